Source: an optimization exercise on an open RTL-to-GDS flow (aim: a short achievable clock period and few clock cycles). Production flows keep margins and buffers that such runs may drop.
The RTL was checked by simulation tests, not by an equivalence proof against the original design.
Order is by start time. A run may have started before the one above it ended, and the first run may already hold edits.
The series may have gaps, and a smaller design here may also do less where the tests do not look.
No activity file was given, so power comes from the tool's default toggle rates.

## flow/run.sh

```bash
#!/bin/bash
# synth_recipe.tcl (not shown) runs the flow's synth.tcl, then flattens the netlist and writes it again
# the make line also repeats each setting of config.mk as NAME=value (left out here)
make -C /OpenROAD-flow-scripts/flow DESIGN_CONFIG=/design/flow/config.mk WORK_HOME=/design/flow/orfs CLKGATE_MAP_FILE= SYNTH_SCRIPT=/design/flow/synth_recipe.tcl finish
```

## flow/config.mk

```make
export PLATFORM = sky130hd
export DESIGN_NAME = y86_core
export DESIGN_NICKNAME = y86_core
export VERILOG_FILES = /design/flow/design.v
export SDC_FILE = /design/flow/constraint.sdc
export NUM_CORES = 4
export LEC_CHECK = 0
export ABC_CLOCK_PERIOD_IN_PS = 5000
export CAP_MARGIN = 20
export CORE_MARGIN = 2
export CORE_UTILIZATION = 40
export SETUP_SLACK_MARGIN = 4
export SLEW_MARGIN = 20
```

## flow/constraint.sdc

```tcl
create_clock -name core_clock -period 12.0 [get_ports {clk}]
set_input_delay 2.4000 -clock core_clock [delete_from_list [all_inputs] [get_ports {clk}]]
set_output_delay 2.4000 -clock core_clock [all_outputs]
set_load 0.01 [all_outputs]
```

## flow/design.v

```verilog
`timescale 1ns/100ps
package y86_pkg;
    localparam int WORD_W = 32;                  
    localparam int INST_W = 48;                  
    localparam int REG_W  = 4;
    localparam logic [REG_W-1:0] REG_NONE = 4'hf;
    localparam logic [REG_W-1:0] REG_RSP  = 4'h4;
    typedef enum logic [3:0] {
        I_HALT   = 4'h0,
        I_NOP    = 4'h1,
        I_CMOVXX = 4'h2,
        I_IRMOVL = 4'h3,
        I_RMMOVL = 4'h4,
        I_MRMOVL = 4'h5,
        I_OPL    = 4'h6,
        I_JXX    = 4'h7,
        I_CALL   = 4'h8,
        I_RET    = 4'h9,
        I_PUSHL  = 4'ha,
        I_POPL   = 4'hb
    } icode_e;
    typedef enum logic [3:0] {
        ALU_ADD = 4'h0,
        ALU_SUB = 4'h1,
        ALU_AND = 4'h2,
        ALU_XOR = 4'h3
    } alu_fn_e;
    typedef enum logic [3:0] {
        C_ALWAYS = 4'h0,
        C_LE     = 4'h1,
        C_L      = 4'h2,
        C_E      = 4'h3,
        C_NE     = 4'h4,
        C_GE     = 4'h5,
        C_G      = 4'h6
    } cond_fn_e;
    typedef enum logic [1:0] {
        AOK = 2'd0,
        HLT = 2'd1,
        INS = 2'd2
    } stat_e;
endpackage
`timescale 1ns/100ps
import y86_pkg::*;
module y86_fetch #(
    parameter int IMEM_ADDR_W = 16
) (
    input  logic                   clk,
    input  logic                   rst_n_i,
    input  logic [3:0]                 icode_i,
    input  logic                   instr_valid_i,
    input  logic                   cnd_i,
    input  logic [y86_pkg::WORD_W-1:0]      valc_i,
    input  logic [y86_pkg::WORD_W-1:0]      valp_i,
    input  logic [y86_pkg::WORD_W-1:0]      valm_i,
    output logic [IMEM_ADDR_W-1:0] pc_o,
    output logic [1:0]                  stat_o,
    output logic                   commit_o
);
    logic [IMEM_ADDR_W-1:0] pc_q;
    logic [1:0]                  stat_q;
    logic [WORD_W-1:0]      next_pc;
    assign commit_o = rst_n_i && (stat_q == AOK) && instr_valid_i && (icode_i != I_HALT);
    always_comb begin
        case (icode_i)
            I_CALL:  next_pc = valc_i;
            I_JXX:   next_pc = cnd_i ? valc_i : valp_i;
            I_RET:   next_pc = valm_i;            
            default: next_pc = valp_i;
        endcase
    end
    always_ff @(posedge clk) begin
        if (!rst_n_i) begin
            pc_q <= '0;
        end else if (commit_o) begin
            pc_q <= next_pc[IMEM_ADDR_W-1:0];    
        end
    end
    always_ff @(posedge clk) begin
        if (!rst_n_i) begin
            stat_q <= AOK;
        end else if (stat_q == AOK) begin
            if (!instr_valid_i) begin
                stat_q <= INS;
            end else if (icode_i == I_HALT) begin
                stat_q <= HLT;
            end
        end
    end
    assign pc_o   = pc_q;
    assign stat_o = stat_q;
endmodule
`timescale 1ns/100ps
import y86_pkg::*;
module y86_decode (
    input  logic [y86_pkg::INST_W-1:0] inst_i,
    input  logic [y86_pkg::WORD_W-1:0] pc_i,
    output logic [3:0]            icode_o,
    output logic [3:0]        ifun_o,
    output logic              instr_valid_o,
    output logic [y86_pkg::REG_W-1:0]  src_a_o,
    output logic [y86_pkg::REG_W-1:0]  src_b_o,
    output logic [y86_pkg::REG_W-1:0]  dst_e_o,
    output logic [y86_pkg::REG_W-1:0]  dst_m_o,
    output logic [y86_pkg::WORD_W-1:0] valc_o,
    output logic [y86_pkg::WORD_W-1:0] valp_o
);
    logic [REG_W-1:0] ra;
    logic [REG_W-1:0] rb;
    logic [2:0]       len;
    assign icode_o = inst_i[7:4];
    assign ifun_o  = inst_i[3:0];
    assign ra      = inst_i[15:12];
    assign rb      = inst_i[11:8];
    assign instr_valid_o = (inst_i[7:4] <= 4'hb);
    always_comb begin
        src_a_o = REG_NONE;
        src_b_o = REG_NONE;
        dst_e_o = REG_NONE;
        dst_m_o = REG_NONE;
        valc_o  = '0;
        len     = 3'd1;                           
        case (icode_o)
            I_CMOVXX: begin
                src_a_o = ra;
                dst_e_o = rb;
                len     = 3'd2;
            end
            I_IRMOVL: begin
                dst_e_o = rb;
                valc_o  = inst_i[47:16];
                len     = 3'd6;
            end
            I_RMMOVL: begin
                src_a_o = ra;
                src_b_o = rb;
                valc_o  = inst_i[47:16];
                len     = 3'd6;
            end
            I_MRMOVL: begin
                src_b_o = rb;
                dst_m_o = ra;
                valc_o  = inst_i[47:16];
                len     = 3'd6;
            end
            I_OPL: begin
                src_a_o = ra;
                src_b_o = rb;
                dst_e_o = rb;
                len     = 3'd2;
            end
            I_JXX: begin
                valc_o = inst_i[39:8];           
                len    = 3'd5;
            end
            I_CALL: begin
                src_b_o = REG_RSP;
                dst_e_o = REG_RSP;
                valc_o  = inst_i[39:8];
                len     = 3'd5;
            end
            I_RET: begin
                src_a_o = REG_RSP;
                src_b_o = REG_RSP;
                dst_e_o = REG_RSP;
            end
            I_PUSHL: begin
                src_a_o = ra;
                src_b_o = REG_RSP;
                dst_e_o = REG_RSP;
                len     = 3'd2;
            end
            I_POPL: begin
                src_a_o = REG_RSP;
                src_b_o = REG_RSP;
                dst_e_o = REG_RSP;
                dst_m_o = ra;
                len     = 3'd2;
            end
            default: ;
        endcase
    end
    assign valp_o = pc_i + WORD_W'(len);
endmodule
`timescale 1ns/100ps
import y86_pkg::*;
module y86_regfile (
    input  logic              clk,
    input  logic              rst_n_i,
    input  logic [y86_pkg::REG_W-1:0]  src_a_i,
    input  logic [y86_pkg::REG_W-1:0]  src_b_i,
    input  logic [y86_pkg::REG_W-1:0]  dst_e_i,
    input  logic [y86_pkg::WORD_W-1:0] val_e_i,
    input  logic [y86_pkg::REG_W-1:0]  dst_m_i,
    input  logic [y86_pkg::WORD_W-1:0] val_m_i,
    input  logic              we_i,
    input  logic [y86_pkg::REG_W-1:0]  dbg_sel_i,
    output logic [y86_pkg::WORD_W-1:0] val_a_o,
    output logic [y86_pkg::WORD_W-1:0] val_b_o,
    output logic [y86_pkg::WORD_W-1:0] dbg_val_o
);
    logic [WORD_W-1:0] regs [0:7];
    assign val_a_o   = src_a_i[3] ? '0 : regs[src_a_i[2:0]];
    assign val_b_o   = src_b_i[3] ? '0 : regs[src_b_i[2:0]];
    assign dbg_val_o = dbg_sel_i[3] ? '0 : regs[dbg_sel_i[2:0]];
    always_ff @(posedge clk) begin
        if (!rst_n_i) begin
            for (int i = 0; i < 8; i++) begin
                regs[i] <= '0;
            end
        end else if (we_i) begin
            if (!dst_e_i[3]) begin
                regs[dst_e_i[2:0]] <= val_e_i;
            end
            if (!dst_m_i[3]) begin
                regs[dst_m_i[2:0]] <= val_m_i;    
            end
        end
    end
endmodule
`timescale 1ns/100ps
import y86_pkg::*;
module y86_execute (
    input  logic              clk,
    input  logic              rst_n_i,
    input  logic [3:0]            icode_i,
    input  logic [3:0]        ifun_i,
    input  logic [y86_pkg::WORD_W-1:0] val_a_i,
    input  logic [y86_pkg::WORD_W-1:0] val_b_i,
    input  logic [y86_pkg::WORD_W-1:0] valc_i,
    input  logic [y86_pkg::REG_W-1:0]  dst_e_i,
    input  logic              commit_i,
    output logic [y86_pkg::WORD_W-1:0] val_e_o,
    output logic              cnd_o,
    output logic [y86_pkg::REG_W-1:0]  dst_e_o
);
    logic [WORD_W-1:0] alu_a;
    logic [WORD_W-1:0] alu_b;
    logic [3:0]           alu_fn;
    logic [WORD_W-1:0] alu_res;
    logic              alu_of;
    logic              zf_q;
    logic              sf_q;
    logic              of_q;
    logic              lt;
    always_comb begin
        alu_a  = valc_i;
        alu_b  = '0;
        alu_fn = ALU_ADD;
        case (icode_i)
            I_CMOVXX: alu_a = val_a_i;
            I_RMMOVL, I_MRMOVL: alu_b = val_b_i;
            I_OPL: begin
                alu_a  = val_a_i;
                alu_b  = val_b_i;
                alu_fn = ifun_i;
            end
            I_PUSHL, I_CALL: begin
                alu_a = 32'hffff_fffc;            
                alu_b = val_b_i;
            end
            I_POPL, I_RET: begin
                alu_a = 32'd4;
                alu_b = val_b_i;
            end
            default: ;
        endcase
    end
    always_comb begin
        case (alu_fn)
            ALU_ADD: alu_res = alu_b + alu_a;
            ALU_SUB: alu_res = alu_b - alu_a;
            ALU_AND: alu_res = alu_b & alu_a;
            ALU_XOR: alu_res = alu_b ^ alu_a;
            default: alu_res = '0;
        endcase
        case (alu_fn)
            ALU_ADD: alu_of = (alu_a[31] == alu_b[31]) && (alu_res[31] != alu_b[31]);
            ALU_SUB: alu_of = (alu_a[31] != alu_b[31]) && (alu_res[31] != alu_b[31]);
            default: alu_of = 1'b0;
        endcase
    end
    always_ff @(posedge clk) begin
        if (!rst_n_i) begin
            zf_q <= 1'b1;
            sf_q <= 1'b0;
            of_q <= 1'b0;
        end else if (commit_i && (icode_i == I_OPL)) begin
            zf_q <= (alu_res == '0);
            sf_q <= alu_res[31];
            of_q <= alu_of;
        end
    end
    assign lt = sf_q ^ of_q;
    always_comb begin
        case (ifun_i)
            C_ALWAYS: cnd_o = 1'b1;
            C_LE:     cnd_o = lt | zf_q;
            C_L:      cnd_o = lt;
            C_E:      cnd_o = zf_q;
            C_NE:     cnd_o = ~zf_q;
            C_GE:     cnd_o = ~lt;
            C_G:      cnd_o = ~lt & ~zf_q;
            default:  cnd_o = 1'b0;
        endcase
    end
    assign val_e_o = alu_res;
    assign dst_e_o = ((icode_i == I_CMOVXX) && !cnd_o) ? REG_NONE : dst_e_i;   
endmodule
`timescale 1ns/100ps
import y86_pkg::*;
module y86_mem_stage (
    input  logic [3:0]            icode_i,
    input  logic [y86_pkg::WORD_W-1:0] val_e_i,
    input  logic [y86_pkg::WORD_W-1:0] val_a_i,
    input  logic [y86_pkg::WORD_W-1:0] valp_i,
    input  logic              commit_i,
    input  logic [y86_pkg::WORD_W-1:0] dmem_rdata_i,
    output logic [y86_pkg::WORD_W-1:0] dmem_addr_o,
    output logic [y86_pkg::WORD_W-1:0] dmem_wdata_o,
    output logic              dmem_we_o,
    output logic              dmem_re_o,
    output logic [y86_pkg::WORD_W-1:0] valm_o
);
    logic is_write;
    logic is_read;
    assign is_write = (icode_i == I_RMMOVL) || (icode_i == I_PUSHL) || (icode_i == I_CALL);
    assign is_read  = (icode_i == I_MRMOVL) || (icode_i == I_POPL) || (icode_i == I_RET);
    assign dmem_addr_o = ((icode_i == I_POPL) || (icode_i == I_RET)) ? val_a_i : val_e_i;
    assign dmem_wdata_o = (icode_i == I_CALL) ? valp_i : val_a_i;   
    assign dmem_we_o = commit_i & is_write;
    assign dmem_re_o = commit_i & is_read;
    assign valm_o = dmem_rdata_i;
endmodule
`timescale 1ns/100ps
import y86_pkg::*;
module y86_core #(
    parameter int IMEM_ADDR_W = 16
) (
    input  logic                   clk,
    input  logic                   rst_n_i,
    input  logic [y86_pkg::INST_W-1:0]      imem_data_i,
    input  logic [y86_pkg::WORD_W-1:0]      dmem_rdata_i,
    input  logic [y86_pkg::REG_W-1:0]       dbg_sel_i,
    output logic [IMEM_ADDR_W-1:0] imem_addr_o,
    output logic [y86_pkg::WORD_W-1:0]      dmem_addr_o,
    output logic [y86_pkg::WORD_W-1:0]      dmem_wdata_o,
    output logic                   dmem_we_o,
    output logic                   dmem_re_o,
    output logic [IMEM_ADDR_W-1:0] pc_o,
    output logic [1:0]                  stat_o,
    output logic                   halted_o,
    output logic [y86_pkg::WORD_W-1:0]      dbg_val_o
);
    logic [IMEM_ADDR_W-1:0] pc;
    logic [WORD_W-1:0]      pc_word;
    logic [1:0]                  stat;
    logic                   commit;
    logic [3:0]                 icode;
    logic [3:0]             ifun;
    logic                   instr_valid;
    logic [REG_W-1:0]       src_a;
    logic [REG_W-1:0]       src_b;
    logic [REG_W-1:0]       dst_e_raw;
    logic [REG_W-1:0]       dst_e;
    logic [REG_W-1:0]       dst_m;
    logic [WORD_W-1:0]      valc;
    logic [WORD_W-1:0]      valp;
    logic [WORD_W-1:0]      val_a;
    logic [WORD_W-1:0]      val_b;
    logic [WORD_W-1:0]      val_e;
    logic [WORD_W-1:0]      valm;
    logic                   cnd;
    assign pc_word = {{(WORD_W-IMEM_ADDR_W){1'b0}}, pc};
    y86_fetch #(
        .IMEM_ADDR_W   (IMEM_ADDR_W)
    ) u_fetch (
        .clk           (clk),
        .rst_n_i       (rst_n_i),
        .icode_i       (icode),
        .instr_valid_i (instr_valid),
        .cnd_i         (cnd),
        .valc_i        (valc),
        .valp_i        (valp),
        .valm_i        (valm),
        .pc_o          (pc),
        .stat_o        (stat),
        .commit_o      (commit)
    );
    y86_decode u_decode (
        .inst_i        (imem_data_i),
        .pc_i          (pc_word),
        .icode_o       (icode),
        .ifun_o        (ifun),
        .instr_valid_o (instr_valid),
        .src_a_o       (src_a),
        .src_b_o       (src_b),
        .dst_e_o       (dst_e_raw),
        .dst_m_o       (dst_m),
        .valc_o        (valc),
        .valp_o        (valp)
    );
    y86_regfile u_regfile (
        .clk           (clk),
        .rst_n_i       (rst_n_i),
        .src_a_i       (src_a),
        .src_b_i       (src_b),
        .dst_e_i       (dst_e),
        .val_e_i       (val_e),
        .dst_m_i       (dst_m),
        .val_m_i       (valm),
        .we_i          (commit),
        .dbg_sel_i     (dbg_sel_i),
        .val_a_o       (val_a),
        .val_b_o       (val_b),
        .dbg_val_o     (dbg_val_o)
    );
    y86_execute u_execute (
        .clk           (clk),
        .rst_n_i       (rst_n_i),
        .icode_i       (icode),
        .ifun_i        (ifun),
        .val_a_i       (val_a),
        .val_b_i       (val_b),
        .valc_i        (valc),
        .dst_e_i       (dst_e_raw),
        .commit_i      (commit),
        .val_e_o       (val_e),
        .cnd_o         (cnd),
        .dst_e_o       (dst_e)
    );
    y86_mem_stage u_mem_stage (
        .icode_i       (icode),
        .val_e_i       (val_e),
        .val_a_i       (val_a),
        .valp_i        (valp),
        .commit_i      (commit),
        .dmem_rdata_i  (dmem_rdata_i),
        .dmem_addr_o   (dmem_addr_o),
        .dmem_wdata_o  (dmem_wdata_o),
        .dmem_we_o     (dmem_we_o),
        .dmem_re_o     (dmem_re_o),
        .valm_o        (valm)
    );
    assign imem_addr_o = pc;
    assign pc_o        = pc;
    assign stat_o      = stat;
    assign halted_o    = (stat != AOK);       
endmodule
```

==> results of run 1 <==
==> flip-flops by register name (all words and copies together) (netlist names) <==
name and flops:
u_execute.of_q 1, u_execute.sf_q 1, u_execute.zf_q 1, u_fetch.pc_q 16, u_fetch.stat_q 2, u_regfile.regs 256
==> per-layer routing <==
layer,global-route usage [%],vias to the layer above
li1,-,11578
met1,51.06,13399
met2,57.18,2265
met3,12.22,423
met4,19.35,0
met5,0,-
==> worst max-delay path, delay by kind of cell <==
family          cells  cell delay (ns)
compound gates      9             2.30
xor+xnor            1             0.17
fa+ha+maj           1             0.27
buf+inv             7             0.93
mux                 2             0.51
simple gates       10             1.95
==> how the worst max path moves through the flow <==
stage,slack (ns),endpoint,cells past startpoint
2_1_floorplan,1.34,dmem_addr_o[31],28
3_3_place_gp,0.03,dmem_addr_o[31],26
3_5_place_dp,0.02,dmem_addr_o[31],26
4_1_cts,1.12,dmem_addr_o[31],28
5_1_grt,0.80,dmem_addr_o[31],32
6_report,1.04,dmem_addr_o[31],30
==> synthesized netlist by cell type, types with 14 or more instances <==
| library cell | instances | area share, % |
|---|---|---|
| o21ai_0 | 294 | 6.0 |
| mux2i_1 | 115 | 4.7 |
| or3_1 | 23 | 0.59 |
| a221oi_1 | 107 | 3.8 |
| nand2b_1 | 19 | 0.49 |
| or2_2 | 15 | 0.39 |
| buf_2 | 16 | 0.33 |
| a211oi_1 | 19 | 0.59 |
| clkbuf_1 | 184 | 2.8 |
| nand4_1 | 20 | 0.51 |
| nand3_1 | 113 | 2.3 |
| inv_1 | 49 | 0.76 |
| a221o_1 | 19 | 0.78 |
| dfxtp_1 | 21 | 1.7 |
| a21o_1 | 20 | 0.62 |
| edfxtp_1 | 256 | 32 |
| nor2_1 | 216 | 3.3 |
| buf_1 | 42 | 0.65 |
| o22ai_1 | 29 | 0.74 |
| o31ai_1 | 29 | 0.89 |
| a22o_1 | 52 | 1.9 |
| nand2_1 | 498 | 7.7 |
| nor3_1 | 56 | 1.2 |
| xnor2_1 | 52 | 1.9 |
| and3_1 | 24 | 0.62 |
| buf_4 | 27 | 0.83 |
| a21oi_1 | 130 | 2.7 |
| ha_1 | 66 | 3.4 |
| a31oi_1 | 43 | 1.1 |
| and2_1 | 22 | 0.57 |
| o21a_1 | 14 | 0.43 |
| mux4_2 | 64 | 5.9 |
==> power breakdown <==
group	internal, mW	switching (mW)
combinational	0.626	0.895
clock	0.643	0.471
sequential	1.10	0.0542
==> cell families (layout without fill, tap and decap cells) <==
kind of cell / Yosys count / after routing / synth area share (%)
XOR/XNOR: 65 / 65 / 2.337
buffers and inverters: 334 / 724 / 5.948
AO/OA/AOI/OAI: 874 / 874 / 23.89
flip-flops: 277 / 277 / 33.29
other: 0 / 2 / 0
multiplexers: 190 / 190 / 11.15
AND/OR/NAND/NOR: 1071 / 1072 / 19.84
adder cells (fa/ha/maj): 68 / 68 / 3.555
==> metrics by stage <==
stage,util [%],instances,setup WS (ns),hold slack [ns],power (mW)
floorplan,-,2879,1.337,0.4493,1.820
global placement,47.68,3833,0.03300,0.4595,2.397
detailed placement,47.70,3833,0.02298,0.4719,2.405
CTS,52.07,3970,1.120,0.4824,3.613
global route,54.31,4052,0.8031,0.5064,3.870
finish,54.32,4054,1.036,0.4836,3.791
==> layout make-up <==
cell class | count | area, um^2
antenna | 2 | 5.005
clock buffer | 42 | 923.4
clock inverter | 19 | 241.5
fill | 5305 | 27520
inverter | 51 | 191.4
multi-input combinational | 2269 | 16510
sequential | 277 | 8108
tap | 782 | 978.4
timing repair buffer | 612 | 5764
==> repair_timing <==
| action | 4_1_cts | 5_1_grt |
|---|---|---|
| pin swaps | 73 | 57 |
| resized for setup | 255 | 166 |
| endpoints found under the setup margin | 140 | 75 |
| gates cloned | 8 | 5 |
| setup buffers | 68 | 77 |
| hold buffers | 0 | 0 |
==> placed cells by master, fill, tap and decap left out, types with 14 or more instances in the layout <==
master / n
edfxtp_1: 256
nor2_1: 194
buf_2: 21
nand2_1: 493
a21o_1: 20
o22ai_1: 22
a31oi_1: 34
inv_1: 47
buf_4: 310
a221oi_1: 95
buf_12: 18
nand3_1: 102
o21ai_1: 19
o21a_1: 14
o31ai_1: 21
nand4_1: 20
mux2i_1: 107
buf_6: 50
and3_1: 23
and2_1: 15
o21ai_2: 14
nand2b_1: 15
clkdlybuf4s50_1: 178
clkbuf_16: 41
ha_1: 61
xnor2_1: 43
a22o_1: 52
o21ai_0: 258
a21oi_1: 72
a21oi_2: 51
or2_2: 14
mux4_2: 64
dfxtp_1: 21
nor3_1: 47
a221o_1: 19
==> metrics.yaml, run 1 <==
synth:
  synth_edf_count: 256
  ys_ff_latch: 277
  netlist-cell-type-count: 95
  syn_area_um2: 24360
  ys_async_sr_fraction_pct: 0
  synth_ff_type: "edfxtp_1"
  yosysSeqAreaShare_pct: 33.29
  ys_warn_count: 4
  synth_cells: 2879
  syn_avg_cell_area_um2: 8.461
setup_path:
  cp.arrival_ns: 8.56
  slowest_stage: "or3_4"
  worst_path_largest_cell_delay_ns: 0.39
  crit_top_cell: "buf_6"
  cp_data_required_time_ns: 9.60
  startpoint_type: "primary input"
  reg2reg_setup_slack_ns: 4.85
  cp-startpoint: "imem_data_i[4]"
  cp-end-kind: "primary output"
  r2r_cells: 40
  worstReg2RegEnd: "u_execute.zf_q"
  r2r_start: "u_regfile.regs[3][1]"
  worst-path-max-fanout: 7
  crit_type: "primary input to primary output"
power:
  ir_drop_v: 0.00008439
  p_per_area_nw_per_um2: 115.8
  p_leak_nw: 12.55
timing:
  setup_tns_ns: 0
  tightest_slew_ns: 1.265
  clock.fmax_ghz: 0.09121
  fin_crit_sh_pct: 91.37
  final_hold_viol_count: 0
  rsz0062_at_grt: "true"
  timing.slew.headroom_pct: 15.43
  period_needed_ns: 10.96
  final-setup-viol-count: 0
  finalClockSkew_ns: 0.03486
  slew_violations: 0
routing:
  first_iter_violations: 4450
  via_per_inst: 6.824
  dr.max_layer_used: "met4"
  vias: 27665
  antenna_left: 0
  wl_mm: 128.7
  first_pass_iters: 6
  route.met3.wl_mm: 18.27
  wl_met1_mm: 48.43
  post_drt_wl_per_cell_um: 31.76
  route.detailed.drc: 0
  wl_met2_mm: 54.39
cts:
  cts_buffers: 35
  cts_buffer_depth: 3
  cts_sinks: 277
  cts_root_buf: "clkbuf_16"
  cts_tree: "done"
  cts_max_level: 2
  clock_latency_ns: 0.59
  clk_pin_slew_ns: 0.06
global_routing:
  first_global_vias: 25252
  grt_usage_pct: 38.71
  grt_start_max_net_pins: 74
  overflow: 0
  antenna_found_initial: 4
  grt_first_pass_wirelength_mm: 178.1
finish:
  final_area_um2: 32720
  drive_gt1_share_pct: 26.09
  fin_nets: 3400
  area_growth_syn_to_layout_pct: 34.34
placed_design:
  port_buffers: 218
  placed_area_um2: 28740
  place_congestion: 1.014
  hpwl_mm: 87.55
min_path:
  hold_path.startpoint: "u_execute.of_q"
  hold_path_depth: 2
  hold_end: "u_execute.of_q"
  hold_path.class: "flip-flop to flip-flop"
run:
  maxCapViolCount: 0
die:
  rows: 90
  coreArea_um2: 60250
  dieArea_um2: 62890
  fp.dieH_um: 250.8
  start_util_pct: 40.43
  die_x_um: 250.8
  ios: 219
run_status:
  status: "complete, no violations"
Testbench counts, summed over its fixed seeds: cycles 70,576.
==> run 2: changes to the inputs <==
==> flow/design.v (replaced) <==
`timescale 1ns/100ps
package y86_pkg;
    localparam int WORD_W = 32;                  
    localparam int INST_W = 48;                  
    localparam int REG_W  = 4;
    localparam logic [REG_W-1:0] REG_NONE = 4'hf;
    localparam logic [REG_W-1:0] REG_RSP  = 4'h4;
    typedef enum logic [3:0] {
        I_HALT   = 4'h0,
        I_NOP    = 4'h1,
        I_CMOVXX = 4'h2,
        I_IRMOVL = 4'h3,
        I_RMMOVL = 4'h4,
        I_MRMOVL = 4'h5,
        I_OPL    = 4'h6,
        I_JXX    = 4'h7,
        I_CALL   = 4'h8,
        I_RET    = 4'h9,
        I_PUSHL  = 4'ha,
        I_POPL   = 4'hb
    } icode_e;
    typedef enum logic [3:0] {
        ALU_ADD = 4'h0,
        ALU_SUB = 4'h1,
        ALU_AND = 4'h2,
        ALU_XOR = 4'h3
    } alu_fn_e;
    typedef enum logic [3:0] {
        C_ALWAYS = 4'h0,
        C_LE     = 4'h1,
        C_L      = 4'h2,
        C_E      = 4'h3,
        C_NE     = 4'h4,
        C_GE     = 4'h5,
        C_G      = 4'h6
    } cond_fn_e;
    typedef enum logic [1:0] {
        AOK = 2'd0,
        HLT = 2'd1,
        INS = 2'd2
    } stat_e;
endpackage
`timescale 1ns/100ps
`timescale 1ns/100ps
`timescale 1ns/100ps
`timescale 1ns/100ps
`timescale 1ns/100ps
`timescale 1ns/100ps
import y86_pkg::*;
module y86_core #(
    parameter int IMEM_ADDR_W = 16
) (
    input  logic                   clk,
    input  logic                   rst_n_i,
    input  logic [y86_pkg::INST_W-1:0]      imem_data_i,
    input  logic [y86_pkg::WORD_W-1:0]      dmem_rdata_i,
    input  logic [y86_pkg::REG_W-1:0]       dbg_sel_i,
    output logic [IMEM_ADDR_W-1:0] imem_addr_o,
    output logic [y86_pkg::WORD_W-1:0]      dmem_addr_o,
    output logic [y86_pkg::WORD_W-1:0]      dmem_wdata_o,
    output logic                   dmem_we_o,
    output logic                   dmem_re_o,
    output logic [IMEM_ADDR_W-1:0] pc_o,
    output logic [1:0]                  stat_o,
    output logic                   halted_o,
    output logic [y86_pkg::WORD_W-1:0]      dbg_val_o
);
    logic [15:0]       pc_q;
    logic [1:0]        stat_q;
    logic [WORD_W-1:0] regs [0:7];
    logic              zf_q, sf_q, of_q;
    logic [WORD_W-1:0] e_a;           
    logic [WORD_W-1:0] e_b;           
    logic              e_cin;         
    logic              e_logic;       
    logic              e_xor;         
    logic              e_setcc;       
    logic [WORD_W-1:0] e_wdata;       
    logic [3:0]        e_dste;        
    logic [3:0]        e_dstm;        
    logic              e_rd;
    logic              e_wr;
    logic              e_addr_b;      
    logic              e_ret;
    logic [WORD_W-1:0] e_sum;
    logic [WORD_W-1:0] e_res;
    logic              e_of;
    logic              e_zf;
    assign e_sum = e_b + e_a + {31'd0, e_cin};
    assign e_res = e_logic ? (e_xor ? (e_b ^ e_a) : (e_b & e_a)) : e_sum;
    assign e_of  = ~e_logic & (e_a[31] == e_b[31]) & (e_sum[31] != e_b[31]);
    assign e_zf  = (e_res == '0);
    assign dmem_addr_o  = e_addr_b ? e_b : e_res;
    assign dmem_wdata_o = e_wdata;
    assign dmem_we_o    = rst_n_i & e_wr;
    assign dmem_re_o    = rst_n_i & e_rd;
    logic f_zf, f_sf, f_of;
    assign f_zf = e_setcc ? e_zf     : zf_q;
    assign f_sf = e_setcc ? e_res[31] : sf_q;
    assign f_of = e_setcc ? e_of     : of_q;
    logic [47:0] inst;
    logic [3:0]  icode, ifun, ra, rb;
    logic [15:0] pc_cur;
    logic        run;
    assign inst   = imem_data_i;
    assign icode  = inst[7:4];
    assign ifun   = inst[3:0];
    assign ra     = inst[15:12];
    assign rb     = inst[11:8];
    assign pc_cur = e_ret ? dmem_rdata_i[15:0] : pc_q;
    assign run    = (stat_q == AOK);
    logic is_halt, is_nop, is_cmov, is_irm, is_rmm, is_mrm, is_op, is_jxx;
    logic is_call, is_ret, is_push, is_pop, is_inv;
    assign is_halt = (icode == I_HALT);
    assign is_nop  = (icode == I_NOP);
    assign is_cmov = (icode == I_CMOVXX);
    assign is_irm  = (icode == I_IRMOVL);
    assign is_rmm  = (icode == I_RMMOVL);
    assign is_mrm  = (icode == I_MRMOVL);
    assign is_op   = (icode == I_OPL);
    assign is_jxx  = (icode == I_JXX);
    assign is_call = (icode == I_CALL);
    assign is_ret  = (icode == I_RET);
    assign is_push = (icode == I_PUSHL);
    assign is_pop  = (icode == I_POPL);
    assign is_inv  = (icode > 4'hb);
    logic stk;
    assign stk = is_call | is_ret | is_push | is_pop;
    logic lt, cnd;
    assign lt = f_sf ^ f_of;
    always_comb begin
        case (ifun)
            C_ALWAYS: cnd = 1'b1;
            C_LE:     cnd = lt | f_zf;
            C_L:      cnd = lt;
            C_E:      cnd = f_zf;
            C_NE:     cnd = ~f_zf;
            C_GE:     cnd = ~lt;
            C_G:      cnd = ~lt & ~f_zf;
            default:  cnd = 1'b0;
        endcase
    end
    function automatic logic [WORD_W-1:0] rd_reg(input logic [3:0] s);
        if (s[3])               rd_reg = 32'd0;
        else if (e_dstm == s)   rd_reg = dmem_rdata_i;
        else if (e_dste == s)   rd_reg = e_res;
        else                    rd_reg = regs[s[2:0]];
    endfunction
    logic [WORD_W-1:0] val_a, val_b, val_c;
    assign val_a = rd_reg(ra);
    assign val_b = rd_reg(stk ? REG_RSP : rb);
    assign val_c = (is_jxx | is_call) ? inst[39:8] : inst[47:16];
    logic [15:0] pc_p1, pc_p2, pc_p5, pc_p6, next_pc;
    logic [16:0] ret_addr;
    assign pc_p1    = pc_cur + 16'd1;
    assign pc_p2    = pc_cur + 16'd2;
    assign ret_addr = {1'b0, pc_cur} + 17'd5;
    assign pc_p5    = ret_addr[15:0];
    assign pc_p6    = pc_cur + 16'd6;
    always_comb begin
        case (icode)
            I_CMOVXX, I_OPL, I_PUSHL, I_POPL: next_pc = pc_p2;
            I_IRMOVL, I_RMMOVL, I_MRMOVL:     next_pc = pc_p6;
            I_JXX:                            next_pc = cnd ? val_c[15:0] : pc_p5;
            I_CALL:                           next_pc = val_c[15:0];
            default:                          next_pc = pc_p1;
        endcase
    end
    logic [WORD_W-1:0] d_a, d_b;
    logic              d_cin, d_logic, d_xor, op_ok;
    logic [3:0]        d_dste, d_dstm;
    assign op_ok = (ifun[3:2] == 2'b00);
    always_comb begin
        d_a     = val_c;
        d_b     = '0;
        d_cin   = 1'b0;
        d_logic = 1'b0;
        d_xor   = 1'b0;
        d_dste  = REG_NONE;
        d_dstm  = REG_NONE;
        if (is_cmov) begin
            d_a    = val_a;
            d_dste = cnd ? rb : REG_NONE;
        end
        if (is_irm) begin
            d_dste = rb;
        end
        if (is_rmm | is_mrm) begin
            d_b = val_b;
        end
        if (is_mrm) begin
            d_dstm = ra;
        end
        if (is_op) begin
            d_dste = rb;
            if (op_ok) begin
                d_a     = (ifun[1:0] == 2'd1) ? ~val_a : val_a;
                d_b     = val_b;
                d_cin   = (ifun[1:0] == 2'd1);
                d_logic = ifun[1];
                d_xor   = ifun[0];
            end else begin
                d_a = '0;
            end
        end
        if (stk) begin
            d_b    = val_b;
            d_a    = (is_push | is_call) ? 32'hffff_fffc : 32'd4;
            d_dste = REG_RSP;
        end
        if (is_pop) begin
            d_dstm = ra;
        end
    end
    logic issue;
    assign issue = run & ~is_halt & ~is_inv;
    always_ff @(posedge clk) begin
        if (!rst_n_i) begin
            pc_q   <= '0;
            stat_q <= AOK;
        end else if (run) begin
            if (is_inv) begin
                stat_q <= INS;
                pc_q   <= pc_cur;
            end else if (is_halt) begin
                stat_q <= HLT;
                pc_q   <= pc_cur;
            end else begin
                pc_q   <= next_pc;
            end
        end
    end
    always_ff @(posedge clk) begin
        if (!rst_n_i || !issue) begin
            e_dste  <= REG_NONE;
            e_dstm  <= REG_NONE;
            e_rd    <= 1'b0;
            e_wr    <= 1'b0;
            e_setcc <= 1'b0;
            e_ret   <= 1'b0;
        end else begin
            e_dste  <= d_dste;
            e_dstm  <= d_dstm;
            e_rd    <= is_mrm | is_pop | is_ret;
            e_wr    <= is_rmm | is_push | is_call;
            e_setcc <= is_op;
            e_ret   <= is_ret;
        end
    end
    always_ff @(posedge clk) begin
        e_a      <= d_a;
        e_b      <= d_b;
        e_cin    <= d_cin;
        e_logic  <= d_logic;
        e_xor    <= d_xor;
        e_addr_b <= is_pop | is_ret;
        e_wdata  <= is_call ? {15'd0, ret_addr} : val_a;
    end
    always_ff @(posedge clk) begin
        if (!rst_n_i) begin
            zf_q <= 1'b1;
            sf_q <= 1'b0;
            of_q <= 1'b0;
        end else if (e_setcc) begin
            zf_q <= e_zf;
            sf_q <= e_res[31];
            of_q <= e_of;
        end
    end
    always_ff @(posedge clk) begin
        if (!rst_n_i) begin
            for (int i = 0; i < 8; i++) begin
                regs[i] <= '0;
            end
        end else begin
            if (!e_dste[3]) begin
                regs[e_dste[2:0]] <= e_res;
            end
            if (!e_dstm[3]) begin
                regs[e_dstm[2:0]] <= dmem_rdata_i;    
            end
        end
    end
    assign dbg_val_o   = dbg_sel_i[3] ? '0 : regs[dbg_sel_i[2:0]];
    assign imem_addr_o = pc_cur;
    assign pc_o        = pc_q;
    assign stat_o      = stat_q;
    assign halted_o    = (stat_q != AOK);
endmodule
--- a/flow/config.mk
+++ b/flow/config.mk
@@ -7,7 +7,7 @@
 export LEC_CHECK = 0
-export ABC_CLOCK_PERIOD_IN_PS = 5000
-export CAP_MARGIN = 20
+export ABC_CLOCK_PERIOD_IN_PS = 3000
+export CAP_MARGIN = 40
 export CORE_MARGIN = 2
 export CORE_UTILIZATION = 40
-export SETUP_SLACK_MARGIN = 4
-export SLEW_MARGIN = 20
+export SETUP_SLACK_MARGIN = 5
+export SLEW_MARGIN = 40
==> metrics.yaml, run 2 <==
power:
  ir_drop_v: 0.0001074  # was 0.00008439 V
  total_power_mw: 4.292  # was 3.791 mW
  p_int_mw: 2.824  # was 2.371 mW
  combPwrFrac_pct: 29.1  # was 40.1%
  p_per_area_nw_per_um2: 130.3  # was 115.8 nW/um^2
  p_leak_nw: 11.74  # was 12.55 nW
  clkPwrFrac_pct: 34.4  # was 29.4%
  seqPwrFrac_pct: 36.6  # was 30.5%
  switchingPower_mw: 1.468  # was 1.420 mW
  switching_share_pct: 34.19  # was 37.46%
setup_path:
  worst-path-max-fanout: 11  # was 7
  cp.arrival_ns: 4.58  # was 8.56 ns
  cp_data_required_time_ns: 9.60  # about the same
  startpoint_type: "primary input"  # unchanged
  cp-end-kind: "primary output"  # unchanged
  crit_type: "primary input to primary output"  # unchanged
global_routing:
  met2_usage_pct: 50.83  # was 57.18%
  antenna_found_initial: 5  # was 4
  grt_start_max_net_pins: 65  # was 74
  grt_use_met3_pct: 6.456  # was 12.22%
  grt_first_pass_wirelength_mm: 181.0  # was 178.1 mm
  overflow: 0  # unchanged
  first_global_vias: 26401  # was 25252
  grt_usage_pct: 33.47  # was 38.71%
  gr-max-usage-layer: "met2"  # unchanged
  gr-usage-met1_pct: 44.15  # was 51.06%
finish:
  mostFrequentLayoutCell: "nand2_1"  # unchanged
  utilization_pct: 47.10  # was 54.32%
  area_growth_syn_to_layout_pct: 16.86  # was 34.34%
  largest_reg_flops: 256  # unchanged
  fin_nets: 3185  # was 3400
  final_area_um2: 32930  # was 32720 um^2
  n_fill_cell: 6547  # was 5305
  drive_gt1_share_pct: 14.90  # was 26.09%
  layout_common_cells: "nand2_1, o21ai_0, edfxtp_1, clkdlybuf4s50_1, nor2_1"  # was nand2_1, buf_4, o21ai_0, edfxtp_1, nor2_1
  largest_register: "regs"  # was u_regfile.regs
die:
  coreArea_um2: 69910  # was 60250 um^2
  ios: 219  # unchanged
  rows: 97  # was 90
  die_x_um: 269.4  # was 250.8 um
  dieArea_um2: 72580  # was 62890 um^2
  fp.dieH_um: 269.4  # was 250.8 um
  start_util_pct: 40.31  # was 40.43%
synth:
  ys_ff_latch: 389  # was 277
  synth_ff_type: "edfxtp_1"  # unchanged
  synth_top_cells_by_count: "nand2_1, o21ai_0, clkbuf_1"  # was nand2_1, o21ai_0, edfxtp_1
  netlist-cell-type-count: 88  # was 95
  yosys-top-cells-area: "edfxtp_1, mux4_2, dfxtp_1, nand2_1, o21ai_0"  # was edfxtp_1, nand2_1, o21ai_0, mux4_2, mux2i_1
  netlist.area_leader.share_pct: 27.28  # was 31.56%
  yosys.area.top_type: "edfxtp_1"  # unchanged
  synth.most_common_cell: "nand2_1"  # unchanged
  syn_avg_cell_area_um2: 9.355  # was 8.461 um^2
  ys_warn_count: 1  # was 4
  ys_async_sr_fraction_pct: 0  # unchanged
  synth_cells: 3012  # was 2879
  syn_area_um2: 28180  # was 24360 um^2
  synth_edf_count: 256  # unchanged
  yosysSeqAreaShare_pct: 36.73  # was 33.29%
run:
  maxCapViolCount: 0  # unchanged
placed_design:
  port_buffers: 218  # unchanged
  place_congestion: 0.9418  # was 1.014
  placed_area_um2: 31180  # was 28740 um^2
  hpwl_mm: 83.45  # was 87.55 mm
cts:
  cts_setup_buffers: 0  # was 68
  cts_tree: "done"  # unchanged
  cts_buffer_depth: 3  # unchanged
  clock_latency_ns: 0.62  # was 0.59 ns
  clk_pin_slew_ns: 0.06  # about the same
  cts_buffers: 48  # was 35
  cts_root_buf: "clkbuf_16"  # unchanged
  cts_max_level: 2  # unchanged
  cts_hold_buf: 0  # unchanged
  cts_sinks: 389  # was 277
timing:
  slew_violations: 0  # unchanged
  fin_crit_sh_pct: 58.19  # was 91.37%
  clock.fmax_ghz: 0.1432  # was 0.09121 GHz
  final_hold_viol_count: 0  # unchanged
  finalClockSkew_ns: 0.02611  # was 0.03486 ns
  rsz0062_at_grt: "true"  # unchanged
  period_needed_ns: 6.983  # was 10.96 ns
  timing.slew.headroom_pct: 38.27  # was 15.43%
  final-setup-viol-count: 0  # unchanged
  tightest_slew_ns: 0.9259  # was 1.265 ns
  setup_tns_ns: 0  # unchanged
routing:
  post_drt_wl_per_cell_um: 31.09  # was 31.76 um
  first_iter_violations: 3885  # was 4450
  vias: 27153  # was 27665
  via_per_inst: 6.716  # was 6.824
  wl_mm: 125.7  # was 128.7 mm
  first_pass_iters: 7  # was 6
  antenna_left: 0  # unchanged
  route.detailed.drc: 0  # unchanged
min_path:
  hold_path.class: "flip-flop to flip-flop"  # unchanged
run_status:
  status: "complete, no violations"  # unchanged
run 2: cell count changes after synthesis, moves of 61 or more:
| cell | before | now |
|---|---|---|
| dfxtp_1 | 21 | 133 |
| a21oi_1 | 130 | 191 |
| clkbuf_1 | 184 | 267 |
| mux4_2 | 64 | 163 |
| a221oi_1 | 107 | 32 |
| nand3_1 | 113 | 37 |
run 2: path summary, 6_finish.rpt:
path                            slack [ns]         endpoint  cells past startpoint        startpoint
worst max-delay path                  5.02  imem_addr_o[10]                      4  dmem_rdata_i[10]
worst min-delay path                  0.53        stat_q[0]                      2         stat_q[0]
worst max register to register        6.10         pc_q[12]                     14           e_logic
worst min register to register        0.53        stat_q[0]                      2         stat_q[0]
run 2: stage by stage:
stage / hold WS (ns) / setup slack (ns) / std cells
6_report: 0.5253 / 5.017 / 4043
5_1_grt: 0.5486 / 4.904 / 4042
4_1_cts: 0.5250 / 4.900 / 4038
3_5_place_dp: 0.5096 / 4.233 / 3949
3_3_place_gp: 0.5080 / 4.273 / 3946
2_1_floorplan: 0.4760 / 5.513 / 3012
run 2: per-layer routing:
metal | vias to the layer above | share of wire [%]
met5 | - | 0
met4 | 0 | 6.6
met3 | 414 | 12
met2 | 2054 | 44
met1 | 13250 | 38
li1 | 11435 | -
run 2: worst max-delay path, stage by stage:
cell	delay, ns
clkdlybuf4s50_1	0.85
mux2i_1	0.60
inv_1	0.20
clkdlybuf4s50_1	0.52
run 2: logic make-up (layout without fill, tap and decap cells):
kind of cell | after synthesis | in the layout | share of synthesized area [%]
AO/OA/AOI/OAI | 886 | 886 | 20.15
adder cells (fa/ha/maj) | 37 | 37 | 1.723
buffers and inverters | 357 | 446 | 4.778
flip-flops | 389 | 389 | 36.73
AND/OR/NAND/NOR | 930 | 930 | 14.74
XOR/XNOR | 72 | 72 | 2.287
other | 0 | 2 | 0
multiplexers | 341 | 341 | 19.59
run 2: area by class of cell:
cell class	instances	area (um^2)	share of cell area, %
antenna	2	5.005	0.01520
clock buffer	65	1338	4.062
inverter	45	168.9	0.5130
tap	940	1176	3.572
multi-input combinational	2266	16740	50.84
clock inverter	24	209.0	0.6345
timing repair buffer	312	2940	8.929
sequential	389	10350	31.44
run 2: power groups by stage:
| stage | clock network, mW | logic [mW] | registers, mW |
|---|---|---|---|
| detailed placement | 0 | 1.20 | 1.59 |
| floorplan | 0 | 0.685 | 1.57 |
| CTS | 1.48 | 1.21 | 1.57 |
| finish | 1.48 | 1.25 | 1.57 |
| global route | 1.53 | 1.31 | 1.57 |
| global placement | 0 | 1.18 | 1.59 |
run 2: timing repair:
action,CTS,global route
gates cloned,0,1
pin swaps,0,1
gates resized for setup,15,9
endpoints found under the setup margin,24,18
Testbench counts for the RTL of run 2, summed over its fixed seeds: cycles 70,576.
==> run 3: changes to the inputs <==
==> flow/flow/run.sh (new file) <==
#!/bin/bash
set -euo pipefail
bash standard.sh SETUP_SLACK_MARGIN=6.5 finish > standard.log 2>&1
==> flow/standard.sh (new file) <==
#!/bin/bash
# synth_recipe.tcl (not shown) runs the flow's synth.tcl, then flattens the netlist and writes it again
# the make line also repeats each setting of config.mk as NAME=value (left out here)
make -C /OpenROAD-flow-scripts/flow DESIGN_CONFIG=/design/flow/config.mk WORK_HOME=/design/flow/orfs CLKGATE_MAP_FILE= SYNTH_SCRIPT=/design/flow/synth_recipe.tcl "${@:-finish}"
--- a/flow/config.mk
+++ b/flow/config.mk
@@ -11,3 +11,2 @@
 export CORE_UTILIZATION = 40
-export SETUP_SLACK_MARGIN = 5
 export SLEW_MARGIN = 40
removed: flow/run.sh
==> metrics.yaml, run 3 <==
setup_path:
  cp.arrival_ns: 3.69  # was 4.58 ns
  crit_type: "primary input to primary output"  # unchanged
  cp-end-kind: "primary output"  # unchanged
  worst_path_largest_cell_delay_ns: 0.52  # was 0.85 ns
  reg2reg_setup_slack_ns: 6.61  # was 6.10 ns
  cp_data_required_time_ns: 9.60  # about the same
  worst-path-max-fanout: 6  # was 11
  slowest_stage: "mux4_2"  # was clkdlybuf4s50_1
  startpoint_type: "primary input"  # unchanged
  worstPathCellList: "buf_16 > buf_4 > mux4_2 > mux2i_4 > nor2_1 > buf_2"  # was clkdlybuf4s50_1 > mux2i_1 > inv_1 > clkdlybuf4s50_1
synth:
  yosysSeqAreaShare_pct: 36.73  # unchanged
  yosys.area.top_type: "edfxtp_1"  # unchanged
  ys_ff_latch: 389  # unchanged
  synth_ff_type: "edfxtp_1"  # unchanged
  synth_edf_count: 256  # unchanged
  yosys-top-cells-area: "edfxtp_1, mux4_2, dfxtp_1, nand2_1, o21ai_0"  # unchanged
  synth.most_common_cell: "nand2_1"  # unchanged
  ys_warn_count: 1  # unchanged
  netlist.area_leader.share_pct: 27.28  # unchanged
  ys_async_sr_fraction_pct: 0  # unchanged
  syn_avg_cell_area_um2: 9.355  # unchanged
  syn_area_um2: 28180  # unchanged
  synth_top_cells_by_count: "nand2_1, o21ai_0, clkbuf_1"  # unchanged
  synth_cells: 3012  # unchanged
  netlist-cell-type-count: 88  # unchanged
die:
  die_x_um: 269.4  # unchanged
  ios: 219  # unchanged
  rows: 97  # unchanged
  dieArea_um2: 72580  # unchanged
  coreArea_um2: 69910  # unchanged
  start_util_pct: 40.31  # unchanged
  fp.dieH_um: 269.4  # unchanged
routing:
  via_per_inst: 6.790  # was 6.716
  first_pass_iters: 8  # was 7
  vias: 28463  # was 27153
  wl_mm: 134.4  # was 125.7 mm
  antenna_left: 0  # unchanged
  route.detailed.drc: 0  # unchanged
  first_iter_violations: 4338  # was 3885
  post_drt_wl_per_cell_um: 32.06  # was 31.09 um
placed_design:
  place_ws_ns: 4.310  # was 4.233 ns
  port_buffers: 218  # unchanged
  place_congestion: 0.9481  # was 0.9418
  placed_area_um2: 31170  # was 31180 um^2
  hpwl_mm: 84.15  # was 83.45 mm
global_routing:
  grt_usage_pct: 35.65  # was 33.47%
  overflow: 0  # unchanged
  antenna_found_initial: 6  # was 5
  grt_start_max_net_pins: 57  # was 65
  grt_first_pass_wirelength_mm: 190.8  # was 181.0 mm
  first_global_vias: 27291  # was 26401
cts:
  cts_buffer_depth: 3  # unchanged
  cts_root_buf: "clkbuf_16"  # unchanged
  cts_buffers: 49  # was 48
  cts_tree: "done"  # unchanged
  cts_max_level: 2  # unchanged
  clock_latency_ns: 0.63  # was 0.62 ns
  cts_sinks: 389  # unchanged
  clk_pin_slew_ns: 0.06  # about the same
power:
  p_leak_nw: 13.10  # was 11.74 nW
  p_per_area_nw_per_um2: 129.9  # was 130.3 nW/um^2
  ir_drop_v: 0.0001008  # was 0.0001074 V
finish:
  regArea_um2: 10380  # was 10350 um^2
  n_fill_cell: 6368  # was 6547
  final_area_um2: 35770  # was 32930 um^2
  area_growth_syn_to_layout_pct: 26.94  # was 16.86%
  largest_reg_flops: 256  # unchanged
  largest_register: "regs"  # unchanged
  multiInputGateArea_um2: 17870  # was 16740 um^2
  fin_nets: 3332  # was 3185
  layout_common_cells: "nand2_1, o21ai_0, edfxtp_1, nor2_1, a21oi_1"  # was nand2_1, o21ai_0, edfxtp_1, clkdlybuf4s50_1, nor2_1
  utilization_pct: 51.17  # was 47.10%
  mostFrequentLayoutCell: "nand2_1"  # unchanged
  drive_gt1_share_pct: 26.01  # was 14.90%
timing:
  fin_crit_sh_pct: 50.76  # was 58.19%
  rsz0062_at_grt: "true"  # unchanged
  setup_tns_ns: 0  # unchanged
  final-setup-viol-count: 0  # unchanged
  timing.slew.headroom_pct: 34.84  # was 38.27%
  clock.fmax_ghz: 0.1642  # was 0.1432 GHz
  slew_violations: 0  # unchanged
  finalClockSkew_ns: 0.03302  # was 0.02611 ns
  final_hold_viol_count: 0  # unchanged
  tightest_slew_ns: 0.9738  # was 0.9259 ns
  worst_slack_ns: 5.908  # was 5.017 ns
  period_needed_ns: 6.092  # was 6.983 ns
min_path:
  hold_path.class: "flip-flop to flip-flop"  # unchanged
run_status:
  status: "complete, no violations"  # unchanged
run:
  maxCapViolCount: 0  # unchanged
[run 3: changes by cell type in the layout (fill, tap and decap cells not counted), moves of 24 or more]
cell / before / now
mux2i_1: 118 / 85
buf_4: 88 / 178
mux2i_4: 0 / 24
o21ai_0: 295 / 270
clkdlybuf4s50_1: 210 / 111
buf_6: 4 / 49
buf_2: 5 / 49
[run 3: final cells by class]
cell class,instances,share of cell area [%]
Tap cell,940,3.288
Timing Repair Buffer,458,12.43
Clock buffer,71,4.026
Antenna cell,3,0.02099
Multi-Input combinational cell,2266,49.97
Clock inverter,20,0.7800
Sequential cell,389,29.01
Inverter,45,0.4722
[run 3: through the flow]
| stage | std cells | hold WS [ns] | total power, mW |
|---|---|---|---|
| detailed placement | 3948 | 0.5107 | 2.801 |
| CTS | 4160 | 0.5281 | 4.551 |
| floorplan | 3012 | 0.4760 | 2.263 |
| global placement | 3947 | 0.5088 | 2.786 |
| global route | 4189 | 0.5877 | 4.758 |
| finish | 4192 | 0.5457 | 4.648 |
[run 3: cell families after synthesis]
group | count (synthesis) | synth area share (%)
compound gates | 886 | 20.15
xor+xnor | 72 | 2.287
fa+ha+maj | 37 | 1.723
buf+inv | 357 | 4.778
flops | 389 | 36.73
mux | 341 | 19.59
simple gates | 930 | 14.74
[run 3: worst max-delay path: cells and delay by family]
kind | cells | cell delay, ns
buffers and inverters | 3 | 0.40
muxes | 2 | 0.80
and+or+nand+nor | 1 | 0.07
[run 3: metal layers]
layer	vias up	global-route usage (%)	wire length, um
li1	11731	-	-
met1	13882	45.58	49110
met2	2321	54.29	59300
met3	527	8.523	16470
met4	2	22.60	9531
met5	-	0	6
[run 3: path summary, 6_finish.rpt]
path / startpoint / cells after the start / to
hold reg to reg: stat_q[1] / 2 / stat_q[1]
hold / removal: stat_q[1] / 2 / stat_q[1]
setup / recovery: dbg_sel_i[0] / 6 / dbg_val_o[11]
setup reg to reg: e_b[0] / 20 / pc_q[9]
[run 3: report_power, final]
part / internal [mW] / switching, mW / total [mW] / leakage (nW)
Combinational: 0.602 / 0.859 / 1.46 / 8.51
Clock: 0.963 / 0.645 / 1.61 / 0.843
Sequential: 1.51 / 0.0751 / 1.58 / 3.75
[run 3: repair_timing]
| item | in CTS | in global routing |
|---|---|---|
| setup endpoints to repair | 136 | 101 |
| pin swaps | 60 | 58 |
| gates resized for setup | 666 | 100 |
| setup buffers | 109 | 26 |
| hold buffers | 0 | 0 |
| cloned | 12 | 3 |
==> run 4: changes to the inputs <==
==> flow/design.v (replaced) <==
`timescale 1ns/100ps
package y86_pkg;
    localparam int WORD_W = 32;                  
    localparam int INST_W = 48;                  
    localparam int REG_W  = 4;
    localparam logic [REG_W-1:0] REG_NONE = 4'hf;
    localparam logic [REG_W-1:0] REG_RSP  = 4'h4;
    typedef enum logic [3:0] {
        I_HALT   = 4'h0,
        I_NOP    = 4'h1,
        I_CMOVXX = 4'h2,
        I_IRMOVL = 4'h3,
        I_RMMOVL = 4'h4,
        I_MRMOVL = 4'h5,
        I_OPL    = 4'h6,
        I_JXX    = 4'h7,
        I_CALL   = 4'h8,
        I_RET    = 4'h9,
        I_PUSHL  = 4'ha,
        I_POPL   = 4'hb
    } icode_e;
    typedef enum logic [3:0] {
        ALU_ADD = 4'h0,
        ALU_SUB = 4'h1,
        ALU_AND = 4'h2,
        ALU_XOR = 4'h3
    } alu_fn_e;
    typedef enum logic [3:0] {
        C_ALWAYS = 4'h0,
        C_LE     = 4'h1,
        C_L      = 4'h2,
        C_E      = 4'h3,
        C_NE     = 4'h4,
        C_GE     = 4'h5,
        C_G      = 4'h6
    } cond_fn_e;
    typedef enum logic [1:0] {
        AOK = 2'd0,
        HLT = 2'd1,
        INS = 2'd2
    } stat_e;
endpackage
`timescale 1ns/100ps
`timescale 1ns/100ps
`timescale 1ns/100ps
`timescale 1ns/100ps
`timescale 1ns/100ps
`timescale 1ns/100ps
import y86_pkg::*;
module y86_core #(
    parameter int IMEM_ADDR_W = 16
) (
    input  logic                   clk,
    input  logic                   rst_n_i,
    input  logic [y86_pkg::INST_W-1:0]      imem_data_i,
    input  logic [y86_pkg::WORD_W-1:0]      dmem_rdata_i,
    input  logic [y86_pkg::REG_W-1:0]       dbg_sel_i,
    output logic [IMEM_ADDR_W-1:0] imem_addr_o,
    output logic [y86_pkg::WORD_W-1:0]      dmem_addr_o,
    output logic [y86_pkg::WORD_W-1:0]      dmem_wdata_o,
    output logic                   dmem_we_o,
    output logic                   dmem_re_o,
    output logic [IMEM_ADDR_W-1:0] pc_o,
    output logic [1:0]                  stat_o,
    output logic                   halted_o,
    output logic [y86_pkg::WORD_W-1:0]      dbg_val_o
);
    logic [15:0]       pc_q;          
    logic [15:0]       fa_q;          
    logic [47:0]       buf_q;         
    logic [2:0]        nb_q;          
    logic [1:0]        stat_q;
    logic [WORD_W-1:0] regs [0:7];
    logic              zf_q, sf_q, of_q;
    logic [WORD_W-1:0] e1_a, e1_b;
    logic              e1_cin, e1_logic, e1_xor, e1_setcc, e1_cmov;
    logic [3:0]        e1_fn, e1_dste;
    logic [WORD_W-1:0] e2_a, e2_b;
    logic              e2_inv, e2_cin, e2_logic, e2_xor, e2_setcc, e2_cmov;
    logic [3:0]        e2_fn, e2_dste;
    logic [1:0]        e2_bypa, e2_bypb;    
    logic [WORD_W-1:0] e_ma, e_mb, e_wdata;
    logic              e_rd, e_wr, e_mslot2, e_ret;
    logic [3:0]        e_dstm;
    logic              e_jmp;
    logic [3:0]        e_jfn;
    logic [15:0]       e_jtgt, e_jfall;
    function automatic logic cond_of(input logic [3:0] fn, input logic zf,
                                     input logic sf, input logic of);
        logic lt;
        lt = sf ^ of;
        case (fn)
            C_ALWAYS: cond_of = 1'b1;
            C_LE:     cond_of = lt | zf;
            C_L:      cond_of = lt;
            C_E:      cond_of = zf;
            C_NE:     cond_of = ~zf;
            C_GE:     cond_of = ~lt;
            C_G:      cond_of = ~lt & ~zf;
            default:  cond_of = 1'b0;
        endcase
    endfunction
    function automatic logic sum_zero(input logic [WORD_W-1:0] a, input logic [WORD_W-1:0] b,
                                      input logic cin);
        sum_zero = ((a ^ b) == {(a[30:0] | b[30:0]), cin});
    endfunction
    logic [WORD_W-1:0] res1, sum1;
    logic              zf1, sf1, of1;
    assign sum1 = e1_b + e1_a + {31'd0, e1_cin};
    assign res1 = e1_logic ? (e1_xor ? (e1_b ^ e1_a) : (e1_b & e1_a)) : sum1;
    assign zf1  = e1_logic ? (e1_xor ? (e1_b == e1_a) : ((e1_b & e1_a) == '0))
                           : sum_zero(e1_a, e1_b, e1_cin);
    assign sf1  = res1[31];
    assign of1  = ~e1_logic & (e1_a[31] == e1_b[31]) & (sum1[31] != e1_b[31]);
    logic cnd1;
    assign cnd1 = cond_of(e1_fn, zf_q, sf_q, of_q);
    logic fa_zf, fa_sf, fa_of;
    assign fa_zf = e1_setcc ? zf1 : zf_q;
    assign fa_sf = e1_setcc ? sf1 : sf_q;
    assign fa_of = e1_setcc ? of1 : of_q;
    logic [WORD_W-1:0] valm;
    logic [WORD_W-1:0] a2, b2, res2, sum2;
    logic              zf2, sf2, of2;
    assign valm = dmem_rdata_i;
    assign a2   = ((e2_bypa == 2'd1) ? res1 : (e2_bypa == 2'd2) ? valm : e2_a) ^ {WORD_W{e2_inv}};
    assign b2   =  (e2_bypb == 2'd1) ? res1 : (e2_bypb == 2'd2) ? valm : e2_b;
    assign sum2 = b2 + a2 + {31'd0, e2_cin};
    assign res2 = e2_logic ? (e2_xor ? (b2 ^ a2) : (b2 & a2)) : sum2;
    assign zf2  = (res2 == '0);
    assign sf2  = res2[31];
    assign of2  = ~e2_logic & (a2[31] == b2[31]) & (sum2[31] != b2[31]);
    logic cnd2;
    assign cnd2 = cond_of(e2_fn, fa_zf, fa_sf, fa_of);
    logic [3:0] dste1, dste2;
    assign dste1 = (e1_cmov & ~cnd1) ? REG_NONE : e1_dste;
    assign dste2 = (e2_cmov & ~cnd2) ? REG_NONE : e2_dste;
    logic jcnd;
    assign jcnd = cond_of(e_jfn, fa_zf, fa_sf, fa_of);
    assign dmem_addr_o  = e_mb + e_ma;
    assign dmem_wdata_o = e_wdata;
    assign dmem_we_o    = rst_n_i & e_wr;
    assign dmem_re_o    = rst_n_i & e_rd;
    logic        redirect;
    logic [15:0] pc_cur;
    logic [2:0]  nbe;
    logic [3:0]  avail;
    logic [95:0] win;
    logic [47:0] buf_m;
    logic        run;
    assign redirect = e_ret | e_jmp;
    assign pc_cur   = e_ret ? valm[15:0] : e_jmp ? (jcnd ? e_jtgt : e_jfall) : pc_q;
    assign nbe      = redirect ? 3'd0 : nb_q;
    assign avail    = {1'b0, nbe} + 4'd6;
    assign run      = (stat_q == AOK);
    always_comb begin
        case (nbe)
            3'd0: buf_m = 48'd0;
            3'd1: buf_m = {40'd0, buf_q[7:0]};
            3'd2: buf_m = {32'd0, buf_q[15:0]};
            3'd3: buf_m = {24'd0, buf_q[23:0]};
            3'd4: buf_m = {16'd0, buf_q[31:0]};
            3'd5: buf_m = {8'd0,  buf_q[39:0]};
            default: buf_m = buf_q;
        endcase
    end
    assign win = ({48'd0, imem_data_i} << {nbe, 3'b000}) | {48'd0, buf_m};
    typedef struct packed {
        logic [3:0]  icode, ifun, ra, rb;
        logic [31:0] valc;
        logic [3:0]  len;
        logic        halt, cmov, irm, rmm, mrm, op, jxx, call, ret, push, pop, inv;
        logic        stk, mem, ctrl, op_ok;
        logic        use_a, use_b;         
        logic [3:0]  src_b;                
        logic [3:0]  dste, dstm;           
    } dec_t;
    function automatic dec_t decode(input logic [47:0] w);
        dec_t d;
        d.icode = w[7:4];
        d.ifun  = w[3:0];
        d.ra    = w[15:12];
        d.rb    = w[11:8];
        d.halt  = (d.icode == I_HALT);
        d.cmov  = (d.icode == I_CMOVXX);
        d.irm   = (d.icode == I_IRMOVL);
        d.rmm   = (d.icode == I_RMMOVL);
        d.mrm   = (d.icode == I_MRMOVL);
        d.op    = (d.icode == I_OPL);
        d.jxx   = (d.icode == I_JXX);
        d.call  = (d.icode == I_CALL);
        d.ret   = (d.icode == I_RET);
        d.push  = (d.icode == I_PUSHL);
        d.pop   = (d.icode == I_POPL);
        d.inv   = (d.icode > 4'hb);
        d.valc  = (d.jxx | d.call) ? w[39:8] : w[47:16];
        d.stk   = d.call | d.ret | d.push | d.pop;
        d.mem   = d.rmm | d.mrm | d.stk;
        d.ctrl  = d.jxx | d.call | d.ret;
        d.op_ok = (d.ifun[3:2] == 2'b00);
        case (d.icode)
            I_CMOVXX, I_OPL, I_PUSHL, I_POPL: d.len = 4'd2;
            I_IRMOVL, I_RMMOVL, I_MRMOVL:     d.len = 4'd6;
            I_JXX, I_CALL:                    d.len = 4'd5;
            default:                          d.len = 4'd1;
        endcase
        d.use_a = d.cmov | d.rmm | (d.op & d.op_ok) | d.push;
        d.use_b = d.rmm | d.mrm | (d.op & d.op_ok) | d.stk;
        d.src_b = d.stk ? REG_RSP : d.rb;
        d.dste  = (d.cmov | d.irm | d.op) ? d.rb : d.stk ? REG_RSP : REG_NONE;
        d.dstm  = (d.mrm | d.pop) ? d.ra : REG_NONE;
        decode = d;
    endfunction
    dec_t d1, d2;
    logic [47:0] w2;
    assign d1 = decode(win[47:0]);
    always_comb begin
        case (d1.len)
            4'd1:    w2 = win[55:8];
            4'd2:    w2 = win[63:16];
            4'd5:    w2 = win[87:40];
            default: w2 = win[95:48];
        endcase
    end
    assign d2 = decode(w2);
    logic [15:0] pc2;
    assign pc2 = pc_cur + {12'd0, d1.len};
    function automatic logic [WORD_W-1:0] rd_reg(input logic [3:0] s);
        if (s[3])                         rd_reg = 32'd0;
        else if (e_mslot2 && e_dstm == s) rd_reg = valm;
        else if (dste2 == s)              rd_reg = res2;
        else if (!e_mslot2 && e_dstm == s) rd_reg = valm;
        else if (dste1 == s)              rd_reg = res1;
        else                              rd_reg = regs[s[2:0]];
    endfunction
    logic [WORD_W-1:0] va1, vb1, va2, vb2;
    assign va1 = rd_reg(d1.ra);
    assign vb1 = rd_reg(d1.src_b);
    assign va2 = rd_reg(d2.ra);
    assign vb2 = rd_reg(d2.src_b);
    logic m1a, e1a, m1b, e1b, dep2;
    assign m1a  = ~d2.ra[3]    & (d2.ra    == d1.dstm);
    assign e1a  = ~d2.ra[3]    & (d2.ra    == d1.dste);
    assign m1b  = ~d2.src_b[3] & (d2.src_b == d1.dstm);
    assign e1b  = ~d2.src_b[3] & (d2.src_b == d1.dste);
    assign dep2 = (d2.use_a & (m1a | e1a)) | (d2.use_b & (m1b | e1b));
    logic issue1, issue2;
    assign issue1 = run & ~d1.halt & ~d1.inv;
    assign issue2 = issue1 & ~d1.ctrl & ~d2.halt & ~d2.inv
                  & ({1'b0, d1.len} + {1'b0, d2.len} <= {1'b0, avail})
                  & ~(d1.mem & d2.mem)
                  & (~dep2 | ((d2.op | d2.cmov) & ~d1.cmov));
    typedef struct packed {
        logic [31:0] a, b;
        logic        sub, logic_op, xor_op;
    } alu_t;
    function automatic alu_t alu_setup(input dec_t d, input logic [31:0] va,
                                       input logic [31:0] vb);
        alu_t x;
        x.a        = d.valc;
        x.b        = '0;
        x.sub      = 1'b0;
        x.logic_op = 1'b0;
        x.xor_op   = 1'b0;
        if (d.cmov) x.a = va;
        if (d.op) begin
            if (d.op_ok) begin
                x.a        = va;
                x.b        = vb;
                x.sub      = (d.ifun[1:0] == 2'd1);
                x.logic_op = d.ifun[1];
                x.xor_op   = d.ifun[0];
            end else begin
                x.a = '0;
            end
        end
        if (d.stk) begin
            x.b = vb;
            x.a = (d.push | d.call) ? 32'hffff_fffc : 32'd4;
        end
        alu_setup = x;
    endfunction
    alu_t x1, x2;
    assign x1 = alu_setup(d1, va1, vb1);
    assign x2 = alu_setup(d2, va2, vb2);
    logic        msel2;
    dec_t        dm;
    logic [15:0] pcm;
    logic [31:0] vam, vbm;
    logic [16:0] ret_addr;
    assign msel2    = issue2 & d2.mem;
    assign dm       = msel2 ? d2 : d1;
    assign pcm      = msel2 ? pc2 : pc_cur;
    assign vam      = msel2 ? va2 : va1;
    assign vbm      = msel2 ? vb2 : vb1;
    assign ret_addr = {1'b0, pcm} + 17'd5;
    logic        jsel2;
    dec_t        dj;
    logic [15:0] pcj;
    assign jsel2 = issue2 & d2.jxx;
    assign dj    = jsel2 ? d2 : d1;
    assign pcj   = jsel2 ? pc2 : pc_cur;
    logic [3:0]  used;
    logic        redir_next, call_next;
    logic [15:0] call_tgt;
    logic [47:0] buf_next;
    logic [3:0]  rem;
    logic [2:0]  nb_next;
    logic [3:0]  fa_off;
    logic [143:0] win_pad;
    assign win_pad = {48'd0, win};
    assign used       = d1.len + (issue2 ? d2.len : 4'd0);
    assign redir_next = d1.ctrl | (issue2 & d2.ctrl);
    assign call_next  = d1.call | (issue2 & d2.call);
    assign call_tgt   = (issue2 & d2.call) ? d2.valc[15:0] : d1.valc[15:0];
    assign buf_next   = win_pad[used*8 +: 48];
    assign rem        = avail - used;
    assign nb_next    = (rem > 4'd6) ? 3'd6 : rem[2:0];
    assign fa_off     = 4'd6 + ((used < {1'b0, nbe}) ? used : {1'b0, nbe});
    always_ff @(posedge clk) begin
        if (!rst_n_i) begin
            pc_q   <= '0;
            fa_q   <= '0;
            nb_q   <= '0;
            stat_q <= AOK;
        end else if (run) begin
            if (d1.inv) begin
                stat_q <= INS;
                pc_q   <= pc_cur;
            end else if (d1.halt) begin
                stat_q <= HLT;
                pc_q   <= pc_cur;
            end else if (call_next) begin
                pc_q   <= call_tgt;
                fa_q   <= call_tgt;
                nb_q   <= '0;
            end else if (redir_next) begin
                nb_q   <= '0;
            end else begin
                pc_q   <= pc_cur + {12'd0, used};
                fa_q   <= pc_cur + {12'd0, fa_off};
                nb_q   <= nb_next;
            end
        end
        buf_q <= buf_next;
    end
    always_ff @(posedge clk) begin
        if (!rst_n_i || !issue1) begin
            e1_dste  <= REG_NONE;
            e1_setcc <= 1'b0;
            e1_cmov  <= 1'b0;
            e_dstm   <= REG_NONE;
            e_rd     <= 1'b0;
            e_wr     <= 1'b0;
            e_ret    <= 1'b0;
            e_jmp    <= 1'b0;
        end else begin
            e1_dste  <= d1.dste;
            e1_setcc <= d1.op;
            e1_cmov  <= d1.cmov;
            e_dstm   <= dm.dstm;
            e_rd     <= dm.mrm | dm.pop | dm.ret;
            e_wr     <= dm.rmm | dm.push | dm.call;
            e_ret    <= dm.ret;
            e_jmp    <= dj.jxx;
        end
    end
    always_ff @(posedge clk) begin
        if (!rst_n_i || !issue2) begin
            e2_dste  <= REG_NONE;
            e2_setcc <= 1'b0;
            e2_cmov  <= 1'b0;
            e_mslot2 <= 1'b0;
        end else begin
            e2_dste  <= d2.dste;
            e2_setcc <= d2.op;
            e2_cmov  <= d2.cmov;
            e_mslot2 <= d2.mem;
        end
    end
    always_ff @(posedge clk) begin
        e1_a     <= x1.sub ? ~x1.a : x1.a;
        e1_b     <= x1.b;
        e1_cin   <= x1.sub;
        e1_logic <= x1.logic_op;
        e1_xor   <= x1.xor_op;
        e1_fn    <= d1.ifun;
        e2_a     <= x2.a;
        e2_b     <= x2.b;
        e2_inv   <= x2.sub;
        e2_cin   <= x2.sub;
        e2_logic <= x2.logic_op;
        e2_xor   <= x2.xor_op;
        e2_fn    <= d2.ifun;
        e2_bypa  <= (d2.use_a & m1a) ? 2'd2 : (d2.use_a & e1a) ? 2'd1 : 2'd0;
        e2_bypb  <= (d2.use_b & m1b) ? 2'd2 : (d2.use_b & e1b) ? 2'd1 : 2'd0;
        e_ma     <= (dm.rmm | dm.mrm) ? dm.valc : (dm.push | dm.call) ? 32'hffff_fffc : 32'd0;
        e_mb     <= vbm;
        e_wdata  <= dm.call ? {15'd0, ret_addr} : vam;
        e_jfn    <= dj.ifun;
        e_jtgt   <= dj.valc[15:0];
        e_jfall  <= pcj + 16'd5;
    end
    always_ff @(posedge clk) begin
        if (!rst_n_i) begin
            zf_q <= 1'b1;
            sf_q <= 1'b0;
            of_q <= 1'b0;
        end else if (e2_setcc) begin
            zf_q <= zf2;
            sf_q <= sf2;
            of_q <= of2;
        end else if (e1_setcc) begin
            zf_q <= zf1;
            sf_q <= sf1;
            of_q <= of1;
        end
    end
    always_ff @(posedge clk) begin
        if (!rst_n_i) begin
            for (int i = 0; i < 8; i++) begin
                regs[i] <= '0;
            end
        end else begin
            if (!dste1[3]) begin
                regs[dste1[2:0]] <= res1;
            end
            if (!e_mslot2 && !e_dstm[3]) begin
                regs[e_dstm[2:0]] <= valm;
            end
            if (!dste2[3]) begin
                regs[dste2[2:0]] <= res2;
            end
            if (e_mslot2 && !e_dstm[3]) begin
                regs[e_dstm[2:0]] <= valm;
            end
        end
    end
    assign dbg_val_o   = dbg_sel_i[3] ? '0 : regs[dbg_sel_i[2:0]];
    assign imem_addr_o = redirect ? pc_cur : fa_q;
    assign pc_o        = pc_q;
    assign stat_o      = stat_q;
    assign halted_o    = (stat_q != AOK);
endmodule
==> flow/run.sh (new file) <==
#!/bin/bash
# synth_recipe.tcl (not shown) runs the flow's synth.tcl, then flattens the netlist and writes it again
# the make line also repeats each setting of config.mk as NAME=value (left out here)
make -C /OpenROAD-flow-scripts/flow DESIGN_CONFIG=/design/flow/config.mk WORK_HOME=/design/flow/orfs CLKGATE_MAP_FILE= SYNTH_SCRIPT=/design/flow/synth_recipe.tcl finish
--- a/flow/config.mk
+++ b/flow/config.mk
@@ -11,2 +11,3 @@
 export CORE_UTILIZATION = 40
+export SETUP_SLACK_MARGIN = 5
 export SLEW_MARGIN = 40
removed: flow/flow/run.sh
removed: flow/standard.sh
==> metrics.yaml, run 4 <==
min_path:
  hold_path.class: "flip-flop to flip-flop"  # unchanged
routing:
  first_iter_violations: 16193  # was 4338
  wl_mm: 436.8  # was 134.4 mm
  post_drt_wl_per_cell_um: 41.46  # was 32.06 um
  via_per_inst: 7.420  # was 6.790
  route.detailed.drc: 0  # unchanged
  vias: 78179  # was 28463
  antenna_left: 0  # unchanged
  first_pass_iters: 13  # was 8
die:
  ios: 219  # unchanged
  coreArea_um2: 153900  # was 69910 um^2
  die_x_um: 397.4  # was 269.4 um
  rows: 144  # was 97
  fp.dieH_um: 397.4  # was 269.4 um
  start_util_pct: 40.23  # was 40.31%
  dieArea_um2: 157900  # was 72580 um^2
finish:
  multiInputGateArea_um2: 47920  # was 17870 um^2
  regArea_um2: 15480  # was 10380 um^2
  area_growth_syn_to_layout_pct: 28.08  # was 26.94%
  layout_common_cells: "nand2_1, nor2_1, a21oi_1, buf_4, o21ai_0"  # was nand2_1, o21ai_0, edfxtp_1, nor2_1, a21oi_1
  largest_reg_flops: 256  # unchanged
  largest_register: "regs"  # unchanged
  n_fill_cell: 14814  # was 6368
  stdcell_count: 10536  # was 4192
  fin_nets: 8628  # was 3332
  reg.largest.list: "regs x256, buf_q x48"
  drive_gt1_share_pct: 24.21  # was 26.01%
  mostFrequentLayoutCell: "nand2_1"  # unchanged
setup_path:
  crit_type: "primary input to flip-flop"  # was primary input to primary output
  slowest_stage: "fa_4"  # was mux4_2
  worst_path_largest_cell_delay_ns: 0.84  # was 0.52 ns
  crit_top_cell: "inv_2"
  worstReg2RegEnd: "fa_q[5]"  # was pc_q[9]
  cp_data_required_time_ns: 12.57  # was 9.60 ns
  cp.arrival_ns: 10.03  # was 3.69 ns
  cp.depth: 40  # was 6
  cp-end-kind: "flip-flop"  # was primary output
  r2r_cells: 39  # was 20
  cp-startpoint: "imem_data_i[13]"  # was dbg_sel_i[0]
  startpoint_type: "primary input"  # unchanged
  cpLargestDelayFamily: "compound AO/OA/AOI/OAI gates"  # was multiplexers
  crit_end: "fa_q[5]"  # was dbg_val_o[11]
  cp.buffers_inverters: 8  # was 3
  r2r_start: "nb_q[1]"  # was e_b[0]
  worst-path-max-fanout: 7  # was 6
  reg2reg_setup_slack_ns: 2.67  # was 6.61 ns
timing:
  final_hold_viol_count: 0  # unchanged
  clock.fmax_ghz: 0.1057  # was 0.1642 GHz
  setup_tns_ns: 0  # unchanged
  finalClockSkew_ns: 0.06364  # was 0.03302 ns
  rsz0062_at_grt: "true"  # unchanged
  final-setup-viol-count: 0  # unchanged
  slew_violations: 0  # unchanged
  tightest_slew_ns: 1.106  # was 0.9738 ns
  period_needed_ns: 9.462  # was 6.092 ns
  fin_crit_sh_pct: 78.85  # was 50.76%
  timing.slew.headroom_pct: 25.52  # was 34.84%
global_routing:
  grt_start_max_net_pins: 99  # was 57
  grt_usage_pct: 52.12  # was 35.65%
  overflow: 0  # unchanged
  grt_first_pass_wirelength_mm: 576.7  # was 190.8 mm
  antenna_found_initial: 70  # was 6
  first_global_vias: 68299  # was 27291
synth:
  ys_ff_latch: 643  # was 389
  yosys.area.top_type: "dfxtp_1"  # was edfxtp_1
  netlist.area_leader.share_pct: 12.51  # was 27.28%
  synth_top_cells_by_count: "nand2_1, a21oi_1, nor2_1"  # was nand2_1, o21ai_0, clkbuf_1
  synth_cells: 8075  # was 3012
  ys_warn_count: 1  # unchanged
  yosys-top-cells-area: "dfxtp_1, edfxtp_1, nand2_1, mux2i_1, a21oi_1"  # was edfxtp_1, mux4_2, dfxtp_1, nand2_1, o21ai_0
  synth_edf_count: 256  # unchanged
  syn_area_um2: 61910  # was 28180 um^2
  synth_ff_type: "dfxtp_1"  # was edfxtp_1
  yosysSeqAreaShare_pct: 24.93  # was 36.73%
  synth.most_common_cell: "nand2_1"  # unchanged
  syn_avg_cell_area_um2: 7.666  # was 9.355 um^2
  netlist-cell-type-count: 117  # was 88
  ys_async_sr_fraction_pct: 0  # unchanged
cts:
  cts_buffers: 85  # was 49
  clk_pin_slew_ns: 0.06  # about the same
  clock_latency_ns: 0.74  # was 0.63 ns
  cts_tree: "done"  # unchanged
  cts_sinks: 643  # was 389
  cts_max_level: 3  # was 2
  cts_buffer_depth: 3  # unchanged
  cts_hold_buf: 0  # unchanged
  cts_root_buf: "clkbuf_16"  # unchanged
placed_design:
  hpwl_mm: 301.9  # was 84.15 mm
  place_inst: 9968  # was 3948
  port_buffers: 218  # unchanged
  place_congestion: 1.123  # was 0.9481
run:
  maxCapViolCount: 0  # unchanged
run_status:
  status: "complete, no violations"  # unchanged
run 4: cell count changes in the layout (fill, tap and decap cells not counted), moves of 97 or more:
cell	previous run	this run
ha_1	14	130
a211oi_1	43	210
a221oi_1	30	130
dfxtp_1	117	362
a21oi_1	179	629
nand3_1	32	185
buf_4	178	595
nand2_1	451	1017
nor2_1	203	643
a22oi_1	1	98
mux2i_1	85	336
o21ai_0	270	432
nor3_1	32	159
inv_1	33	144
run 4: through the flow:
stage	area, um^2	hold slack, ns	setup WS [ns]	utilization, %
floorplan	62460	0.4116	2.298	-
global route	79200	0.5039	2.259	51.47
CTS	74570	0.4792	2.587	48.46
detailed placement	68070	0.4671	0.5755	44.24
global placement	67610	0.4695	0.4697	43.94
finish	79290	0.4749	2.538	51.53
run 4: cell families after synthesis:
group,Yosys count,share of synthesized area [%]
compound gates,2733,28.85
xor+xnor,222,3.141
fa+ha+maj,165,3.436
buf+inv,958,6.057
flops,643,24.93
mux,639,13.46
simple gates,2715,20.12
run 4: worst min path at each step:
stage | start | end | depth (start not counted)
finish | pc_q[15] | pc_q[15] | 2
global route | pc_q[15] | pc_q[15] | 2
CTS | pc_q[15] | pc_q[15] | 2
detailed placement | pc_q[15] | pc_q[15] | 2
global placement | pc_q[15] | pc_q[15] | 2
floorplan | buf_q[0] | e1_fn[0] | 2
run 4: timing repair:
action | 4_1_cts | 5_1_grt
gates cloned | 17 | 19
gates resized for setup | 578 | 681
endpoints found under the setup margin | 450 | 351
setup buffers | 152 | 175
pin swaps | 168 | 224
hold endpoints to repair | 0 | 0
run 4: cell type report:
type / count / share of cell area [%]
Antenna cell: 45 / 0.1420
Clock buffer: 107 / 2.926
Clock inverter: 48 / 0.6770
Inverter: 164 / 0.8048
Multi-Input combinational cell: 6480 / 60.43
Sequential cell: 643 / 19.52
Tap cell: 2044 / 3.225
Timing Repair Buffer: 1003 / 12.23
Timing Repair inverter: 2 / 0.04103
run 4: metal layers:
layer / global-route usage [%] / vias up / routed length (um) / part of all wire (%)
met5: 0.1816 / - / 1005 / 0.23
met3: 27.49 / 1955 / 77870 / 18
met4: 31.13 / 64 / 34660 / 7.9
met1: 66.57 / 37620 / 159700 / 37
li1: - / 30856 / - / -
met2: 68.25 / 7684 / 163500 / 37
run 4: worst reg2reg max path: cells and delay by family, from the launching register on:
kind            cells  cell delay, ns
mux                 1            0.13
simple gates        8            1.76
fa+ha+maj           7            2.37
compound gates     15            3.16
buf+inv             6            0.52
flops               1            0.91
xor+xnor            2            0.32
Testbench counts for the RTL of run 4, summed over its fixed seeds: cycles 58,948.
Power of run 4 is not shown: default switching activity piles up to over one toggle a cycle in this logic, so the estimate is an artifact.
==> run 5: changes to the inputs <==
==> flow/design.v (replaced) <==
`timescale 1ns/100ps
package y86_pkg;
    localparam int WORD_W = 32;                  
    localparam int INST_W = 48;                  
    localparam int REG_W  = 4;
    localparam logic [REG_W-1:0] REG_NONE = 4'hf;
    localparam logic [REG_W-1:0] REG_RSP  = 4'h4;
    typedef enum logic [3:0] {
        I_HALT   = 4'h0,
        I_NOP    = 4'h1,
        I_CMOVXX = 4'h2,
        I_IRMOVL = 4'h3,
        I_RMMOVL = 4'h4,
        I_MRMOVL = 4'h5,
        I_OPL    = 4'h6,
        I_JXX    = 4'h7,
        I_CALL   = 4'h8,
        I_RET    = 4'h9,
        I_PUSHL  = 4'ha,
        I_POPL   = 4'hb
    } icode_e;
    typedef enum logic [3:0] {
        ALU_ADD = 4'h0,
        ALU_SUB = 4'h1,
        ALU_AND = 4'h2,
        ALU_XOR = 4'h3
    } alu_fn_e;
    typedef enum logic [3:0] {
        C_ALWAYS = 4'h0,
        C_LE     = 4'h1,
        C_L      = 4'h2,
        C_E      = 4'h3,
        C_NE     = 4'h4,
        C_GE     = 4'h5,
        C_G      = 4'h6
    } cond_fn_e;
    typedef enum logic [1:0] {
        AOK = 2'd0,
        HLT = 2'd1,
        INS = 2'd2
    } stat_e;
    typedef struct packed {
        logic        issue1, issue2, halt1, inv1;
        logic [31:0] e1_a, e1_b;
        logic        e1_cin, e1_logic, e1_xor, e1_setcc, e1_cmov;
        logic [3:0]  e1_fn, e1_dste;
        logic [31:0] e2_a, e2_b;
        logic        e2_inv, e2_cin, e2_logic, e2_xor, e2_setcc, e2_cmov;
        logic [3:0]  e2_fn, e2_dste;
        logic        e2_bypa, e2_bypb;
        logic [31:0] ma, mb, wdata;
        logic        rd, wr, mslot2, ret;
        logic [3:0]  dstm;
        logic        jmp, call;
        logic [3:0]  jfn;
        logic [15:0] jtgt, jtgt12;
        logic [15:0] pc;
        logic [12:0] uoh;                 
    } dout_t;
endpackage
`timescale 1ns/100ps
`timescale 1ns/100ps
import y86_pkg::*;
module y86_dstage (
    input  logic                  run,
    input  logic [15:0]           pc,
    input  logic [3:0]            nbe,
    input  logic [95:0]           bufv,
    input  logic [8*32-1:0]       regs_flat,
    input  logic [31:0]           res1,
    input  logic [31:0]           res2,
    input  logic [31:0]           valm,
    input  logic [3:0]            dste1,
    input  logic [3:0]            dste2,
    input  logic [3:0]            e_dstm,
    input  logic                  e_mslot2,
    output y86_pkg::dout_t        o
);
    logic [95:0] win;
    assign win = bufv;
    logic [12:1] fits;
    always_comb begin
        for (int k = 1; k <= 12; k++) fits[k] = (k <= nbe);
    end
    typedef struct packed {
        logic [3:0]  icode, ifun, ra, rb;
        logic [31:0] valc;
        logic [3:0]  len;
        logic [12:1] len_oh;              
        logic        halt, cmov, irm, rmm, mrm, op, jxx, call, ret, push, pop, inv;
        logic        stk, mem, ctrl, op_ok;
        logic        use_a, use_b;         
        logic [3:0]  src_b;                
        logic [3:0]  dste, dstm;           
    } dec_t;
    function automatic dec_t decode(input logic [47:0] w);
        dec_t d;
        d.icode = w[7:4];
        d.ifun  = w[3:0];
        d.ra    = w[15:12];
        d.rb    = w[11:8];
        d.halt  = (d.icode == I_HALT);
        d.cmov  = (d.icode == I_CMOVXX);
        d.irm   = (d.icode == I_IRMOVL);
        d.rmm   = (d.icode == I_RMMOVL);
        d.mrm   = (d.icode == I_MRMOVL);
        d.op    = (d.icode == I_OPL);
        d.jxx   = (d.icode == I_JXX);
        d.call  = (d.icode == I_CALL);
        d.ret   = (d.icode == I_RET);
        d.push  = (d.icode == I_PUSHL);
        d.pop   = (d.icode == I_POPL);
        d.inv   = (d.icode > 4'hb);
        d.valc  = (d.jxx | d.call) ? w[39:8] : w[47:16];
        d.stk   = d.call | d.ret | d.push | d.pop;
        d.mem   = d.rmm | d.mrm | d.stk;
        d.ctrl  = d.jxx | d.call | d.ret;
        d.op_ok = (d.ifun[3:2] == 2'b00);
        case (d.icode)
            I_CMOVXX, I_OPL, I_PUSHL, I_POPL: d.len = 4'd2;
            I_IRMOVL, I_RMMOVL, I_MRMOVL:     d.len = 4'd6;
            I_JXX, I_CALL:                    d.len = 4'd5;
            default:                          d.len = 4'd1;
        endcase
        d.len_oh = '0;
        d.len_oh[d.len] = 1'b1;
        d.use_a = d.cmov | d.rmm | (d.op & d.op_ok) | d.push;
        d.use_b = d.rmm | d.mrm | (d.op & d.op_ok) | d.stk;
        d.src_b = d.stk ? REG_RSP : d.rb;
        d.dste  = (d.cmov | d.irm | d.op) ? d.rb : d.stk ? REG_RSP : REG_NONE;
        d.dstm  = (d.mrm | d.pop) ? d.ra : REG_NONE;
        decode = d;
    endfunction
    dec_t d1, d2, c1, c2, c5, c6;
    assign d1 = decode(win[47:0]);
    assign c1 = decode(win[55:8]);
    assign c2 = decode(win[63:16]);
    assign c5 = decode(win[87:40]);
    assign c6 = decode(win[95:48]);
    logic l1_1, l1_2, l1_5, l1_6;
    assign l1_1 = d1.len_oh[1];
    assign l1_2 = d1.len_oh[2];
    assign l1_5 = d1.len_oh[5];
    assign l1_6 = d1.len_oh[6];
    always_comb begin
        d2 = c6;
        if (l1_1) d2 = c1;
        if (l1_2) d2 = c2;
        if (l1_5) d2 = c5;
    end
    logic [16:0] pcx [0:11];
    always_comb begin
        for (int k = 0; k <= 11; k++) pcx[k] = {1'b0, pc} + 17'(k);
    end
    function automatic logic [31:0] rd_reg(input logic [3:0] s);
        if (s[3])                          rd_reg = 32'd0;
        else if (e_mslot2 && e_dstm == s)  rd_reg = valm;
        else if (dste2 == s)               rd_reg = res2;
        else if (!e_mslot2 && e_dstm == s) rd_reg = valm;
        else if (dste1 == s)               rd_reg = res1;
        else                               rd_reg = regs_flat[32*s[2:0] +: 32];
    endfunction
    logic [31:0] va1, vb1, va2, vb2;
    assign va1 = rd_reg(d1.ra);
    assign vb1 = rd_reg(d1.src_b);
    assign va2 = rd_reg(d2.ra);
    assign vb2 = rd_reg(d2.src_b);
    logic m1a, e1a, m1b, e1b, dep2;
    assign m1a  = ~d2.ra[3]    & (d2.ra    == d1.dstm);
    assign e1a  = ~d2.ra[3]    & (d2.ra    == d1.dste);
    assign m1b  = ~d2.src_b[3] & (d2.src_b == d1.dstm);
    assign e1b  = ~d2.src_b[3] & (d2.src_b == d1.dste);
    assign dep2 = (d2.use_a & (m1a | e1a)) | (d2.use_b & (m1b | e1b));
    logic md2;
    assign md2  = (d2.use_a & m1a) | (d2.use_b & m1b);
    function automatic logic fit_at(input int o, input dec_t c);
        fit_at = 1'b0;
        for (int l = 1; l <= 6; l++) begin
            if (c.len_oh[l] && fits[o + l]) fit_at = 1'b1;
        end
    endfunction
    logic fit2;
    assign fit2 = (l1_1 & fit_at(1, c1)) | (l1_2 & fit_at(2, c2))
                | (l1_5 & fit_at(5, c5)) | (l1_6 & fit_at(6, c6));
    logic fit1;
    assign fit1 = |(d1.len_oh & fits);
    logic issue1, issue2;
    assign issue1 = run & fit1 & ~d1.halt & ~d1.inv;
    assign issue2 = issue1 & ~d1.ctrl & ~d2.halt & ~d2.inv & fit2
                  & ~(d1.mem & d2.mem)
                  & (~dep2 | ((d2.op | d2.cmov) & ~d1.cmov & ~md2));
    typedef struct packed {
        logic [31:0] a, b;
        logic        sub, logic_op, xor_op;
    } alu_t;
    function automatic alu_t alu_setup(input dec_t d, input logic [31:0] va,
                                       input logic [31:0] vb);
        alu_t x;
        x.a        = d.valc;
        x.b        = '0;
        x.sub      = 1'b0;
        x.logic_op = 1'b0;
        x.xor_op   = 1'b0;
        if (d.cmov) x.a = va;
        if (d.op) begin
            if (d.op_ok) begin
                x.a        = va;
                x.b        = vb;
                x.sub      = (d.ifun[1:0] == 2'd1);
                x.logic_op = d.ifun[1];
                x.xor_op   = d.ifun[0];
            end else begin
                x.a = '0;
            end
        end
        if (d.stk) begin
            x.b = vb;
            x.a = (d.push | d.call) ? 32'hffff_fffc : 32'd4;
        end
        alu_setup = x;
    endfunction
    alu_t x1, x2;
    assign x1 = alu_setup(d1, va1, vb1);
    assign x2 = alu_setup(d2, va2, vb2);
    logic        msel2;
    dec_t        dm;
    logic [31:0] vam, vbm;
    logic [16:0] ret_addr;
    assign msel2    = issue2 & d2.mem;
    assign dm       = msel2 ? d2 : d1;
    assign vam      = msel2 ? va2 : va1;
    assign vbm      = msel2 ? vb2 : vb1;
    always_comb begin
        ret_addr = pcx[5];
        if (msel2) begin
            ret_addr = pcx[11];
            if (l1_1) ret_addr = pcx[6];
            if (l1_2) ret_addr = pcx[7];
            if (l1_5) ret_addr = pcx[10];
        end
    end
    logic jsel2;
    dec_t dj;
    assign jsel2 = issue2 & (d2.jxx | d2.call);
    assign dj    = jsel2 ? d2 : d1;
    logic [12:0]  used_oh;
    always_comb begin
        used_oh = '0;
        if (issue2) begin
            for (int l = 1; l <= 6; l++) begin
                if (l1_1 && d2.len_oh[l]) used_oh[1 + l] = 1'b1;
                if (l1_2 && d2.len_oh[l]) used_oh[2 + l] = 1'b1;
                if (l1_5 && d2.len_oh[l]) used_oh[5 + l] = 1'b1;
                if (l1_6 && d2.len_oh[l]) used_oh[6 + l] = 1'b1;
            end
        end else if (issue1) begin
            used_oh[6:1] = d1.len_oh[6:1];
        end else begin
            used_oh[0] = 1'b1;
        end
    end
    always_comb begin
        o.issue1   = issue1;
        o.issue2   = issue2;
        o.halt1    = run & fit1 & d1.halt;
        o.inv1     = run & fit1 & d1.inv;
        o.e1_a     = x1.sub ? ~x1.a : x1.a;
        o.e1_b     = x1.b;
        o.e1_cin   = x1.sub;
        o.e1_logic = x1.logic_op;
        o.e1_xor   = x1.xor_op;
        o.e1_setcc = d1.op;
        o.e1_cmov  = d1.cmov;
        o.e1_fn    = d1.ifun;
        o.e1_dste  = d1.dste;
        o.e2_a     = x2.a;
        o.e2_b     = x2.b;
        o.e2_inv   = x2.sub;
        o.e2_cin   = x2.sub;
        o.e2_logic = x2.logic_op;
        o.e2_xor   = x2.xor_op;
        o.e2_setcc = d2.op;
        o.e2_cmov  = d2.cmov;
        o.e2_fn    = d2.ifun;
        o.e2_dste  = d2.dste;
        o.e2_bypa  = d2.use_a & e1a;
        o.e2_bypb  = d2.use_b & e1b;
        o.ma       = (dm.rmm | dm.mrm) ? dm.valc : (dm.push | dm.call) ? 32'hffff_fffc : 32'd0;
        o.mb       = vbm;
        o.wdata    = dm.call ? {15'd0, ret_addr} : vam;
        o.rd       = dm.mrm | dm.pop | dm.ret;
        o.wr       = dm.rmm | dm.push | dm.call;
        o.mslot2   = d2.mem;
        o.ret      = dm.ret;
        o.dstm     = dm.dstm;
        o.jmp      = dj.jxx | dj.call;
        o.call     = dj.call;
        o.jfn      = dj.call ? C_ALWAYS : dj.ifun;
        o.jtgt     = dj.valc[15:0];
        o.jtgt12   = dj.valc[15:0] + 16'd12;
        o.pc       = pc;
        o.uoh      = used_oh;
    end
endmodule
`timescale 1ns/100ps
`timescale 1ns/100ps
`timescale 1ns/100ps
`timescale 1ns/100ps
import y86_pkg::*;
module y86_core #(
    parameter int IMEM_ADDR_W = 16
) (
    input  logic                   clk,
    input  logic                   rst_n_i,
    input  logic [y86_pkg::INST_W-1:0]      imem_data_i,
    input  logic [y86_pkg::WORD_W-1:0]      dmem_rdata_i,
    input  logic [y86_pkg::REG_W-1:0]       dbg_sel_i,
    output logic [IMEM_ADDR_W-1:0] imem_addr_o,
    output logic [y86_pkg::WORD_W-1:0]      dmem_addr_o,
    output logic [y86_pkg::WORD_W-1:0]      dmem_wdata_o,
    output logic                   dmem_we_o,
    output logic                   dmem_re_o,
    output logic [IMEM_ADDR_W-1:0] pc_o,
    output logic [1:0]                  stat_o,
    output logic                   halted_o,
    output logic [y86_pkg::WORD_W-1:0]      dbg_val_o
);
    localparam int QN   = 18;         
    localparam int TC_N = 8;          
    logic [1:0]        stat_q;
    logic [WORD_W-1:0] regs [0:7];
    logic              zf_q, sf_q, of_q;
    logic [8*QN-1:0]   src_q;
    logic [12:0]       u_q;
    logic [4:0]        rem_q;
    logic [47:0]       im_q;
    logic [4:0]        qn_q;
    logic [15:0]       pco_q;         
    logic              ras_v;
    logic [TC_N-1:0]   tc_v;
    logic [15:0]       tc_tag [0:TC_N-1];
    logic [95:0]       tc_dat [0:TC_N-1];
    logic [2:0]        tc_ptr;        
    logic              fill_v;        
    logic [15:0]       fill_tag;
    logic [WORD_W-1:0] e1_a, e1_b;
    logic              e1_cin, e1_logic, e1_xor, e1_setcc, e1_cmov;
    logic [3:0]        e1_fn, e1_dste;
    logic [WORD_W-1:0] e2_a, e2_b;
    logic              e2_inv, e2_cin, e2_logic, e2_xor, e2_setcc, e2_cmov;
    logic [3:0]        e2_fn, e2_dste;
    logic              e2_bypa, e2_bypb;    
    logic [WORD_W-1:0] e_ma, e_mb, e_wdata;
    logic              e_rd, e_wr, e_mslot2, e_ret;
    logic [3:0]        e_dstm;
    logic              e_jmp, e_call;
    logic [3:0]        e_jfn;
    logic [15:0]       e_jtgt, e_jtgt12;
    typedef struct packed {
        logic [8*QN-1:0] bytes;
        logic [4:0]      n;           
        logic [15:0]     pc;          
        logic [15:0]     fa;          
    } queue_t;
    function automatic queue_t queue_of(input logic [8*QN-1:0] src, input logic [12:0] u,
                                        input logic [4:0] rem, input logic [47:0] im,
                                        input logic [4:0] n, input logic [15:0] pco);
        queue_t q;
        logic [8*QN-1:0] sh;
        sh   = '0;
        q.pc = '0;
        for (int k = 0; k <= 12; k++) begin
            if (u[k]) begin
                sh   = sh | (src >> (8 * k));
                q.pc = q.pc | (pco + 16'(k));
            end
        end
        q.bytes = sh;
        for (int r = 0; r < QN; r++) begin
            if (rem == 5'(r)) begin
                for (int j = 0; j < 6; j++) begin
                    if (r + j < QN) q.bytes[8*(r+j) +: 8] = im[8*j +: 8];
                end
            end
        end
        q.n  = n;
        q.fa = q.pc + {11'd0, n};
        queue_of = q;
    endfunction
    queue_t qf, qr;
    assign qf = queue_of(src_q, u_q, rem_q, im_q, qn_q, pco_q);
    function automatic logic cond_of(input logic [3:0] fn, input logic zf,
                                     input logic sf, input logic of);
        logic lt;
        lt = sf ^ of;
        case (fn)
            C_ALWAYS: cond_of = 1'b1;
            C_LE:     cond_of = lt | zf;
            C_L:      cond_of = lt;
            C_E:      cond_of = zf;
            C_NE:     cond_of = ~zf;
            C_GE:     cond_of = ~lt;
            C_G:      cond_of = ~lt & ~zf;
            default:  cond_of = 1'b0;
        endcase
    endfunction
    function automatic logic [WORD_W-1:0] ks_add(input logic [WORD_W-1:0] a,
                                                input logic [WORD_W-1:0] b,
                                                input logic cin);
        logic [WORD_W-1:0] p, g, gg, pp, gn, pn;
        p  = a ^ b;
        g  = a & b;
        gg = g;
        gg[0] = g[0] | (p[0] & cin);
        pp = p;
        for (int d = 1; d < WORD_W; d = d * 2) begin
            gn = gg;
            pn = pp;
            for (int i = d; i < WORD_W; i++) begin
                gn[i] = gg[i] | (pp[i] & gg[i-d]);
                pn[i] = pp[i] & pp[i-d];
            end
            gg = gn;
            pp = pn;
        end
        ks_add = p ^ {gg[WORD_W-2:0], cin};
    endfunction
    function automatic logic sum_zero(input logic [WORD_W-1:0] a, input logic [WORD_W-1:0] b,
                                      input logic cin);
        sum_zero = ((a ^ b) == {(a[30:0] | b[30:0]), cin});
    endfunction
    logic [WORD_W-1:0] res1, sum1;
    logic              zf1, sf1, of1;
    assign sum1 = ks_add(e1_a, e1_b, e1_cin);
    assign res1 = e1_logic ? (e1_xor ? (e1_b ^ e1_a) : (e1_b & e1_a)) : sum1;
    assign zf1  = e1_logic ? (e1_xor ? (e1_b == e1_a) : ((e1_b & e1_a) == '0))
                           : sum_zero(e1_a, e1_b, e1_cin);
    assign sf1  = res1[31];
    assign of1  = ~e1_logic & (e1_a[31] == e1_b[31]) & (sum1[31] != e1_b[31]);
    logic cnd1;
    assign cnd1 = cond_of(e1_fn, zf_q, sf_q, of_q);
    logic fa_zf, fa_sf, fa_of;
    assign fa_zf = e1_setcc ? zf1 : zf_q;
    assign fa_sf = e1_setcc ? sf1 : sf_q;
    assign fa_of = e1_setcc ? of1 : of_q;
    logic [WORD_W-1:0] valm;
    logic [WORD_W-1:0] a2, b2, res2, sum2;
    logic              zf2, sf2, of2;
    assign valm = dmem_rdata_i;
    assign a2   = (e2_bypa ? res1 : e2_a) ^ {WORD_W{e2_inv}};
    assign b2   =  e2_bypb ? res1 : e2_b;
    assign sum2 = ks_add(a2, b2, e2_cin);
    assign res2 = e2_logic ? (e2_xor ? (b2 ^ a2) : (b2 & a2)) : sum2;
    assign zf2  = e2_logic ? (e2_xor ? (b2 == a2) : ((b2 & a2) == '0))
                           : sum_zero(a2, b2, e2_cin);
    assign sf2  = res2[31];
    assign of2  = ~e2_logic & (a2[31] == b2[31]) & (sum2[31] != b2[31]);
    logic cnd2;
    assign cnd2 = cond_of(e2_fn, fa_zf, fa_sf, fa_of);
    logic [3:0] dste1, dste2;
    assign dste1 = (e1_cmov & ~cnd1) ? REG_NONE : e1_dste;
    assign dste2 = (e2_cmov & ~cnd2) ? REG_NONE : e2_dste;
    logic jtake, rhit, take;
    assign jtake = e_jmp & cond_of(e_jfn, fa_zf, fa_sf, fa_of);
    assign rhit  = e_ret & ras_v & (valm[15:0] == qr.pc);
    assign take  = jtake | rhit;
    assign dmem_addr_o  = ks_add(e_ma, e_mb, 1'b0);
    assign dmem_wdata_o = e_wdata;
    assign dmem_we_o    = rst_n_i & e_wr;
    assign dmem_re_o    = rst_n_i & e_rd;
    logic run;
    assign run = (stat_q == AOK);
    logic [8*32-1:0] regs_flat;
    always_comb begin
        for (int k = 0; k < 8; k++) regs_flat[32*k +: 32] = regs[k];
    end
    logic        tc_hit;
    logic [95:0] tc_out;
    always_comb begin
        tc_hit = 1'b0;
        tc_out = '0;
        for (int k = 0; k < TC_N; k++) begin
            if (tc_v[k] && tc_tag[k] == e_jtgt) begin
                tc_hit = 1'b1;
                tc_out = tc_out | tc_dat[k];
            end
        end
    end
    logic [15:0] pc_f, pc_t;
    logic [3:0]  nbe_f, nbe_t;
    logic [95:0] win_t;
    assign pc_f  = e_ret ? valm[15:0] : qf.pc;
    assign nbe_f = e_ret ? 4'd0 : (qf.n > 5'd12) ? 4'd12 : qf.n[3:0];
    assign pc_t  = e_ret ? qr.pc : e_jtgt;
    assign nbe_t = e_ret ? ((qr.n > 5'd12) ? 4'd12 : qr.n[3:0]) : tc_hit ? 4'd12 : 4'd0;
    assign win_t = e_ret ? qr.bytes[95:0] : tc_out;
    y86_pkg::dout_t df, dt, ds;
    y86_dstage u_dfall (
        .run       (run),
        .pc        (pc_f),
        .nbe       (nbe_f),
        .bufv      (qf.bytes[95:0]),
        .regs_flat (regs_flat),
        .res1      (res1),
        .res2      (res2),
        .valm      (valm),
        .dste1     (dste1),
        .dste2     (dste2),
        .e_dstm    (e_dstm),
        .e_mslot2  (e_mslot2),
        .o         (df)
    );
    y86_dstage u_dtarget (
        .run       (run),
        .pc        (pc_t),
        .nbe       (nbe_t),
        .bufv      (win_t),
        .regs_flat (regs_flat),
        .res1      (res1),
        .res2      (res2),
        .valm      (valm),
        .dste1     (dste1),
        .dste2     (dste2),
        .e_dstm    (e_dstm),
        .e_mslot2  (e_mslot2),
        .o         (dt)
    );
    assign ds = take ? dt : df;
    assign imem_addr_o = e_ret ? (rhit ? qr.fa : valm[15:0])
                       : jtake ? (tc_hit ? e_jtgt12 : e_jtgt) : qf.fa;
    logic [8*QN-1:0] src_s;
    logic [4:0]      cnt_s;
    logic [4:0]      rem_n, qn_n;
    always_comb begin
        if (take) begin
            src_s = e_ret ? qr.bytes : {{(8*QN-96){1'b0}}, tc_out};
            cnt_s = e_ret ? qr.n : tc_hit ? 5'd12 : 5'd0;
        end else begin
            src_s = qf.bytes;
            cnt_s = e_ret ? 5'd0 : qf.n;
        end
        rem_n = '0;
        qn_n  = '0;
        for (int k = 0; k <= 12; k++) begin
            if (ds.uoh[k]) begin
                rem_n = rem_n | ((int'(cnt_s) > k) ? 5'(int'(cnt_s) - k) : 5'd0);
                qn_n  = qn_n  | ((int'(cnt_s) > k + QN - 6) ? 5'(QN)
                                 : (int'(cnt_s) > k) ? 5'(int'(cnt_s) - k + 6) : 5'd6);
            end
        end
    end
    always_ff @(posedge clk) begin
        if (!rst_n_i) begin
            stat_q <= AOK;
            pco_q  <= '0;
            u_q    <= 13'd1;
            rem_q  <= '0;
            qn_q   <= '0;
        end else if (run) begin
            if (ds.inv1) begin
                stat_q <= INS;
                pco_q  <= ds.pc;
                u_q    <= 13'd1;
            end else if (ds.halt1) begin
                stat_q <= HLT;
                pco_q  <= ds.pc;
                u_q    <= 13'd1;
            end else begin
                pco_q  <= ds.pc;
                u_q    <= ds.uoh;
                rem_q  <= rem_n;
                qn_q   <= qn_n;
            end
        end
        src_q <= src_s;
        im_q  <= imem_data_i;
    end
    always_ff @(posedge clk) begin
        if (!rst_n_i) begin
            ras_v <= 1'b0;
        end else if (e_call) begin
            ras_v <= 1'b1;
            qr    <= qf;
        end
    end
    always_ff @(posedge clk) begin
        if (!rst_n_i) begin
            tc_v   <= '0;
            tc_ptr <= '0;
            fill_v <= 1'b0;
        end else begin
            fill_v <= take && !tc_hit && !e_ret;
            if (fill_v) begin
                tc_v[tc_ptr] <= 1'b1;
                tc_ptr       <= tc_ptr + 1'b1;
            end
        end
    end
    always_ff @(posedge clk) begin
        fill_tag <= e_jtgt;
        if (fill_v) begin
            tc_tag[tc_ptr] <= fill_tag;
            tc_dat[tc_ptr] <= {imem_data_i, im_q};
        end
    end
    always_ff @(posedge clk) begin
        if (!rst_n_i || !ds.issue1) begin
            e1_dste  <= REG_NONE;
            e1_setcc <= 1'b0;
            e1_cmov  <= 1'b0;
            e_dstm   <= REG_NONE;
            e_rd     <= 1'b0;
            e_wr     <= 1'b0;
            e_ret    <= 1'b0;
            e_jmp    <= 1'b0;
            e_call   <= 1'b0;
        end else begin
            e1_dste  <= ds.e1_dste;
            e1_setcc <= ds.e1_setcc;
            e1_cmov  <= ds.e1_cmov;
            e_dstm   <= ds.dstm;
            e_rd     <= ds.rd;
            e_wr     <= ds.wr;
            e_ret    <= ds.ret;
            e_jmp    <= ds.jmp;
            e_call   <= ds.call;
        end
    end
    always_ff @(posedge clk) begin
        if (!rst_n_i || !ds.issue2) begin
            e2_dste  <= REG_NONE;
            e2_setcc <= 1'b0;
            e2_cmov  <= 1'b0;
            e_mslot2 <= 1'b0;
        end else begin
            e2_dste  <= ds.e2_dste;
            e2_setcc <= ds.e2_setcc;
            e2_cmov  <= ds.e2_cmov;
            e_mslot2 <= ds.mslot2;
        end
    end
    always_ff @(posedge clk) begin
        e1_a     <= ds.e1_a;
        e1_b     <= ds.e1_b;
        e1_cin   <= ds.e1_cin;
        e1_logic <= ds.e1_logic;
        e1_xor   <= ds.e1_xor;
        e1_fn    <= ds.e1_fn;
        e2_a     <= ds.e2_a;
        e2_b     <= ds.e2_b;
        e2_inv   <= ds.e2_inv;
        e2_cin   <= ds.e2_cin;
        e2_logic <= ds.e2_logic;
        e2_xor   <= ds.e2_xor;
        e2_fn    <= ds.e2_fn;
        e2_bypa  <= ds.e2_bypa;
        e2_bypb  <= ds.e2_bypb;
        e_ma     <= ds.ma;
        e_mb     <= ds.mb;
        e_wdata  <= ds.wdata;
        e_jfn    <= ds.jfn;
        e_jtgt   <= ds.jtgt;
        e_jtgt12 <= ds.jtgt12;
    end
    always_ff @(posedge clk) begin
        if (!rst_n_i) begin
            zf_q <= 1'b1;
            sf_q <= 1'b0;
            of_q <= 1'b0;
        end else if (e2_setcc) begin
            zf_q <= zf2;
            sf_q <= sf2;
            of_q <= of2;
        end else if (e1_setcc) begin
            zf_q <= zf1;
            sf_q <= sf1;
            of_q <= of1;
        end
    end
    always_ff @(posedge clk) begin
        if (!rst_n_i) begin
            for (int i = 0; i < 8; i++) begin
                regs[i] <= '0;
            end
        end else begin
            if (!dste1[3]) begin
                regs[dste1[2:0]] <= res1;
            end
            if (!e_mslot2 && !e_dstm[3]) begin
                regs[e_dstm[2:0]] <= valm;
            end
            if (!dste2[3]) begin
                regs[dste2[2:0]] <= res2;
            end
            if (e_mslot2 && !e_dstm[3]) begin
                regs[e_dstm[2:0]] <= valm;
            end
        end
    end
    assign dbg_val_o   = dbg_sel_i[3] ? '0 : regs[dbg_sel_i[2:0]];
    assign pc_o        = qf.pc;          
    assign stat_o      = stat_q;
    assign halted_o    = (stat_q != AOK);
endmodule
==> flow/flow/run.sh (new file) <==
#!/bin/bash
set -euo pipefail
bash standard.sh SETUP_SLACK_MARGIN=6.5 finish > standard.log 2>&1
==> flow/standard.sh (new file) <==
#!/bin/bash
# synth_recipe.tcl (not shown) runs the flow's synth.tcl, then flattens the netlist and writes it again
# the make line also repeats each setting of config.mk as NAME=value (left out here)
make -C /OpenROAD-flow-scripts/flow DESIGN_CONFIG=/design/flow/config.mk WORK_HOME=/design/flow/orfs CLKGATE_MAP_FILE= SYNTH_SCRIPT=/design/flow/synth_recipe.tcl "${@:-finish}"
--- a/flow/config.mk
+++ b/flow/config.mk
@@ -10,4 +10,3 @@
 export CORE_MARGIN = 2
-export CORE_UTILIZATION = 40
-export SETUP_SLACK_MARGIN = 5
+export CORE_UTILIZATION = 45
 export SLEW_MARGIN = 40
removed: flow/run.sh
==> metrics.yaml, run 5 <==
run_status:
  status: "aborted with a tool error"  # was complete, no violations
  lastStage: "global routing (5_1_grt)"
  error_line: "[ERROR GRT-0232] Routing congestion too high. Check the congestion heatmap in the GUI."
die:
  ios: 219  # unchanged
  rows: 209  # was 144
  fp.dieH_um: 574.2  # was 397.4 um
  die_x_um: 574.2  # was 397.4 um
  start_util_pct: 45.20  # was 40.23%
synth:
  synth_ff_type: "edfxtp_1"  # was dfxtp_1
  netlist-cell-type-count: 120  # was 117
  synth_top_cells_by_count: "nand2_1, nor2_1, clkbuf_1"  # was nand2_1, a21oi_1, nor2_1
  syn_avg_cell_area_um2: 8.042  # was 7.666 um^2
  yosys-top-cells-area: "edfxtp_1, dfxtp_1, nand2_1, a21oi_1, a22oi_1"  # was dfxtp_1, edfxtp_1, nand2_1, mux2i_1, a21oi_1
  synth_edf_count: 1333  # was 256
  synth.most_common_cell: "nand2_1"  # unchanged
  synth_cells: 18195  # was 8075
  ys_async_sr_fraction_pct: 0  # unchanged
  yosysSeqAreaShare_pct: 34.98  # was 24.93%
  ys_ff_latch: 1890  # was 643
  syn_area_um2: 146300  # was 61910 um^2
  yosys.area.top_type: "edfxtp_1"  # was dfxtp_1
  netlist.area_leader.share_pct: 27.36  # was 12.51%
  ys_warn_count: 3  # was 1
cts:
  cts_buffer_depth: 4  # was 3
  cts_sinks: 1890  # was 643
  cts_root_buf: "clkbuf_16"  # unchanged
  cts_buffers: 220  # was 85
  cts_max_level: 4  # was 3
  cts_hold_buf: 0  # unchanged
global_routing:
  grt_usage_pct: 72.31
  grt_start_max_net_pins: 128
  overflow: 7
placed_design:
  place_congestion: 1.166  # was 1.123
  port_buffers: 218  # unchanged
  hpwl_mm: 750.5  # was 301.9 mm
-- run 5: cell count changes after synthesis, sizes merged, moves of 173 or more --
cell    change
nand4     +197
inv       +208
nor2      +908
a22oi     +703
o21ai     +422
xnor2     +208
edfxtp   +1077
a31oi     +173
nand2    +1593
a21oi     +591
clkbuf    +980
nand3     +663
buf       +350
o211ai    +251
-- run 5: layer usage --
metal,overflow,GRT usage (%)
met2,2,86.57
met5,0,31.61
met4,0,71.08
met1,4,74.66
met3,1,56.13
-- run 5: timing repair --
item                        CTS
gates resized for setup    3242
setup buffers              1065
setup endpoints to repair  1070
pin swaps                   658
gates cloned                156
-- run 5: logic make-up after synthesis --
logic type	Yosys count	synth area share (%)
adder cells (fa/ha/maj)	239	2.069
flip-flops	1890	34.98
AO/OA/AOI/OAI	5827	27.01
multiplexers	752	6.370
XOR/XNOR	489	2.932
AND/OR/NAND/NOR	6493	19.68
buffers and inverters	2504	6.962
other	1	0.002563
-- run 5: worst max path at each step --
| stage | cells past startpoint | slack, ns | to | startpoint |
|---|---|---|---|---|
| 2_1_floorplan | 23 | 5.47 | dmem_addr_o[30] | e_ma[0] |
| 3_3_place_gp | 27 | 2.22 | e_jtgt12[15] | e_jtgt[11] |
| 3_5_place_dp | 27 | 2.04 | e_jtgt12[15] | e_jtgt[6] |
| 4_1_cts | 24 | 4.08 | dmem_addr_o[30] | e_ma[0] |
-- run 5: per-stage QoR --
step,instances,hold slack (ns),instance area (um^2),setup WS (ns),util [%]
after CTS,23176,0.4650,190100,4.082,58.73
after detailed placement,21543,0.4583,156700,2.044,48.41
after global placement,21522,0.4501,155700,2.216,48.09
after floorplan,18206,0.3319,150000,5.472,-
Testbench counts for the RTL of run 5, summed over its fixed seeds: cycles 52,205.
==> run 6: changes to the inputs <==
==> flow/design.v (replaced) <==
`timescale 1ns/100ps
package y86_pkg;
    localparam int WORD_W = 32;                  
    localparam int INST_W = 48;                  
    localparam int REG_W  = 4;
    localparam logic [REG_W-1:0] REG_NONE = 4'hf;
    localparam logic [REG_W-1:0] REG_RSP  = 4'h4;
    typedef enum logic [3:0] {
        I_HALT   = 4'h0,
        I_NOP    = 4'h1,
        I_CMOVXX = 4'h2,
        I_IRMOVL = 4'h3,
        I_RMMOVL = 4'h4,
        I_MRMOVL = 4'h5,
        I_OPL    = 4'h6,
        I_JXX    = 4'h7,
        I_CALL   = 4'h8,
        I_RET    = 4'h9,
        I_PUSHL  = 4'ha,
        I_POPL   = 4'hb
    } icode_e;
    typedef enum logic [3:0] {
        ALU_ADD = 4'h0,
        ALU_SUB = 4'h1,
        ALU_AND = 4'h2,
        ALU_XOR = 4'h3
    } alu_fn_e;
    typedef enum logic [3:0] {
        C_ALWAYS = 4'h0,
        C_LE     = 4'h1,
        C_L      = 4'h2,
        C_E      = 4'h3,
        C_NE     = 4'h4,
        C_GE     = 4'h5,
        C_G      = 4'h6
    } cond_fn_e;
    typedef enum logic [1:0] {
        AOK = 2'd0,
        HLT = 2'd1,
        INS = 2'd2
    } stat_e;
endpackage
`timescale 1ns/100ps
`timescale 1ns/100ps
`timescale 1ns/100ps
`timescale 1ns/100ps
`timescale 1ns/100ps
`timescale 1ns/100ps
import y86_pkg::*;
module y86_core #(
    parameter int IMEM_ADDR_W = 16
) (
    input  logic                   clk,
    input  logic                   rst_n_i,
    input  logic [y86_pkg::INST_W-1:0]      imem_data_i,
    input  logic [y86_pkg::WORD_W-1:0]      dmem_rdata_i,
    input  logic [y86_pkg::REG_W-1:0]       dbg_sel_i,
    output logic [IMEM_ADDR_W-1:0] imem_addr_o,
    output logic [y86_pkg::WORD_W-1:0]      dmem_addr_o,
    output logic [y86_pkg::WORD_W-1:0]      dmem_wdata_o,
    output logic                   dmem_we_o,
    output logic                   dmem_re_o,
    output logic [IMEM_ADDR_W-1:0] pc_o,
    output logic [1:0]                  stat_o,
    output logic                   halted_o,
    output logic [y86_pkg::WORD_W-1:0]      dbg_val_o
);
    logic [15:0]       pc_q;
    logic [1:0]        stat_q;
    logic [WORD_W-1:0] regs [0:7];
    logic              zf_q, sf_q, of_q;
    logic [WORD_W-1:0] e_a;           
    logic [WORD_W-1:0] e_b;           
    logic              e_cin;         
    logic              e_logic;       
    logic              e_xor;         
    logic              e_setcc;       
    logic [WORD_W-1:0] e_wdata;       
    logic [3:0]        e_dste;        
    logic [3:0]        e_dstm;        
    logic              e_rd;
    logic              e_wr;
    logic              e_addr_b;      
    logic              e_ret;
    logic [WORD_W-1:0] e_sum;
    logic [WORD_W-1:0] e_res;
    logic              e_of;
    logic              e_zf;
    assign e_sum = e_b + e_a + {31'd0, e_cin};
    assign e_res = e_logic ? (e_xor ? (e_b ^ e_a) : (e_b & e_a)) : e_sum;
    assign e_of  = ~e_logic & (e_a[31] == e_b[31]) & (e_sum[31] != e_b[31]);
    assign e_zf  = (e_res == '0);
    logic [WORD_W-1:0] e_agu;
    assign e_agu        = e_b + e_a;
    assign dmem_addr_o  = e_addr_b ? e_b : e_agu;
    assign dmem_wdata_o = e_wdata;
    assign dmem_we_o    = rst_n_i & e_wr;
    assign dmem_re_o    = rst_n_i & e_rd;
    logic f_zf, f_sf, f_of;
    assign f_zf = e_setcc ? e_zf     : zf_q;
    assign f_sf = e_setcc ? e_res[31] : sf_q;
    assign f_of = e_setcc ? e_of     : of_q;
    logic [47:0] inst;
    logic [3:0]  icode, ifun, ra, rb;
    logic [15:0] pc_cur;
    logic        run;
    assign inst   = imem_data_i;
    assign icode  = inst[7:4];
    assign ifun   = inst[3:0];
    assign ra     = inst[15:12];
    assign rb     = inst[11:8];
    assign pc_cur = e_ret ? dmem_rdata_i[15:0] : pc_q;
    assign run    = (stat_q == AOK);
    logic is_halt, is_nop, is_cmov, is_irm, is_rmm, is_mrm, is_op, is_jxx;
    logic is_call, is_ret, is_push, is_pop, is_inv;
    assign is_halt = (icode == I_HALT);
    assign is_nop  = (icode == I_NOP);
    assign is_cmov = (icode == I_CMOVXX);
    assign is_irm  = (icode == I_IRMOVL);
    assign is_rmm  = (icode == I_RMMOVL);
    assign is_mrm  = (icode == I_MRMOVL);
    assign is_op   = (icode == I_OPL);
    assign is_jxx  = (icode == I_JXX);
    assign is_call = (icode == I_CALL);
    assign is_ret  = (icode == I_RET);
    assign is_push = (icode == I_PUSHL);
    assign is_pop  = (icode == I_POPL);
    assign is_inv  = (icode > 4'hb);
    logic stk;
    assign stk = is_call | is_ret | is_push | is_pop;
    logic lt, cnd;
    assign lt = f_sf ^ f_of;
    always_comb begin
        case (ifun)
            C_ALWAYS: cnd = 1'b1;
            C_LE:     cnd = lt | f_zf;
            C_L:      cnd = lt;
            C_E:      cnd = f_zf;
            C_NE:     cnd = ~f_zf;
            C_GE:     cnd = ~lt;
            C_G:      cnd = ~lt & ~f_zf;
            default:  cnd = 1'b0;
        endcase
    end
    function automatic logic [WORD_W-1:0] rd_reg(input logic [3:0] s);
        if (s[3])               rd_reg = 32'd0;
        else if (e_dstm == s)   rd_reg = dmem_rdata_i;
        else if (e_dste == s)   rd_reg = e_res;
        else                    rd_reg = regs[s[2:0]];
    endfunction
    logic [WORD_W-1:0] val_a, val_b, val_c;
    assign val_a = rd_reg(ra);
    assign val_b = rd_reg(stk ? REG_RSP : rb);
    assign val_c = (is_jxx | is_call) ? inst[39:8] : inst[47:16];
    logic [15:0] pc_p1, pc_p2, pc_p5, pc_p6, next_pc;
    logic [16:0] ret_addr;
    assign pc_p1    = pc_cur + 16'd1;
    assign pc_p2    = pc_cur + 16'd2;
    assign ret_addr = {1'b0, pc_cur} + 17'd5;
    assign pc_p5    = ret_addr[15:0];
    assign pc_p6    = pc_cur + 16'd6;
    always_comb begin
        case (icode)
            I_CMOVXX, I_OPL, I_PUSHL, I_POPL: next_pc = pc_p2;
            I_IRMOVL, I_RMMOVL, I_MRMOVL:     next_pc = pc_p6;
            I_JXX:                            next_pc = cnd ? val_c[15:0] : pc_p5;
            I_CALL:                           next_pc = val_c[15:0];
            default:                          next_pc = pc_p1;
        endcase
    end
    logic [WORD_W-1:0] d_a, d_b;
    logic              d_cin, d_logic, d_xor, op_ok;
    logic [3:0]        d_dste, d_dstm;
    assign op_ok = (ifun[3:2] == 2'b00);
    always_comb begin
        d_a     = val_c;
        d_b     = '0;
        d_cin   = 1'b0;
        d_logic = 1'b0;
        d_xor   = 1'b0;
        d_dste  = REG_NONE;
        d_dstm  = REG_NONE;
        if (is_cmov) begin
            d_a    = val_a;
            d_dste = cnd ? rb : REG_NONE;
        end
        if (is_irm) begin
            d_dste = rb;
        end
        if (is_rmm | is_mrm) begin
            d_b = val_b;
        end
        if (is_mrm) begin
            d_dstm = ra;
        end
        if (is_op) begin
            d_dste = rb;
            if (op_ok) begin
                d_a     = (ifun[1:0] == 2'd1) ? ~val_a : val_a;
                d_b     = val_b;
                d_cin   = (ifun[1:0] == 2'd1);
                d_logic = ifun[1];
                d_xor   = ifun[0];
            end else begin
                d_a = '0;
            end
        end
        if (stk) begin
            d_b    = val_b;
            d_a    = (is_push | is_call) ? 32'hffff_fffc : 32'd4;
            d_dste = REG_RSP;
        end
        if (is_pop) begin
            d_dstm = ra;
        end
    end
    logic issue;
    assign issue = run & ~is_halt & ~is_inv;
    always_ff @(posedge clk) begin
        if (!rst_n_i) begin
            pc_q   <= '0;
            stat_q <= AOK;
        end else if (run) begin
            if (is_inv) begin
                stat_q <= INS;
                pc_q   <= pc_cur;
            end else if (is_halt) begin
                stat_q <= HLT;
                pc_q   <= pc_cur;
            end else begin
                pc_q   <= next_pc;
            end
        end
    end
    always_ff @(posedge clk) begin
        if (!rst_n_i || !issue) begin
            e_dste  <= REG_NONE;
            e_dstm  <= REG_NONE;
            e_rd    <= 1'b0;
            e_wr    <= 1'b0;
            e_setcc <= 1'b0;
            e_ret   <= 1'b0;
        end else begin
            e_dste  <= d_dste;
            e_dstm  <= d_dstm;
            e_rd    <= is_mrm | is_pop | is_ret;
            e_wr    <= is_rmm | is_push | is_call;
            e_setcc <= is_op;
            e_ret   <= is_ret;
        end
    end
    always_ff @(posedge clk) begin
        e_a      <= d_a;
        e_b      <= d_b;
        e_cin    <= d_cin;
        e_logic  <= d_logic;
        e_xor    <= d_xor;
        e_addr_b <= is_pop | is_ret;
        e_wdata  <= is_call ? {15'd0, ret_addr} : val_a;
    end
    always_ff @(posedge clk) begin
        if (!rst_n_i) begin
            zf_q <= 1'b1;
            sf_q <= 1'b0;
            of_q <= 1'b0;
        end else if (e_setcc) begin
            zf_q <= e_zf;
            sf_q <= e_res[31];
            of_q <= e_of;
        end
    end
    always_ff @(posedge clk) begin
        if (!rst_n_i) begin
            for (int i = 0; i < 8; i++) begin
                regs[i] <= '0;
            end
        end else begin
            if (!e_dste[3]) begin
                regs[e_dste[2:0]] <= e_res;
            end
            if (!e_dstm[3]) begin
                regs[e_dstm[2:0]] <= dmem_rdata_i;    
            end
        end
    end
    logic [7:0] dbg_oh;
    always_comb begin
        dbg_oh = '0;
        for (int i = 0; i < 8; i++) dbg_oh[i] = (dbg_sel_i == 4'(i));
        dbg_val_o = '0;
        for (int i = 0; i < 8; i++) dbg_val_o = dbg_val_o | ({WORD_W{dbg_oh[i]}} & regs[i]);
    end
    assign imem_addr_o = pc_cur;
    assign pc_o        = pc_q;
    assign stat_o      = stat_q;
    assign halted_o    = (stat_q != AOK);
endmodule
==> flow/flow/run.sh (replaced) <==
#!/bin/bash
set -euo pipefail
bash standard.sh SETUP_SLACK_MARGIN=7 finish > standard.log 2>&1
--- a/flow/config.mk
+++ b/flow/config.mk
@@ -10,3 +10,3 @@
 export CORE_MARGIN = 2
-export CORE_UTILIZATION = 45
+export CORE_UTILIZATION = 40
 export SLEW_MARGIN = 40
==> metrics.yaml, run 6 <==
min_path:
  hold_path.class: "flip-flop to flip-flop"
global_routing:
  antenna_found_initial: 2
  first_global_vias: 29860
  grt_first_pass_wirelength_mm: 201.6
  grt_usage_pct: 36.65
  overflow: 0
  grt_start_max_net_pins: 64
setup_path:
  slowest_stage: "nand4_1"
  worst_path_largest_cell_delay_ns: 0.28
  cp_data_required_time_ns: 9.60
  worst-path-max-fanout: 7
  startpoint_type: "primary input"
  cp.arrival_ns: 3.91
  crit_type: "primary input to primary output"
  cp-end-kind: "primary output"
  worstPathCellList: "buf_12 > nand2b_4 > buf_12 > nor2_4 > buf_12 > buf_12 > buf_4 > a22oi_2 > nand4_1 > buf_2"
  crit_top_cell: "buf_12"
synth:
  synth.most_common_cell: "nand2_1"  # unchanged
  syn_area_um2: 28800  # was 146300 um^2
  synth_top_cells_by_count: "nand2_1, o21ai_0, clkbuf_1"  # was nand2_1, nor2_1, clkbuf_1
  yosys-top-cells-area: "edfxtp_1, dfxtp_1, mux4_2, nand2_1, o21ai_0"  # was edfxtp_1, dfxtp_1, nand2_1, a21oi_1, a22oi_1
  syn_avg_cell_area_um2: 8.839  # was 8.042 um^2
  ys_ff_latch: 389  # was 1890
  synth_ff_type: "edfxtp_1"  # unchanged
  synth_edf_count: 256  # was 1333
  ys_warn_count: 1  # was 3
  yosysSeqAreaShare_pct: 35.94  # was 34.98%
  ys_async_sr_fraction_pct: 0  # unchanged
  yosys.area.top_type: "edfxtp_1"  # unchanged
  netlist.area_leader.share_pct: 26.69  # was 27.36%
  netlist-cell-type-count: 105  # was 120
  synth_cells: 3258  # was 18195
die:
  start_util_pct: 40.36  # was 45.20%
  coreArea_um2: 71360
  fp.dieH_um: 272.3  # was 574.2 um
  rows: 98  # was 209
  die_x_um: 272.3  # was 574.2 um
  ios: 219  # unchanged
  dieArea_um2: 74160
placed_design:
  place_congestion: 0.9577  # was 1.166
  hpwl_mm: 85.90  # was 750.5 mm
  place_inst: 4178  # was 21543
  port_buffers: 218  # unchanged
power:
  p_leak_nw: 14.11
  total_power_mw: 4.775
  p_per_area_nw_per_um2: 121.5
  ir_drop_v: 0.00009229
timing:
  finalClockSkew_ns: 0.05496
  clock.fmax_ghz: 0.1584
  slew_violations: 0
  period_needed_ns: 6.314
  timing.slew.headroom_pct: 37.69
  tightest_slew_ns: 0.9311
  fin_crit_sh_pct: 52.61
  rsz0062_at_grt: "true"
  final-setup-viol-count: 0
  final_hold_viol_count: 0
  setup_tns_ns: 0
finish:
  area_growth_syn_to_layout_pct: 36.51
  largest_reg_flops: 256
  mostFrequentLayoutCell: "nand2_1"
  stdcell_count: 4594
  layout_common_cells: "nand2_1, o21ai_0, buf_4, edfxtp_1, nor2_1"
  fin_nets: 3730
  n_fill_cell: 6175
  largest_register: "regs"
  drive_gt1_share_pct: 31.87
routing:
  vias: 31047
  first_iter_violations: 4435
  via_per_inst: 6.758
  first_pass_iters: 6
  route.detailed.drc: 0
  post_drt_wl_per_cell_um: 30.79
  wl_mm: 141.4
  antenna_left: 0
run_status:
  status: "complete, no violations"  # was aborted with a tool error
cts:
  clk_pin_slew_ns: 0.06
  cts_buffers: 47  # was 220
  cts_root_buf: "clkbuf_16"  # unchanged
  clock_latency_ns: 0.63
  cts_buffer_depth: 3  # was 4
  cts_tree: "done"
  cts_sinks: 389  # was 1890
  cts_max_level: 2  # was 4
run:
  maxCapViolCount: 0
## run 6: critical path: cells and delay by family
family	cells	cell delay, ns
simple gates	3	0.48
buf+inv	6	0.88
compound gates	1	0.13
## run 6: repair_timing
action,CTS,global route
resized for setup,965,197
cloned,19,1
endpoints found under the setup margin,186,152
hold buffers,0,0
pin swaps,153,156
setup buffers,226,83
endpoints found under the hold margin,0,0
## run 6: power breakdown
part / switching [mW] / total, mW / leakage, nW / internal (mW)
combinational: 1.00 / 1.75 / 9.65 / 0.746
clock: 0.627 / 1.46 / 0.718 / 0.829
sequential: 0.0711 / 1.57 / 3.75 / 1.50
## run 6: cell type report
class | count | area, um^2 | area share [%]
Clock buffer | 64 | 1271 | 3.234
Timing Repair Buffer | 616 | 6300 | 16.02
Inverter | 35 | 142.6 | 0.3628
Tap cell | 950 | 1189 | 3.023
Antenna cell | 1 | 2.502 | 0.006365
Multi-Input combinational cell | 2517 | 19790 | 50.34
Clock inverter | 22 | 239.0 | 0.6079
Sequential cell | 389 | 10380 | 26.40
## run 6: final timing paths
path	slack [ns]	start	end	depth (start not counted)
worst max-delay path	5.69	dbg_sel_i[3]	dbg_val_o[28]	10
worst min-delay path	0.53	stat_q[1]	stat_q[1]	2
worst max register to register	6.18	e_a[0]	pc_q[11]	27
worst min register to register	0.53	stat_q[1]	stat_q[1]	2
## run 6: routing by layer
layer	track usage [%]	part of all wire [%]	vias up
li1	-	-	12886
met5	0	0.021	-
met1	45.95	36	15003
met3	8.296	12	615
met4	25.98	8.2	4
met2	55.85	44	2539
## run 6: per-stage QoR
stage                     util [%]  worst slack [ns]  hold WS [ns]  instance area [um^2]
after CTS                    52.84             5.903        0.5308                 37710
final                        55.09             5.686        0.5340                 39310
after detailed placement     44.73             4.593        0.5169                 31920
after floorplan                  -             6.381        0.5091                 29250
after global routing         55.09             5.735        0.5582                 39310
after global placement       44.62             4.621        0.5086                 31840
## run 6: logic make-up after synthesis
family,after synthesis,synth area share [%]
AOI/OAI and AO/OA,982,21.79
xor gates and xnor gates,102,3.150
adders and majority gates,38,1.703
buffers and inverters,354,4.822
DFF,389,35.94
muxes,266,14.38
and+or+nand+nor,1127,18.21
Testbench counts for the RTL of run 6, summed over its fixed seeds: cycles 70,576.

-- afterwards: timing with drivers on the ports --
Ports are ideal in the flow. The routed layouts listed here were re-timed in OpenROAD.
Step 1 assumes that a clkbuf_16 drives the clock port and a buf_2 every other input.
Step 2, shift: input delay + t, output delay - t, t = (earliest + latest rising clock arrival at the registers) / 2. This alone moves slack from input paths to output paths.
Three values: ideal ports, drivers, drivers and shift; two values: the first two.
| run | shift t [ns] | slack for setup (ns) | hold WS [ns] |
|---|---|---|---|
| run 1 | 0.629 | 1.036 / 1.002 / 1.002 | 0.484 / 0.484 / 0.484 |
| run 2 | 0.668 | 5.017 / 4.991 / 4.991 | 0.525 / 0.525 / 0.525 |
| run 3 | 0.680 | 5.908 / 5.431 / 5.431 | 0.546 / 0.546 / 0.546 |
| run 4 | 0.798 | 2.538 / 2.591 / 1.793 | 0.475 / 0.475 / 0.475 |
| run 6 | 0.669 | 5.686 / 5.624 / 5.624 | 0.534 / 0.534 / 0.534 |
After both steps every run listed still meets setup and hold. For run 4, which loses most, drivers alone change the setup slack by +0.053 ns; drivers and shift together by -0.745 ns.
